From an optimization exercise on the open Yosys and OpenROAD flow, aimed at small area; shortcuts taken in it are not production practice. RTL that was checked went through simulation tests only; none was proved equivalent to the original. Order is by start time. A run may have started before the one above it ended, and the first run may already hold edits. The series may have gaps, and a smaller design here may also do less where the tests do not look. The RTL of run 1 was laid out without a check of its function. Power and IR drop assume default switching activity.

## flow/run.sh

```bash
#!/bin/bash
# synth_recipe.tcl (not shown) runs the flow's synth.tcl, then flattens the netlist and writes it again
# the make line also repeats each setting of config.mk as NAME=value (left out here)
make -C /OpenROAD-flow-scripts/flow DESIGN_CONFIG=/design/flow/config.mk WORK_HOME=/design/flow/orfs CLKGATE_MAP_FILE= SYNTH_SCRIPT=/design/flow/synth_recipe.tcl finish
```

## flow/config.mk

```make
export PLATFORM = sky130hd
export DESIGN_NAME = decode_stage
export DESIGN_NICKNAME = decode_stage
export VERILOG_FILES = /design/flow/design.v
export SDC_FILE = /design/flow/constraint.sdc
export NUM_CORES = 4
export LEC_CHECK = 0
export CAP_MARGIN = 20
export CORE_MARGIN = 2
export CORE_UTILIZATION = 40
export SETUP_SLACK_MARGIN = 0.4
export SLEW_MARGIN = 20
```

## flow/constraint.sdc

```tcl
create_clock -name core_clock -period 7.0 [get_ports {clk}]
set_input_delay 1.4000 -clock core_clock [delete_from_list [all_inputs] [get_ports {clk}]]
set_output_delay 1.4000 -clock core_clock [all_outputs]
set_load 0.01 [all_outputs]
```

## flow/design.v

```verilog
`default_nettype none
package decode_pkg;
    typedef logic [31:0] word_t;         
    typedef logic [4:0]  reg_addr_t;     
    typedef logic [3:0]  alu_op_t;       
    typedef logic [2:0]  dmem_info_t;    
    typedef logic [5:0]  opcode_t;
    typedef logic [5:0]  func_t;
    localparam alu_op_t alu_add = 4'h0;
    localparam alu_op_t alu_sub = 4'h1;
    localparam alu_op_t alu_and = 4'h2;
    localparam alu_op_t alu_or  = 4'h3;
    localparam alu_op_t alu_xor = 4'h4;
    localparam alu_op_t alu_slt = 4'h5;
    localparam alu_op_t alu_nop = 4'hf;
    localparam opcode_t op_rtype = 6'h00;
    localparam opcode_t op_fp    = 6'h01;    
    localparam opcode_t op_j     = 6'h02;
    localparam opcode_t op_jal   = 6'h03;
    localparam opcode_t op_beqz  = 6'h04;
    localparam opcode_t op_bnez  = 6'h05;
    localparam opcode_t op_addi  = 6'h08;
    localparam opcode_t op_andi  = 6'h0c;
    localparam opcode_t op_ori   = 6'h0d;
    localparam opcode_t op_xori  = 6'h0e;
    localparam opcode_t op_jr    = 6'h12;
    localparam opcode_t op_jalr  = 6'h13;
    localparam func_t fn_add = 6'h20;
    localparam func_t fn_sub = 6'h22;
    localparam func_t fn_and = 6'h24;
    localparam func_t fn_or  = 6'h25;
    localparam func_t fn_xor = 6'h26;
    localparam func_t fn_slt = 6'h2a;
    localparam reg_addr_t link_reg  = 5'd31;
    localparam word_t     link_step = 32'd4;
    typedef struct packed {
        logic reg_write;     
        logic fp_write;      
        logic mem_read;
        logic mem_write;
        logic imm_src;       
        logic link;          
        logic branch;        
    } ctrl_t;
    typedef struct packed {
        logic      valid;
        logic      fp;
        reg_addr_t addr;
        word_t     value;
    } fwd_t;
    typedef struct packed {
        logic      we;
        logic      fp;       
        reg_addr_t addr;
        word_t     data;
    } wb_t;
    typedef struct packed {
        ctrl_t      ctrl;
        alu_op_t    alu_op;
        word_t      op_a;
        word_t      op_b;
        word_t      imm;
        dmem_info_t dmem;
        reg_addr_t  dest;
        reg_addr_t  src_a;
        reg_addr_t  src_b;
    } id_ex_t;
endpackage
`default_nettype wire
`default_nettype none
module decode_control #(
    parameter int unsigned LINK_BUBBLES = 2,
    parameter int unsigned LOAD_BUBBLES = 9
) (
    input  logic                   clk,
    input  logic                   reset,
    input  logic                   stall,
    input  decode_pkg::word_t      instruction,
    output decode_pkg::ctrl_t      ctrl,
    output decode_pkg::alu_op_t    alu_op,
    output decode_pkg::dmem_info_t dmem,
    output logic                   insert_bubble,
    output logic                   fetch_hold
);
    localparam int unsigned MAX_BUBBLES =
        (LOAD_BUBBLES > LINK_BUBBLES) ? LOAD_BUBBLES : LINK_BUBBLES;
    localparam int CNT_W = $clog2(MAX_BUBBLES + 2);
    typedef logic [CNT_W-1:0] cnt_t;
    typedef enum logic [1:0] {
        st_idle,
        st_link_wait,
        st_load_wait
    } state_t;
    state_t                state;
    cnt_t                  count;        
    decode_pkg::opcode_t   opcode;
    decode_pkg::func_t     func;
    decode_pkg::alu_op_t   func_op;
    function automatic decode_pkg::alu_op_t func_to_alu(input decode_pkg::func_t fn);
        decode_pkg::alu_op_t op;
        case (fn)
            decode_pkg::fn_add: op = decode_pkg::alu_add;
            decode_pkg::fn_sub: op = decode_pkg::alu_sub;
            decode_pkg::fn_and: op = decode_pkg::alu_and;
            decode_pkg::fn_or:  op = decode_pkg::alu_or;
            decode_pkg::fn_xor: op = decode_pkg::alu_xor;
            decode_pkg::fn_slt: op = decode_pkg::alu_slt;
            default:            op = decode_pkg::alu_nop;    
        endcase
        func_to_alu = op;
    endfunction
    assign opcode  = instruction[31:26];
    assign func    = instruction[5:0];
    assign func_op = func_to_alu(func);
    always_comb
    begin
        ctrl   = '0;
        alu_op = decode_pkg::alu_nop;
        dmem   = '0;
        case (opcode)
            decode_pkg::op_rtype:
            begin
                ctrl.reg_write = (func_op != decode_pkg::alu_nop);
                alu_op         = func_op;
            end
            decode_pkg::op_fp:
            begin
                ctrl.fp_write = (func_op != decode_pkg::alu_nop);
                alu_op        = func_op;
            end
            decode_pkg::op_addi, decode_pkg::op_andi,
            decode_pkg::op_ori, decode_pkg::op_xori:
            begin
                ctrl.reg_write = 1'b1;
                ctrl.imm_src   = 1'b1;
                case (opcode)
                    decode_pkg::op_andi: alu_op = decode_pkg::alu_and;
                    decode_pkg::op_ori:  alu_op = decode_pkg::alu_or;
                    decode_pkg::op_xori: alu_op = decode_pkg::alu_xor;
                    default:             alu_op = decode_pkg::alu_add;
                endcase
            end
            decode_pkg::op_beqz, decode_pkg::op_bnez:
                ctrl.branch = 1'b1;                  
            decode_pkg::op_jal, decode_pkg::op_jalr:
            begin
                ctrl.reg_write = 1'b1;
                ctrl.link      = 1'b1;
                alu_op         = decode_pkg::alu_add;    
            end
            default:
            begin
                if (opcode[5:4] == 2'b10)            
                begin
                    ctrl.reg_write = ~opcode[3];
                    ctrl.mem_read  = ~opcode[3];
                    ctrl.mem_write = opcode[3];
                    ctrl.imm_src   = 1'b1;
                    alu_op         = decode_pkg::alu_add;
                    dmem           = opcode[2:0];
                end
            end
        endcase
    end
    always_ff @(posedge clk)
    begin
        if (reset)
        begin
            state <= st_idle;
            count <= '0;
        end
        else if (!stall)
        begin
            case (state)
                st_idle:
                begin
                    if (ctrl.link && LINK_BUBBLES != 0)
                    begin
                        state <= st_link_wait;
                        count <= cnt_t'(LINK_BUBBLES);
                    end
                    else if (ctrl.mem_read && LOAD_BUBBLES != 0)
                    begin
                        state <= st_load_wait;
                        count <= cnt_t'(LOAD_BUBBLES);
                    end
                end
                st_link_wait, st_load_wait:
                begin
                    count <= count - 1'b1;
                    if (count == cnt_t'(1))
                        state <= st_idle;            
                end
                default:
                    state <= st_idle;
            endcase
        end
    end
    assign insert_bubble = (count != '0);
    assign fetch_hold    = (state != st_idle);
endmodule
`default_nettype wire
`default_nettype none
module reg_file #(
    parameter bit HARD_ZERO = 1'b1
) (
    input  logic                  clk,
    input  logic                  reset,
    input  logic                  we,
    input  decode_pkg::reg_addr_t wr_addr,
    input  decode_pkg::word_t     wr_data,
    input  decode_pkg::reg_addr_t rd_addr_a,
    input  decode_pkg::reg_addr_t rd_addr_b,
    output decode_pkg::word_t     rd_data_a,
    output decode_pkg::word_t     rd_data_b
);
    decode_pkg::word_t regs [32];
    logic              wr_en;
    assign wr_en = we && !(HARD_ZERO && wr_addr == '0);     
    always_ff @(posedge clk)
    begin
        if (reset)
        begin
            for (int i = 0; i < 32; i++)
                regs[i] <= '0;
        end
        else if (wr_en)
        begin
            regs[wr_addr] <= wr_data;
        end
    end
    assign rd_data_a = (HARD_ZERO && rd_addr_a == '0)   ? '0 :
                       (wr_en && wr_addr == rd_addr_a) ? wr_data :
                                                         regs[rd_addr_a];
    assign rd_data_b = (HARD_ZERO && rd_addr_b == '0)   ? '0 :
                       (wr_en && wr_addr == rd_addr_b) ? wr_data :
                                                         regs[rd_addr_b];
endmodule
`default_nettype wire
`default_nettype none
module branch_unit (
    input  decode_pkg::word_t   instruction,
    input  decode_pkg::word_t   pc_plus_four,
    input  decode_pkg::ctrl_t   ctrl,
    input  decode_pkg::word_t   rs_data,
    input  decode_pkg::fwd_t    fwd_ex,
    input  decode_pkg::fwd_t    fwd_mem,
    output logic                jump_taken,
    output decode_pkg::word_t   target
);
    decode_pkg::opcode_t   opcode;
    decode_pkg::reg_addr_t rs;
    decode_pkg::word_t     rs_value;      
    decode_pkg::word_t     branch_target;
    decode_pkg::word_t     jump_target;
    logic                  hit_ex;
    logic                  hit_mem;
    logic                  jump_imm;
    logic                  jump_reg;
    logic                  cond;
    assign opcode = instruction[31:26];
    assign rs     = instruction[25:21];
    assign hit_ex  = fwd_ex.valid && !fwd_ex.fp && fwd_ex.addr != '0 && fwd_ex.addr == rs;
    assign hit_mem = fwd_mem.valid && !fwd_mem.fp && fwd_mem.addr != '0 &&
                     fwd_mem.addr == rs;
    assign rs_value = hit_ex  ? fwd_ex.value :
                      hit_mem ? fwd_mem.value :
                                rs_data;
    assign jump_imm = (opcode == decode_pkg::op_j) || (opcode == decode_pkg::op_jal);
    assign jump_reg = (opcode == decode_pkg::op_jr) || (opcode == decode_pkg::op_jalr);
    assign cond = (rs_value == '0) ^ instruction[26];
    assign branch_target = pc_plus_four + {{16{instruction[15]}}, instruction[15:0]};
    assign jump_target   = pc_plus_four + {{6{instruction[25]}}, instruction[25:0]};
    assign jump_taken = jump_imm || jump_reg || (ctrl.branch && cond);
    assign target = jump_reg ? rs_value :
                    jump_imm ? jump_target :
                               branch_target;
endmodule
`default_nettype wire
`default_nettype none
module operand_latch (
    input  logic                   clk,
    input  logic                   reset,
    input  logic                   stall,
    input  logic                   insert_bubble,
    input  decode_pkg::word_t      instruction,
    input  decode_pkg::word_t      pc_plus_four,
    input  decode_pkg::ctrl_t      ctrl,
    input  decode_pkg::alu_op_t    alu_op,
    input  decode_pkg::dmem_info_t dmem,
    input  decode_pkg::word_t      int_a,
    input  decode_pkg::word_t      int_b,
    input  decode_pkg::word_t      fp_a,
    input  decode_pkg::word_t      fp_b,
    output decode_pkg::id_ex_t     id_ex
);
    decode_pkg::opcode_t   opcode;
    decode_pkg::reg_addr_t rs;
    decode_pkg::reg_addr_t rt;
    decode_pkg::reg_addr_t rd;
    decode_pkg::reg_addr_t dest;
    decode_pkg::word_t     op_a;
    decode_pkg::word_t     op_b;
    decode_pkg::word_t     imm;
    logic                  zero_ext;
    assign opcode = instruction[31:26];
    assign rs     = instruction[25:21];
    assign rt     = instruction[20:16];
    assign rd     = instruction[15:11];
    assign zero_ext = (opcode == decode_pkg::op_andi) || (opcode == decode_pkg::op_ori) ||
                      (opcode == decode_pkg::op_xori);
    assign imm = {{16{instruction[15] & ~zero_ext}}, instruction[15:0]};
    assign op_a = ctrl.link     ? pc_plus_four :
                  ctrl.fp_write ? fp_a :
                                  int_a;
    assign op_b = ctrl.link     ? decode_pkg::link_step :
                  ctrl.fp_write ? fp_b :
                                  int_b;
    always_comb
    begin
        if (!(ctrl.reg_write || ctrl.fp_write))
            dest = '0;                           
        else if (ctrl.link)
            dest = decode_pkg::link_reg;
        else if (opcode == decode_pkg::op_rtype || opcode == decode_pkg::op_fp)
            dest = rd;
        else
            dest = rt;
    end
    always_ff @(posedge clk)
    begin
        if (reset)
        begin
            id_ex.ctrl   <= '0;
            id_ex.alu_op <= decode_pkg::alu_nop;
        end
        else if (!stall)
        begin
            id_ex.ctrl   <= insert_bubble ? '0 : ctrl;
            id_ex.alu_op <= insert_bubble ? decode_pkg::alu_nop : alu_op;
        end
    end
    always_ff @(posedge clk)
    begin
        if (!stall)
        begin
            if (insert_bubble)
            begin
                id_ex.op_a  <= '0;
                id_ex.op_b  <= '0;
                id_ex.imm   <= '0;
                id_ex.dmem  <= '0;
                id_ex.dest  <= '0;
                id_ex.src_a <= '0;
                id_ex.src_b <= '0;
            end
            else
            begin
                id_ex.op_a  <= op_a;
                id_ex.op_b  <= op_b;
                id_ex.imm   <= imm;
                id_ex.dmem  <= dmem;
                id_ex.dest  <= dest;
                id_ex.src_a <= ctrl.link ? '0 : rs;   
                id_ex.src_b <= ctrl.link ? '0 : rt;
            end
        end
    end
endmodule
`default_nettype wire
`default_nettype none
module decode_stage #(
    parameter int unsigned LINK_BUBBLES = 2,
    parameter int unsigned LOAD_BUBBLES = 9
) (
    input  logic               clk,
    input  logic               reset,
    input  decode_pkg::word_t  instruction,
    input  decode_pkg::word_t  pc_plus_four,
    input  logic               stall,
    input  decode_pkg::wb_t    wb,
    input  decode_pkg::fwd_t   fwd_ex,
    input  decode_pkg::fwd_t   fwd_mem,
    output decode_pkg::id_ex_t id_ex,
    output logic               jump_taken,
    output decode_pkg::word_t  target,
    output logic               fetch_hold
);
    decode_pkg::ctrl_t      ctrl;
    decode_pkg::alu_op_t    alu_op;
    decode_pkg::dmem_info_t dmem;
    logic                   insert_bubble;
    decode_pkg::word_t      int_a;
    decode_pkg::word_t      int_b;
    decode_pkg::word_t      fp_a;
    decode_pkg::word_t      fp_b;
    decode_control #(
        .LINK_BUBBLES (LINK_BUBBLES),
        .LOAD_BUBBLES (LOAD_BUBBLES)
    ) control (
        .clk           (clk),
        .reset         (reset),
        .stall         (stall),
        .instruction   (instruction),
        .ctrl          (ctrl),
        .alu_op        (alu_op),
        .dmem          (dmem),
        .insert_bubble (insert_bubble),
        .fetch_hold    (fetch_hold)
    );
    reg_file #(.HARD_ZERO(1'b1)) int_regs (
        .clk       (clk),
        .reset     (reset),
        .we        (wb.we && !wb.fp),
        .wr_addr   (wb.addr),
        .wr_data   (wb.data),
        .rd_addr_a (instruction[25:21]),
        .rd_addr_b (instruction[20:16]),
        .rd_data_a (int_a),
        .rd_data_b (int_b)
    );
    reg_file #(.HARD_ZERO(1'b0)) fp_regs (       
        .clk       (clk),
        .reset     (reset),
        .we        (wb.we && wb.fp),
        .wr_addr   (wb.addr),
        .wr_data   (wb.data),
        .rd_addr_a (instruction[25:21]),
        .rd_addr_b (instruction[20:16]),
        .rd_data_a (fp_a),
        .rd_data_b (fp_b)
    );
    branch_unit branch (
        .instruction  (instruction),
        .pc_plus_four (pc_plus_four),
        .ctrl         (ctrl),
        .rs_data      (int_a),
        .fwd_ex       (fwd_ex),
        .fwd_mem      (fwd_mem),
        .jump_taken   (jump_taken),
        .target       (target)
    );
    operand_latch latch (
        .clk           (clk),
        .reset         (reset),
        .stall         (stall),
        .insert_bubble (insert_bubble),
        .instruction   (instruction),
        .pc_plus_four  (pc_plus_four),
        .ctrl          (ctrl),
        .alu_op        (alu_op),
        .dmem          (dmem),
        .int_a         (int_a),
        .int_b         (int_b),
        .fp_a          (fp_a),
        .fp_b          (fp_b),
        .id_ex         (id_ex)
    );
endmodule
`default_nettype wire
```

==> impl_metrics.json, run 1 <==
{
  "status": "finished clean",
  "worst_margin_pin_slew_ns": 1.23,
  "seq_area_um2": 64800,
  "placement.io_buffers": 342,
  "dpl.hpwl_mm": 308,
  "synth.cells.most_frequent": "sky130_fd_sc_hd__edfxtp_1, sky130_fd_sc_hd__and2_1, sky130_fd_sc_hd__mux4_2",
  "detailroute.via_count": 80000,
  "clock_path_buffers": 4,
  "crit_start": "instruction[21]",
  "report.final.setup_viol": 0,
  "cts_buffers": 233,
  "routed_wl_mm": 486,
  "fin_crit_sh": 0.956,
  "grt_pass1_vias": 79300,
  "max-cap-violations": 0,
  "tritoncts_clock_tree": "done",
  "critical_path.startpoint_type": "primary input",
  "critical-path-max-stage-delay_ns": 0.51,
  "cts-root-buf": "sky130_fd_sc_hd__clkbuf_16",
  "floorplan.initialDensity": 0.402,
  "timing.critical_path.mode_cell": "sky130_fd_sc_hd__nand4_1",
  "area_growth_syn_to_layout_pct": 14.6,
  "gr-total-overflow": 0,
  "design.die.area_um2": 300000,
  "synth-edff-count": 2147,
  "critical_path_class": "in2out",
  "via_per_inst": 6.51,
  "drv_slew": 0,
  "routed_wire_length_per_instance_um": 39.6,
  "ant_nets": 0,
  "route.met2.wl_mm": 215,
  "synth_top_area_frac": 0.546,
  "cts.sinks": 2164,
  "grt_start_max_net_pins": 99,
  "routability_congestion": 0.979,
  "yosys_most_used_dff": "sky130_fd_sc_hd__edfxtp_1",
  "yosys_warnings": 4,
  "std_cell_rows": 199,
  "postSynthRegisterBits": 2164,
  "worst-r2r-setup-slack_ns": 3.49,
  "die_width_um": 548,
  "clkSlewWorstSetupHoldPaths_ns": 0.06,
  "fin_worst_skew_ns": 0.0451,
  "cp-endpoint": "jump_taken",
  "detailedRoute.firstIterationViolations": 12700,
  "worstRegToRegCells": 8,
  "synthCells": 7873,
  "peakVddDrop_uv": 216,
  "synthMostInstantiatedCell": "sky130_fd_sc_hd__edfxtp_1",
  "slew_headroom": 0.176,
  "postSynthAreaPerCell_um2": 15.0,
  "crit_required_ns": 5.60,
  "worstReg2RegStart": "fp_regs.regs[31][26]",
  "powerDensity_nw_per_um2": 243,
  "multi_input_area_um2": 50200,
  "initial_antenna_violation_count": 49,
  "total_global_route_track_usage": 0.320,
  "die_h_um": 548,
  "critical_path.cell_chain": "buf_12 > bufbuf_16 > buf_4 > mux4_2 > o22ai_1 > nor2_1 > nand4_1 > a31oi_1 > a211oi_1 > nand4_1 > nor4_4 > xnor2_1 > o21ai_2 > clkdlybuf4s15_2",
  "synth_seq_area_share": 0.548,
  "worstPathMaxFanout": 15,
  "final_hold_viol_count": 0,
  "synth.top_cells.by_area": "sky130_fd_sc_hd__edfxtp_1, sky130_fd_sc_hd__mux4_2, sky130_fd_sc_hd__and2_1",
  "fraction_of_synthesis_flops_using_an_asynchronous_set_or_reset_pin": 0,
  "grt_first_pass_wirelength_mm": 662,
  "drc": 0,
  "cts_hold_repair.buffers": 0,
  "totalNegativeSetupSlack_ns": 0,
  "clock_tree.htree_level_count": 4,
  "ys_types": 83,
  "clkLatencyLatePin_ns": 0.92,
  "cp.arrival_ns": 5.29,
  "power_leakage_uw": 0.0464,
  "timing.rr.end": "latch.id_ex[108]",
  "maxClockFrequency_ghz": 0.149,
  "wl_met1_mm": 174,
  "yosysTopAreaCell": "sky130_fd_sc_hd__edfxtp_1",
  "drive_gt1_frac": 0.277,
  "drt-pass1-iter-count": 6,
  "fin_crit_ns": 6.69,
  "core_um2": 294000,
  "route.top_layer_used": "met5",
  "nets": 8387,
  "setup.worst_path.end_class": "output port",
  "fillerInstances": 25400,
  "setup_repair_after_global_routing_missed_its_margin": "true",
  "holdCritPathClass": "reg2reg",
  "num_io_pins": 343,
  "post_synth_instance_area_um2": 118000,
  "wl_met3_mm": 65.9,
  "slowest_stage": "sky130_fd_sc_hd__o22ai_1",
  "whs_ns": 0.458
}
[flip-flops by register name (all words and copies together) (netlist names)]
| name | cells |
|---|---|
| control.count | 4 |
| int_regs.regs | 1024 |
| latch.id_ex | 110 |
| control.state | 2 |
| fp_regs.regs | 1024 |
[per-stage QoR]
step	setup slack (ns)	cell area, um^2	util	instances	power (uW)
after global routing	0.340	135000	0.461	12300	33600
final	0.307	135000	0.461	12300	33000
after detailed placement	-0.209	128000	0.434	11800	20700
after floorplan	0.555	118000	-	7904	18100
after global placement	-0.211	128000	0.434	11800	20700
after CTS	0.397	135000	0.460	12300	32800
[critical path, delay by kind of cell]
family                    cells  cell delay (ns)
AOI/OAI and AO/OA             4             1.04
xor gates and xnor gates      1             0.15
buffers and inverters         4             1.01
muxes                         1             0.49
and+or+nand+nor               4             1.14
[area by class of cell]
cell class              instances  share of cell area
flip-flops and latches       2164               0.478
diodes                         13            0.000240
inverters                      26            0.000776
clock inverters               134             0.00830
multi-input cells            4837               0.370
well taps                    3919              0.0362
repair buffers                904              0.0600
clock buffers                 289              0.0456
[kinds of logic (layout without fill, tap and decap cells)]
group	after synthesis	after routing	synth area share
multiplexers	1340	1340	0.238
AO/OA/AOI/OAI	597	597	0.0344
AND/OR/NAND/NOR	2783	2783	0.137
flip-flops	2164	2164	0.548
adder cells (fa/ha/maj)	37	37	0.00398
buffers and inverters	903	1353	0.0339
other	1	45	0.0000317
XOR/XNOR	48	48	0.00356
[worst min path at each step]
stage | from | to | slack [ns] | cells past startpoint
3_3_place_gp | latch.id_ex[117] | latch.id_ex[117] | 0.45 | 2
6_report | latch.id_ex[117] | latch.id_ex[117] | 0.46 | 2
4_1_cts | latch.id_ex[117] | latch.id_ex[117] | 0.46 | 2
2_1_floorplan | control.state[0] | control.state[0] | 0.46 | 2
3_5_place_dp | latch.id_ex[117] | latch.id_ex[117] | 0.45 | 2
5_1_grt | latch.id_ex[117] | latch.id_ex[117] | 0.49 | 2
[where the power goes]
part	internal [uW]	switching [uW]	leakage [uW]	total (uW)
sequential	15000	353	0.0206	15300
clock	6870	5410	0.00355	12300
combinational	2150	3180	0.0222	5330
[what timing repair did]
item                                    CTS  global route
gates resized for setup                  54            34
endpoints found under the hold margin     0             0
pin swaps                                 6             7
endpoints found under the setup margin   19            18
setup buffers                             1             1
gates cloned                              4             0
[cell usage in the layout, fill, tap and decap left out, types with 32 or more instances in the layout]
| cell | n |
|---|---|
| sky130_fd_sc_hd__a211oi_1 | 40 |
| sky130_fd_sc_hd__and2_1 | 1977 |
| sky130_fd_sc_hd__a22oi_1 | 41 |
| sky130_fd_sc_hd__nor2_1 | 135 |
| sky130_fd_sc_hd__edfxtp_1 | 2147 |
| sky130_fd_sc_hd__nand4_1 | 35 |
| sky130_fd_sc_hd__clkinv_1 | 64 |
| sky130_fd_sc_hd__clkbuf_16 | 237 |
| sky130_fd_sc_hd__clkbuf_1 | 47 |
| sky130_fd_sc_hd__nor3_1 | 111 |
| sky130_fd_sc_hd__buf_4 | 520 |
| sky130_fd_sc_hd__nor2_4 | 36 |
| sky130_fd_sc_hd__buf_12 | 33 |
| sky130_fd_sc_hd__clkinv_2 | 34 |
| sky130_fd_sc_hd__nor2_2 | 33 |
| sky130_fd_sc_hd__nand2_1 | 239 |
| sky130_fd_sc_hd__or2_2 | 52 |
| sky130_fd_sc_hd__o21ai_0 | 44 |
| sky130_fd_sc_hd__mux4_2 | 1145 |
| sky130_fd_sc_hd__mux2i_1 | 146 |
| sky130_fd_sc_hd__nand3_1 | 42 |
| sky130_fd_sc_hd__conb_1 | 32 |
| sky130_fd_sc_hd__o22ai_1 | 53 |
| sky130_fd_sc_hd__o211ai_1 | 78 |
| sky130_fd_sc_hd__ha_1 | 34 |
| sky130_fd_sc_hd__clkdlybuf4s50_1 | 288 |
| sky130_fd_sc_hd__a21oi_1 | 139 |
[routing by layer]
layer | track usage | vias up
li1 | - | 30900
met1 | 0.408 | 42000
met2 | 0.481 | 5898
met3 | 0.109 | 1180
met4 | 0.176 | 14
met5 | 0 | -
==> run 2: changes to the inputs <==
==> flow/design.v (replaced) <==
`default_nettype none
package decode_pkg;
    typedef logic [31:0] word_t;         
    typedef logic [4:0]  reg_addr_t;     
    typedef logic [3:0]  alu_op_t;       
    typedef logic [2:0]  dmem_info_t;    
    typedef logic [5:0]  opcode_t;
    typedef logic [5:0]  func_t;
    localparam alu_op_t alu_add = 4'h0;
    localparam alu_op_t alu_sub = 4'h1;
    localparam alu_op_t alu_and = 4'h2;
    localparam alu_op_t alu_or  = 4'h3;
    localparam alu_op_t alu_xor = 4'h4;
    localparam alu_op_t alu_slt = 4'h5;
    localparam alu_op_t alu_nop = 4'hf;
    localparam opcode_t op_rtype = 6'h00;
    localparam opcode_t op_fp    = 6'h01;    
    localparam opcode_t op_j     = 6'h02;
    localparam opcode_t op_jal   = 6'h03;
    localparam opcode_t op_beqz  = 6'h04;
    localparam opcode_t op_bnez  = 6'h05;
    localparam opcode_t op_addi  = 6'h08;
    localparam opcode_t op_andi  = 6'h0c;
    localparam opcode_t op_ori   = 6'h0d;
    localparam opcode_t op_xori  = 6'h0e;
    localparam opcode_t op_jr    = 6'h12;
    localparam opcode_t op_jalr  = 6'h13;
    localparam func_t fn_add = 6'h20;
    localparam func_t fn_sub = 6'h22;
    localparam func_t fn_and = 6'h24;
    localparam func_t fn_or  = 6'h25;
    localparam func_t fn_xor = 6'h26;
    localparam func_t fn_slt = 6'h2a;
    localparam reg_addr_t link_reg  = 5'd31;
    localparam word_t     link_step = 32'd4;
    typedef struct packed {
        logic reg_write;     
        logic fp_write;      
        logic mem_read;
        logic mem_write;
        logic imm_src;       
        logic link;          
        logic branch;        
    } ctrl_t;
    typedef struct packed {
        logic      valid;
        logic      fp;
        reg_addr_t addr;
        word_t     value;
    } fwd_t;
    typedef struct packed {
        logic      we;
        logic      fp;       
        reg_addr_t addr;
        word_t     data;
    } wb_t;
    typedef struct packed {
        ctrl_t      ctrl;
        alu_op_t    alu_op;
        word_t      op_a;
        word_t      op_b;
        word_t      imm;
        dmem_info_t dmem;
        reg_addr_t  dest;
        reg_addr_t  src_a;
        reg_addr_t  src_b;
    } id_ex_t;
endpackage
`default_nettype wire
`default_nettype none
module decode_control (
    input  logic                   clk,
    input  logic                   reset,
    input  logic                   stall,
    input  decode_pkg::word_t      instruction,
    output decode_pkg::ctrl_t      ctrl,
    output decode_pkg::alu_op_t    alu_op,
    output decode_pkg::dmem_info_t dmem,
    output logic                   insert_bubble,
    output logic                   fetch_hold
);
    logic [3:0]            count;        
    decode_pkg::opcode_t   opcode;
    decode_pkg::func_t     func;
    decode_pkg::alu_op_t   func_op;
    function automatic decode_pkg::alu_op_t func_to_alu(input decode_pkg::func_t fn);
        decode_pkg::alu_op_t op;
        case (fn)
            decode_pkg::fn_add: op = decode_pkg::alu_add;
            decode_pkg::fn_sub: op = decode_pkg::alu_sub;
            decode_pkg::fn_and: op = decode_pkg::alu_and;
            decode_pkg::fn_or:  op = decode_pkg::alu_or;
            decode_pkg::fn_xor: op = decode_pkg::alu_xor;
            decode_pkg::fn_slt: op = decode_pkg::alu_slt;
            default:            op = decode_pkg::alu_nop;    
        endcase
        func_to_alu = op;
    endfunction
    assign opcode  = instruction[31:26];
    assign func    = instruction[5:0];
    assign func_op = func_to_alu(func);
    always_comb
    begin
        ctrl   = '0;
        alu_op = decode_pkg::alu_nop;
        dmem   = '0;
        case (opcode)
            decode_pkg::op_rtype:
            begin
                ctrl.reg_write = (func_op != decode_pkg::alu_nop);
                alu_op         = func_op;
            end
            decode_pkg::op_fp:
            begin
                ctrl.fp_write = (func_op != decode_pkg::alu_nop);
                alu_op        = func_op;
            end
            decode_pkg::op_addi, decode_pkg::op_andi,
            decode_pkg::op_ori, decode_pkg::op_xori:
            begin
                ctrl.reg_write = 1'b1;
                ctrl.imm_src   = 1'b1;
                case (opcode)
                    decode_pkg::op_andi: alu_op = decode_pkg::alu_and;
                    decode_pkg::op_ori:  alu_op = decode_pkg::alu_or;
                    decode_pkg::op_xori: alu_op = decode_pkg::alu_xor;
                    default:             alu_op = decode_pkg::alu_add;
                endcase
            end
            decode_pkg::op_beqz, decode_pkg::op_bnez:
                ctrl.branch = 1'b1;
            decode_pkg::op_jal, decode_pkg::op_jalr:
            begin
                ctrl.reg_write = 1'b1;
                ctrl.link      = 1'b1;
                alu_op         = decode_pkg::alu_add;
            end
            default:
            begin
                if (opcode[5:4] == 2'b10)            
                begin
                    ctrl.reg_write = ~opcode[3];
                    ctrl.mem_read  = ~opcode[3];
                    ctrl.mem_write = opcode[3];
                    ctrl.imm_src   = 1'b1;
                    alu_op         = decode_pkg::alu_add;
                    dmem           = opcode[2:0];
                end
            end
        endcase
    end
    always_ff @(posedge clk)
    begin
        if (reset)
            count <= '0;
        else if (!stall)
        begin
            if (count != '0)
                count <= count - 1'b1;
            else if (ctrl.link)
                count <= 4'd2;
            else if (ctrl.mem_read)
                count <= 4'd9;
        end
    end
    assign insert_bubble = (count != '0);
    assign fetch_hold    = insert_bubble;
endmodule
`default_nettype wire
`default_nettype none
module reg_file (
    input  logic                  clk,
    input  logic                  reset,
    input  logic                  we,
    input  logic                  wr_fp,
    input  decode_pkg::reg_addr_t wr_addr,
    input  decode_pkg::word_t     wr_data,
    input  logic                  fp_sel,
    input  decode_pkg::reg_addr_t rd_addr_a,
    input  decode_pkg::reg_addr_t rd_addr_b,
    output decode_pkg::word_t     rd_int_or_a,   
    output logic                  rd_int_hit_a,  
    output logic                  rd_int_zero_a, 
    output decode_pkg::word_t     rd_data_a,
    output decode_pkg::word_t     rd_data_b
);
    logic [31:1][31:0] int_regs;
    logic [31:0][31:0] fp_regs;
    logic [31:0] wr_dec;
    logic [31:0] rd_dec_a;
    logic [31:0] rd_dec_b;
    logic [31:0] int_we;
    logic [31:0] fp_we;
    logic [31:0] int_en;
    logic [31:0] fp_en;
    logic [31:0] wr_masked;
    logic        int_wr;
    assign wr_dec   = 32'd1 << wr_addr;
    assign rd_dec_a = 32'd1 << rd_addr_a;
    assign rd_dec_b = 32'd1 << rd_addr_b;
    assign int_wr = we && !wr_fp && wr_addr != '0;            
    assign int_we = {32{we && !wr_fp}} & wr_dec & ~32'd1;
    assign fp_we  = {32{we && wr_fp}} & wr_dec;
    assign int_en    = int_we | {32{reset}};
    assign fp_en     = fp_we | {32{reset}};
    assign wr_masked = wr_data & {32{!reset}};
    for (genvar i = 1; i < 32; i++)
    begin : g_int
        always_ff @(posedge clk)
            if (int_en[i])
                int_regs[i] <= wr_masked;
    end
    logic [31:1] int_nz;
    logic        wr_nz;
    assign wr_nz = wr_masked != '0;
    for (genvar i = 1; i < 32; i++)
    begin : g_int_nz
        always_ff @(posedge clk)
            if (int_en[i])
                int_nz[i] <= wr_nz;
    end
    assign rd_int_zero_a = (rd_dec_a[31:1] & int_nz) == '0;
    for (genvar i = 0; i < 32; i++)
    begin : g_fp
        always_ff @(posedge clk)
            if (fp_en[i])
                fp_regs[i] <= wr_masked;
    end
    logic [31:0] int_or_a;
    logic [31:0] fp_or_a;
    logic [31:0] int_or_b;
    logic [31:0] fp_or_b;
    always_comb
    begin
        for (int b = 0; b < 32; b++)
        begin
            logic [30:0] ti_a;
            logic [30:0] ti_b;
            logic [31:0] tf_a;
            logic [31:0] tf_b;
            for (int i = 1; i < 32; i++)
            begin
                ti_a[i - 1] = rd_dec_a[i] & int_regs[i][b];
                ti_b[i - 1] = rd_dec_b[i] & int_regs[i][b];
            end
            for (int i = 0; i < 32; i++)
            begin
                tf_a[i] = rd_dec_a[i] & fp_regs[i][b];
                tf_b[i] = rd_dec_b[i] & fp_regs[i][b];
            end
            int_or_a[b] = |ti_a;
            int_or_b[b] = |ti_b;
            fp_or_a[b]  = |tf_a;
            fp_or_b[b]  = |tf_b;
        end
    end
    logic int_hit_a;
    logic fp_hit_a;
    logic int_hit_b;
    logic fp_hit_b;
    assign int_hit_a = int_wr && wr_addr == rd_addr_a;
    assign fp_hit_a  = we && wr_fp && wr_addr == rd_addr_a;
    assign int_hit_b = int_wr && wr_addr == rd_addr_b;
    assign fp_hit_b  = we && wr_fp && wr_addr == rd_addr_b;
    assign rd_int_or_a  = int_or_a;
    assign rd_int_hit_a = int_hit_a;
    assign rd_data_a = fp_sel ? (fp_hit_a ? wr_data : fp_or_a) :
                                (int_hit_a ? wr_data : int_or_a);
    assign rd_data_b = fp_sel ? (fp_hit_b ? wr_data : fp_or_b) :
                                (int_hit_b ? wr_data : int_or_b);
endmodule
`default_nettype wire
`default_nettype none
module branch_unit (
    input  decode_pkg::word_t   instruction,
    input  decode_pkg::word_t   pc_plus_four,
    input  decode_pkg::ctrl_t   ctrl,
    input  decode_pkg::word_t   rs_or,         
    input  logic                rs_hit_wb,     
    input  logic                rs_zero,       
    input  decode_pkg::word_t   wb_data,
    input  decode_pkg::fwd_t    fwd_ex,
    input  decode_pkg::fwd_t    fwd_mem,
    output logic                jump_taken,
    output decode_pkg::word_t   target
);
    decode_pkg::opcode_t   opcode;
    decode_pkg::reg_addr_t rs;
    decode_pkg::word_t     rs_value;      
    decode_pkg::word_t     offset;
    logic                  hit_ex;
    logic                  hit_mem;
    logic                  jump_imm;
    logic                  jump_reg;
    logic                  cond;
    assign opcode = instruction[31:26];
    assign rs     = instruction[25:21];
    assign hit_ex  = fwd_ex.valid && !fwd_ex.fp && fwd_ex.addr != '0 && fwd_ex.addr == rs;
    assign hit_mem = fwd_mem.valid && !fwd_mem.fp && fwd_mem.addr != '0 &&
                     fwd_mem.addr == rs;
    assign rs_value = hit_ex    ? fwd_ex.value :
                      hit_mem   ? fwd_mem.value :
                      rs_hit_wb ? wb_data :
                                  rs_or;
    assign jump_imm = (opcode == decode_pkg::op_j) || (opcode == decode_pkg::op_jal);
    assign jump_reg = (opcode == decode_pkg::op_jr) || (opcode == decode_pkg::op_jalr);
    assign cond = (hit_ex  ? fwd_ex.value == '0 :
                   hit_mem ? fwd_mem.value == '0 :
                   rs_hit_wb ? wb_data == '0 :
                             rs_zero) ^ instruction[26];
    assign offset = jump_imm ? {{6{instruction[25]}}, instruction[25:0]} :
                               {{16{instruction[15]}}, instruction[15:0]};
    assign jump_taken = jump_imm || jump_reg || (ctrl.branch && cond);
    assign target = jump_reg ? rs_value : pc_plus_four + offset;
endmodule
`default_nettype wire
`default_nettype none
module operand_latch (
    input  logic                   clk,
    input  logic                   reset,
    input  logic                   stall,
    input  logic                   insert_bubble,
    input  decode_pkg::word_t      instruction,
    input  decode_pkg::word_t      pc_plus_four,
    input  decode_pkg::ctrl_t      ctrl,
    input  decode_pkg::alu_op_t    alu_op,
    input  decode_pkg::dmem_info_t dmem,
    input  decode_pkg::word_t      rd_a,
    input  decode_pkg::word_t      rd_b,
    output decode_pkg::id_ex_t     id_ex
);
    decode_pkg::opcode_t   opcode;
    decode_pkg::reg_addr_t rs;
    decode_pkg::reg_addr_t rt;
    logic                  zero_ext;
    logic                  imm_hi;       
    logic                  imm_hi_q;
    logic [15:0]           imm_lo_q;
    assign opcode = instruction[31:26];
    assign rs     = instruction[25:21];
    assign rt     = instruction[20:16];
    assign zero_ext = (opcode == decode_pkg::op_andi) || (opcode == decode_pkg::op_ori) ||
                      (opcode == decode_pkg::op_xori);
    assign imm_hi = instruction[15] & ~zero_ext;
    typedef enum logic [2:0] {
        cls_none, cls_rtype, cls_fp, cls_imm, cls_branch, cls_link, cls_load, cls_store
    } cls_t;
    cls_t       cls;
    cls_t       cls_q;
    logic [2:0] alu_q;
    always_comb
    begin
        if (ctrl.fp_write)       cls = cls_fp;
        else if (ctrl.branch)    cls = cls_branch;
        else if (ctrl.link)      cls = cls_link;
        else if (ctrl.mem_read)  cls = cls_load;
        else if (ctrl.mem_write) cls = cls_store;
        else if (ctrl.imm_src)   cls = cls_imm;
        else if (ctrl.reg_write) cls = cls_rtype;
        else                     cls = cls_none;
    end
    always_ff @(posedge clk)
    begin
        if (reset)
        begin
            cls_q <= cls_none;
            alu_q <= 3'b111;
        end
        else if (!stall)
        begin
            cls_q <= insert_bubble ? cls_none : cls;
            alu_q <= insert_bubble ? 3'b111 : alu_op[2:0];
        end
    end
    assign id_ex.ctrl.reg_write = cls_q == cls_rtype || cls_q == cls_imm ||
                                  cls_q == cls_link || cls_q == cls_load;
    assign id_ex.ctrl.fp_write  = cls_q == cls_fp;
    assign id_ex.ctrl.mem_read  = cls_q == cls_load;
    assign id_ex.ctrl.mem_write = cls_q == cls_store;
    assign id_ex.ctrl.imm_src   = cls_q == cls_imm || cls_q == cls_load || cls_q == cls_store;
    assign id_ex.ctrl.link      = cls_q == cls_link;
    assign id_ex.ctrl.branch    = cls_q == cls_branch;
    assign id_ex.alu_op         = {alu_q[2] & alu_q[1], alu_q};
    always_comb
    begin
        case (cls_q)
            cls_rtype, cls_fp: id_ex.dest = imm_lo_q[15:11];
            cls_imm, cls_load: id_ex.dest = id_ex.src_b;
            cls_link:          id_ex.dest = decode_pkg::link_reg;
            default:           id_ex.dest = '0;
        endcase
    end
    always_ff @(posedge clk)
    begin
        if (!stall)
        begin
            if (insert_bubble)
            begin
                id_ex.op_a  <= '0;
                id_ex.op_b  <= '0;
                imm_hi_q    <= 1'b0;
                imm_lo_q    <= '0;
                id_ex.dmem  <= '0;
                id_ex.src_a <= '0;
                id_ex.src_b <= '0;
            end
            else
            begin
                id_ex.op_a  <= ctrl.link ? pc_plus_four : rd_a;
                id_ex.op_b  <= ctrl.link ? decode_pkg::link_step : rd_b;
                imm_hi_q    <= imm_hi;
                imm_lo_q    <= instruction[15:0];
                id_ex.dmem  <= dmem;
                id_ex.src_a <= ctrl.link ? '0 : rs;   
                id_ex.src_b <= ctrl.link ? '0 : rt;
            end
        end
    end
    assign id_ex.imm = {{16{imm_hi_q}}, imm_lo_q};
endmodule
`default_nettype wire
`default_nettype none
module decode_stage (
    input  logic               clk,
    input  logic               reset,
    input  decode_pkg::word_t  instruction,
    input  decode_pkg::word_t  pc_plus_four,
    input  logic               stall,
    input  decode_pkg::wb_t    wb,
    input  decode_pkg::fwd_t   fwd_ex,
    input  decode_pkg::fwd_t   fwd_mem,
    output decode_pkg::id_ex_t id_ex,
    output logic               jump_taken,
    output decode_pkg::word_t  target,
    output logic               fetch_hold
);
    decode_pkg::ctrl_t      ctrl;
    decode_pkg::alu_op_t    alu_op;
    decode_pkg::dmem_info_t dmem;
    logic                   insert_bubble;
    decode_pkg::word_t      rd_a;
    decode_pkg::word_t      rd_int_or_a;
    logic                   rd_int_hit_a;
    logic                   rd_int_zero_a;
    decode_pkg::word_t      rd_b;
    decode_control control (
        .clk           (clk),
        .reset         (reset),
        .stall         (stall),
        .instruction   (instruction),
        .ctrl          (ctrl),
        .alu_op        (alu_op),
        .dmem          (dmem),
        .insert_bubble (insert_bubble),
        .fetch_hold    (fetch_hold)
    );
    reg_file regs (
        .clk       (clk),
        .reset     (reset),
        .we        (wb.we),
        .wr_fp     (wb.fp),
        .wr_addr   (wb.addr),
        .wr_data   (wb.data),
        .fp_sel    (ctrl.fp_write),
        .rd_addr_a (instruction[25:21]),
        .rd_addr_b (instruction[20:16]),
        .rd_int_or_a  (rd_int_or_a),
        .rd_int_hit_a (rd_int_hit_a),
        .rd_int_zero_a(rd_int_zero_a),
        .rd_data_a (rd_a),
        .rd_data_b (rd_b)
    );
    branch_unit branch (
        .instruction  (instruction),
        .pc_plus_four (pc_plus_four),
        .ctrl         (ctrl),
        .rs_or        (rd_int_or_a),
        .rs_hit_wb    (rd_int_hit_a),
        .rs_zero      (rd_int_zero_a),
        .wb_data      (wb.data),
        .fwd_ex       (fwd_ex),
        .fwd_mem      (fwd_mem),
        .jump_taken   (jump_taken),
        .target       (target)
    );
    operand_latch latch (
        .clk           (clk),
        .reset         (reset),
        .stall         (stall),
        .insert_bubble (insert_bubble),
        .instruction   (instruction),
        .pc_plus_four  (pc_plus_four),
        .ctrl          (ctrl),
        .alu_op        (alu_op),
        .dmem          (dmem),
        .rd_a          (rd_a),
        .rd_b          (rd_b),
        .id_ex         (id_ex)
    );
endmodule
`default_nettype wire
==> flow/config.mk (replaced) <==
export PLATFORM = sky130hd
export DESIGN_NAME = decode_stage
export DESIGN_NICKNAME = decode_stage
export VERILOG_FILES = /design/flow/design.v
export SDC_FILE = /design/flow/constraint.sdc
export NUM_CORES = 4
export LEC_CHECK = 0
export CAP_MARGIN = 10
export CORE_MARGIN = 2
export CORE_UTILIZATION = 40
export CTS_BUF_LIST = sky130_fd_sc_hd__clkbuf_4 sky130_fd_sc_hd__clkbuf_8
export CTS_CLUSTER_SIZE = 20
export SETUP_SLACK_MARGIN = 0.05
export SLEW_MARGIN = 10
==> impl_metrics.json, run 2 <==
{
  "die_width_um": 492,
  "tritoncts_clock_tree": "done",
  "yosysTopAreaCell": "sky130_fd_sc_hd__edfxtp_1",
  "yosys_most_used_dff": "sky130_fd_sc_hd__edfxtp_1",
  "floorplan.initialDensity": 0.401,
  "via_per_inst": 7.85,
  "nets": 8143,
  "final_hold_viol_count": 0,
  "stdcell_count": 11400,
  "setup.worst_path.end_class": "output port",
  "postLayoutCoreUtil": 0.483,
  "postSynthRegisterBits": 2151,
  "fillerInstances": 20700,
  "final_common_cell": "sky130_fd_sc_hd__edfxtp_1",
  "grt_start_max_net_pins": 70,
  "fraction_of_synthesis_flops_using_an_asynchronous_set_or_reset_pin": 0,
  "design_power_total_uw": 32300,
  "synthCells": 7119,
  "worstRegToRegCells": 7,
  "worstPathMaxFanout": 28,
  "drive_gt1_frac": 0.177,
  "power_leakage_uw": 0.0401,
  "largest_register_ff_count": 1024,
  "fin_crit_ns": 7.13,
  "gr-total-overflow": 0,
  "worst-r2r-setup-slack_ns": 3.26,
  "clkLatencyLatePin_ns": 1.17,
  "critical_path.startpoint_type": "primary input",
  "fin_worst_skew_ns": 0.102,
  "report.final.setup_viol": 7,
  "cts-root-buf": "sky130_fd_sc_hd__clkbuf_8",
  "largest_registers_in_the_final_layout": "regs.fp_regs (1024), regs.int_regs (992), latch.id_ex (77)",
  "cp.arrival_ns": 5.73,
  "crit_required_ns": 5.60,
  "cts_hold_repair.buffers": 0,
  "seq_area_um2": 64500,
  "std_cell_rows": 179,
  "ys_types": 89,
  "dpl.hpwl_mm": 343,
  "yosys_warnings": 4,
  "drt-pass1-iter-count": 22,
  "post_route_setup_slack_ns": -0.135,
  "clock_tree.htree_level_count": 5,
  "routability_congestion": 1.06,
  "failed_layout_checks": "capacitance limit, slew limit, setup timing",
  "whs_path_depth": 2,
  "routed_wire_length_per_instance_um": 49.8,
  "placed_area_um2": 107000,
  "synth_top_area_frac": 0.675,
  "status": "failed layout checks",
  "area_growth_syn_to_layout_pct": 20.4,
  "fin_crit_sh": 1.02,
  "num_io_pins": 343,
  "die_h_um": 492,
  "multi_input_area_um2": 29500,
  "postSynthAreaPerCell_um2": 13.4,
  "synth.cells.most_frequent": "sky130_fd_sc_hd__edfxtp_1, sky130_fd_sc_hd__a22oi_1, sky130_fd_sc_hd__nand2_1",
  "clkSlewWorstSetupHoldPaths_ns": 0.06,
  "powerDensity_nw_per_um2": 282,
  "slew_headroom": -0.0307,
  "post-route-cell-area_um2": 115000,
  "design.die.area_um2": 242000,
  "holdCritPathClass": "reg2reg",
  "drc": 0,
  "placement.io_buffers": 342,
  "core_um2": 237000,
  "grt_pass1_vias": 81200,
  "post_synth_instance_area_um2": 95300,
  "cts_buffers": 373,
  "place.detailed.instances": 10700,
  "drv_slew": 44,
  "grt_first_pass_wirelength_mm": 735,
  "initial_antenna_violation_count": 54,
  "total_global_route_track_usage": 0.449,
  "layout.cells.most_common_list": "sky130_fd_sc_hd__edfxtp_1, sky130_fd_sc_hd__a22oi_1, sky130_fd_sc_hd__nand2_1",
  "maxClockFrequency_ghz": 0.140,
  "worst_margin_pin_slew_ns": 1.54,
  "regMostFlops": "regs.fp_regs",
  "ant_nets": 0,
  "peakVddDrop_uv": 252,
  "synth-edff-count": 2141,
  "setup_repair_after_global_routing_missed_its_margin": "true",
  "cts.sinks": 2151,
  "clock_path_buffers": 4,
  "synth.top_cells.by_area": "sky130_fd_sc_hd__edfxtp_1, sky130_fd_sc_hd__a22oi_1, sky130_fd_sc_hd__nand2_1",
  "synth_seq_area_share": 0.677,
  "critical_path_class": "in2out",
  "detailroute.via_count": 89600,
  "detailedRoute.firstIterationViolations": 23300,
  "synthMostInstantiatedCell": "sky130_fd_sc_hd__edfxtp_1",
  "routed_wl_mm": 568,
  "max-cap-violations": 3
}
## run 2: changes by cell type in the layout (fill, tap and decap cells not counted), sizes merged, moves of 68 or more
cell    change
and2     -1939
a22oi    +1659
mux4     -1170
nand2     +370
nand3     +250
nand4     +188
clkbuf    +187
nor4      +146
mux2i     -119
and3       +99
a22o       +86
o21ai      +68
## run 2: worst paths after layout
path | startpoint | endpoint
max reg2reg | regs.int_regs[761] | latch.id_ex[107]
min reg2reg | control.count[2] | control.count[2]
max | instruction[23] | target[16]
min | control.count[2] | control.count[2]
## run 2: layout make-up
type | count | share of cell area
sequential | 2151 | 0.562
clock buffer | 476 | 0.0521
multi-input combinational | 4383 | 0.257
antenna | 53 | 0.00116
tap | 3167 | 0.0345
inverter | 22 | 0.000785
clock inverter | 168 | 0.0103
timing repair buffer | 994 | 0.0817
## run 2: kinds of logic (layout without fill, tap and decap cells)
group / count (synthesis) / count (layout) / share of synthesized area
muxes: 28 / 28 / 0.00295
buffers and inverters: 589 / 1660 / 0.0269
other: 0 / 53 / 0
AOI/OAI and AO/OA: 2405 / 2405 / 0.187
and+or+nand+nor: 1870 / 1874 / 0.0983
DFF: 2151 / 2151 / 0.677
xor gates and xnor gates: 40 / 40 / 0.00368
adders and majority gates: 36 / 36 / 0.00475
## run 2: repair_timing
item,4_1_cts,5_1_grt
gates resized for setup,16,9
setup buffers,10,40
setup endpoints to repair,10,12
gates cloned,0,5
pin swaps,3,12
## run 2: metal layers
layer | wire length [um] | track usage | part of all wire
met3 | 109000 | 0.238 | 0.19
met4 | 65100 | 0.382 | 0.11
met2 | 218000 | 0.602 | 0.38
met5 | 276 | 0.00998 | 0.00049
met1 | 175000 | 0.522 | 0.31
## run 2: metrics by stage
stage               worst slack [ns]  hold WS, ns  TNS (ns)
floorplan                       1.38        0.467         0
global placement              -0.873        0.486     -3.04
detailed placement            -0.822        0.511     -2.85
CTS                           0.0607        0.519         0
global route                  0.0237        0.554         0
finish                        -0.135        0.516    -0.382
## run 2: report_power, final
group	internal [uW]	switching, uW
logic	1240	3100
clock network	6180	5520
registers	15500	747
## run 2: worst max-delay path, stage by stage
cell                              delay (ns)
sky130_fd_sc_hd__clkdlybuf4s50_1        0.52
sky130_fd_sc_hd__buf_12                 0.20
sky130_fd_sc_hd__nand3b_1               0.33
sky130_fd_sc_hd__nor2_4                 0.39
sky130_fd_sc_hd__buf_12                 0.37
sky130_fd_sc_hd__a22oi_1                0.18
sky130_fd_sc_hd__and3_1                 0.21
sky130_fd_sc_hd__and4b_1                0.21
sky130_fd_sc_hd__a31oi_2                0.68
sky130_fd_sc_hd__buf_4                  0.27
sky130_fd_sc_hd__a21oi_1                0.13
sky130_fd_sc_hd__o22ai_1                0.19
sky130_fd_sc_hd__clkdlybuf4s50_1        0.58
==> run 3: changes to the inputs <==
==> flow/flow/run.sh (new file) <==
#!/bin/bash
# Layout: the standard ORFS flow (standard.sh), unchanged synthesis, with
# a few extra ORFS settings for area: plain buf_1 cells on the ports instead of
# the delay buffers buffer_ports picks, no dummy loads in the clock tree, and
# downsizing of non-critical cells after global routing.
set -euo pipefail
here=$(pwd)
export BUFFER_PORTS_ARGS="-buffer_cell sky130_fd_sc_hd__buf_1"
export CTS_ARGS="-sink_clustering_enable -repair_clock_nets -dont_use_dummy_load -sink_clustering_size 25 -sink_clustering_max_diameter 80"
export RECOVER_POWER=100
bash standard.sh finish > "$here/standard.log" 2>&1
==> flow/standard.sh (new file) <==
#!/bin/bash
# synth_recipe.tcl (not shown) runs the flow's synth.tcl, then flattens the netlist and writes it again
# the make line also repeats each setting of config.mk as NAME=value (left out here)
make -C /OpenROAD-flow-scripts/flow DESIGN_CONFIG=/design/flow/config.mk WORK_HOME=/design/flow/orfs CLKGATE_MAP_FILE= SYNTH_SCRIPT=/design/flow/synth_recipe.tcl "${@:-finish}"
--- a/flow/config.mk
+++ b/flow/config.mk
@@ -6,9 +6,9 @@
 export NUM_CORES = 4
 export LEC_CHECK = 0
 export CAP_MARGIN = 10
+export CELL_PAD_IN_SITES_DETAIL_PLACEMENT = 1
+export CELL_PAD_IN_SITES_GLOBAL_PLACEMENT = 1
 export CORE_MARGIN = 2
 export CORE_UTILIZATION = 40
-export CTS_BUF_LIST = sky130_fd_sc_hd__clkbuf_4 sky130_fd_sc_hd__clkbuf_8
-export CTS_CLUSTER_SIZE = 20
 export SETUP_SLACK_MARGIN = 0.05
 export SLEW_MARGIN = 10
removed: flow/run.sh
==> impl_metrics.json, run 3 <==
{
  "status": "failed layout checks",
  "failed_layout_checks": "capacitance limit, slew limit, setup timing",
  "regMostFlops": "regs.fp_regs",
  "whs_path_depth": 2,
  "synth.top_cells.by_area": "sky130_fd_sc_hd__edfxtp_1, sky130_fd_sc_hd__a22oi_1, sky130_fd_sc_hd__nand2_1",
  "routability_congestion": 1.02,
  "postSynthRegisterBits": 2151,
  "ant_nets": 0,
  "crit_start": "wb[35]",
  "clkLatencyLatePin_ns": 0.88,
  "whs_endpoint": "control.count[2]",
  "largest_registers_in_the_final_layout": "regs.fp_regs (1024), regs.int_regs (992), latch.id_ex (77)",
  "largest_register_ff_count": 1024,
  "critical_path_class": "in2reg",
  "design.die.area_um2": 242000,
  "routed_wire_length_per_instance_um": 53.7,
  "worstPathMaxFanout": 12,
  "setup_repair_after_global_routing_missed_its_margin": "true",
  "pwr.group.sequential_uw": 16400,
  "power.share.switching": 0.292,
  "power_share_of_the_clock_group": 0.281,
  "switching_power_uw": 8240,
  "die_width_um": 492,
  "drv_slew": 3241,
  "grt_start_max_net_pins": 65,
  "worst_margin_pin_slew_ns": 5.38,
  "tritoncts_clock_tree": "done",
  "num_io_pins": 343,
  "cts_buffers": 137,
  "fin_worst_skew_ns": 0.0768,
  "clkSlewWorstSetupHoldPaths_ns": 0.09,
  "worst-r2r-setup-slack_ns": 2.35,
  "timing.critical_path.buf_inv": 2,
  "crit_required_ns": 7.48,
  "powerDensity_nw_per_um2": 264,
  "power_leakage_uw": 0.0360,
  "group_drawing_the_most_power": "sequential cells",
  "fin_crit_ns": 7.34,
  "drt-pass1-iter-count": 9,
  "placement.io_buffers": 342,
  "yosys_most_used_dff": "sky130_fd_sc_hd__edfxtp_1",
  "slew_headroom": -2.62,
  "pg_clk_uw": 7910,
  "seq_power_share": 0.580,
  "fraction_of_synthesis_flops_using_an_asynchronous_set_or_reset_pin": 0,
  "slowest_stage": "sky130_fd_sc_hd__o21ai_0",
  "setup.worst_path.end_class": "flop",
  "detailroute.via_count": 85100,
  "nets": 7795,
  "max-cap-violations": 105,
  "clock_path_buffers": 3,
  "final_common_cell": "sky130_fd_sc_hd__edfxtp_1",
  "cp-endpoint": "regs.fp_regs[976]",
  "stdcell_count": 10800,
  "critPathTopFamily": "compound AO/OA/AOI/OAI gates",
  "ys_types": 89,
  "critical_hold_path_startpoint": "control.count[2]",
  "routed_wl_mm": 579,
  "layout.cells.most_common_list": "sky130_fd_sc_hd__edfxtp_1, sky130_fd_sc_hd__a22oi_1, sky130_fd_sc_hd__nand2_1",
  "cts-root-buf": "sky130_fd_sc_hd__clkbuf_16",
  "final_hold_viol_count": 0,
  "synthCells": 7119,
  "grt_first_pass_wirelength_mm": 751,
  "detailedRoute.firstIterationViolations": 19200,
  "cts.sinks": 2151,
  "combinationalPowerShare": 0.139,
  "drc": 0,
  "timing.rr.end": "latch.id_ex[92]",
  "critical-path-max-stage-delay_ns": 4.12,
  "dpl.hpwl_mm": 353,
  "holdCritPathClass": "reg2reg",
  "grt_pass1_vias": 80100,
  "area_growth_syn_to_layout_pct": 12.2,
  "core_um2": 237000,
  "synth_seq_area_share": 0.677,
  "fillerInstances": 24000,
  "peakVddDrop_uv": 298,
  "power.combinational.total_uw": 3930,
  "total_global_route_track_usage": 0.461,
  "cellInternalPower_uw": 20000,
  "gr-total-overflow": 0,
  "worstRegToRegCells": 8,
  "place.detailed.instances": 10600,
  "fin_crit_sh": 1.05,
  "synth-edff-count": 2141,
  "synth_top_area_frac": 0.675,
  "timing.critical_path.depth": 4,
  "multi_input_area_um2": 29100,
  "postSynthAreaPerCell_um2": 13.4,
  "yosys_warnings": 4,
  "critical_path.cell_chain": "clkbuf_1 > nand3_1 > o21ai_0 > clkbuf_2",
  "report.final.setup_viol": 25,
  "seq_area_um2": 64500,
  "floorplan.initialDensity": 0.401,
  "design_power_total_uw": 28200,
  "worstReg2RegStart": "control.count[0]",
  "critical_path.startpoint_type": "primary input",
  "post_route_setup_slack_ns": -0.340,
  "via_per_inst": 7.89,
  "maxClockFrequency_ghz": 0.136,
  "initial_antenna_violation_count": 42,
  "die_h_um": 492,
  "drive_gt1_frac": 0.101,
  "yosysTopAreaCell": "sky130_fd_sc_hd__edfxtp_1",
  "clock_tree.htree_level_count": 4,
  "synthMostInstantiatedCell": "sky130_fd_sc_hd__edfxtp_1",
  "synth.cells.most_frequent": "sky130_fd_sc_hd__edfxtp_1, sky130_fd_sc_hd__a22oi_1, sky130_fd_sc_hd__nand2_1",
  "post_synth_instance_area_um2": 95300,
  "cp.arrival_ns": 7.82,
  "std_cell_rows": 179
}
run 3: cell types whose count changed in the layout (fill, tap and decap cells not counted), moves of 78 or more:
| cell | previous run | this run |
|---|---|---|
| sky130_fd_sc_hd__clkdlybuf4s50_1 | 340 | 0 |
| sky130_fd_sc_hd__buf_1 | 0 | 333 |
| sky130_fd_sc_hd__clkinv_1 | 86 | 1 |
| sky130_fd_sc_hd__clkbuf_8 | 384 | 0 |
| sky130_fd_sc_hd__clkbuf_4 | 92 | 0 |
| sky130_fd_sc_hd__buf_4 | 567 | 390 |
| sky130_fd_sc_hd__clkbuf_1 | 0 | 78 |
| sky130_fd_sc_hd__clkbuf_16 | 1 | 137 |
run 3: per-stage QoR:
| stage | setup slack (ns) | TNS [ns] | utilization | instance area (um^2) | hold slack, ns |
|---|---|---|---|---|---|
| final | -0.340 | -6.10 | 0.450 | 107000 | 0.533 |
| after global routing | 0.00454 | 0 | 0.450 | 107000 | 0.579 |
| after CTS | 0.183 | 0 | 0.453 | 108000 | 0.534 |
| after detailed placement | -0.0840 | -0.0840 | 0.439 | 104000 | 0.521 |
| after global placement | -0.0961 | -0.108 | 0.439 | 104000 | 0.486 |
| after floorplan | 1.38 | 0 | - | 95300 | 0.467 |
run 3: cell type report:
type | count | area share
antenna | 33 | 0.000772
tap | 3167 | 0.0371
inverter | 22 | 0.000831
multi-input combinational | 4382 | 0.272
clock buffer | 137 | 0.0321
sequential | 2151 | 0.603
timing repair buffer | 883 | 0.0545
run 3: routing by layer:
metal	wire length, um	up-vias	track usage
met5	478	-	0.00294
met4	52900	38	0.344
met3	97500	2390	0.187
li1	-	30200	-
met2	233000	9622	0.638
met1	195000	42900	0.577
run 3: what timing repair did:
item                       CTS  global route
cloned                       1             2
pin swaps                    1             6
gates resized for setup      1             0
setup buffers                0            12
hold buffers                 0             0
setup endpoints to repair    1             2
run 3: power by group through the flow:
stage,registers [uW],clock network (uW),logic (uW)
floorplan,16300,0,1510
global placement,16500,0,3700
detailed placement,16500,0,3720
CTS,16200,7810,3730
run 3: logic make-up (layout without fill, tap and decap cells):
kind of cell / count (synthesis) / in the layout / share of synthesized area
DFF: 2151 / 2151 / 0.677
adders and majority gates: 36 / 36 / 0.00475
other: 0 / 33 / 0
xor gates and xnor gates: 40 / 40 / 0.00368
and+or+nand+nor: 1870 / 1873 / 0.0983
buffers and inverters: 589 / 1042 / 0.0269
AOI/OAI and AO/OA: 2405 / 2405 / 0.187
muxes: 28 / 28 / 0.00295
run 3: worst min-delay path by stage:
stage	start	cells after the start	endpoint
2_1_floorplan	control.count[2]	2	control.count[2]
3_3_place_gp	control.count[2]	2	control.count[2]
3_5_place_dp	control.count[2]	2	control.count[2]
4_1_cts	control.count[2]	2	control.count[2]
==> run 4: changes to the inputs <==
==> flow/flow/run.sh (replaced) <==
#!/bin/bash
# Layout: the standard ORFS flow (standard.sh), unchanged synthesis, with
# two extra ORFS settings for area: plain buf_1 cells on the ports instead of
# the delay buffers buffer_ports picks, and larger sink clusters without dummy
# loads in the clock tree.
set -euo pipefail
here=$(pwd)
export BUFFER_PORTS_ARGS="-buffer_cell sky130_fd_sc_hd__buf_1"
export CTS_ARGS="-sink_clustering_enable -repair_clock_nets -dont_use_dummy_load -sink_clustering_size 25 -sink_clustering_max_diameter 80"
bash standard.sh finish > "$here/standard.log" 2>&1
==> flow/config.mk (replaced) <==
export PLATFORM = sky130hd
export DESIGN_NAME = decode_stage
export DESIGN_NICKNAME = decode_stage
export VERILOG_FILES = /design/flow/design.v
export SDC_FILE = /design/flow/constraint.sdc
export NUM_CORES = 4
export LEC_CHECK = 0
export CAP_MARGIN = 20
export CELL_PAD_IN_SITES_DETAIL_PLACEMENT = 1
export CELL_PAD_IN_SITES_GLOBAL_PLACEMENT = 1
export CORE_MARGIN = 2
export CORE_UTILIZATION = 40
export SETUP_SLACK_MARGIN = 0.3
export SLEW_MARGIN = 20
==> impl_metrics.json, run 4 <==
{
  "report.final.setup_viol": 1,
  "fin_crit_sh": 1.00,
  "cts_buffers": 136,
  "num_io_pins": 343,
  "drc": 0,
  "slowest_stage": "sky130_fd_sc_hd__a31oi_2",
  "switching_power_uw": 8260,
  "die_width_um": 492,
  "maxClockFrequency_ghz": 0.143,
  "yosys_most_used_dff": "sky130_fd_sc_hd__edfxtp_1",
  "grt_first_pass_wirelength_mm": 751,
  "setup.worst_path.end_class": "output port",
  "timing.rr.end": "latch.id_ex[93]",
  "critical-path-max-stage-delay_ns": 0.63,
  "std_cell_rows": 179,
  "synthCells": 7119,
  "grt_start_max_net_pins": 65,
  "power.share.switching": 0.293,
  "layout.cells.most_common_list": "sky130_fd_sc_hd__edfxtp_1, sky130_fd_sc_hd__a22oi_1, sky130_fd_sc_hd__nand2_1",
  "initial_antenna_violation_count": 40,
  "total_global_route_track_usage": 0.462,
  "synth-edff-count": 2141,
  "critical_path_class": "in2out",
  "power_share_of_the_clock_group": 0.280,
  "synthMostInstantiatedCell": "sky130_fd_sc_hd__edfxtp_1",
  "final_common_cell": "sky130_fd_sc_hd__edfxtp_1",
  "cts_hold_repair.buffers": 0,
  "postSynthRegisterBits": 2151,
  "clkSlewWorstSetupHoldPaths_ns": 0.07,
  "via_per_inst": 7.93,
  "placed_area_um2": 104000,
  "setup_repair_after_global_routing_missed_its_margin": "true",
  "drive_gt1_frac": 0.121,
  "whs_endpoint": "control.count[2]",
  "synth_top_area_frac": 0.675,
  "cellInternalPower_uw": 19900,
  "combinationalPowerShare": 0.142,
  "post_route_setup_slack_ns": -0.0118,
  "failed_layout_checks": "setup timing",
  "fraction_of_synthesis_flops_using_an_asynchronous_set_or_reset_pin": 0,
  "ant_nets": 0,
  "synth.top_cells.by_area": "sky130_fd_sc_hd__edfxtp_1, sky130_fd_sc_hd__a22oi_1, sky130_fd_sc_hd__nand2_1",
  "fin_worst_skew_ns": 0.0806,
  "detailroute.via_count": 85500,
  "drt-pass1-iter-count": 10,
  "powerDensity_nw_per_um2": 261,
  "final_hold_viol_count": 0,
  "nets": 7804,
  "ys_types": 89,
  "timing.critical_path.buf_inv": 7,
  "largest_registers_in_the_final_layout": "regs.fp_regs (1024), regs.int_regs (992), latch.id_ex (77)",
  "routed_wire_length_per_instance_um": 53.7,
  "critical_hold_path_startpoint": "control.count[2]",
  "detailedRoute.firstIterationViolations": 20000,
  "clkLatencyLatePin_ns": 0.88,
  "routed_wl_mm": 579,
  "synth.cells.most_frequent": "sky130_fd_sc_hd__edfxtp_1, sky130_fd_sc_hd__a22oi_1, sky130_fd_sc_hd__nand2_1",
  "seq_power_share": 0.578,
  "area_growth_syn_to_layout_pct": 13.3,
  "grt_pass1_vias": 79800,
  "largest_register_ff_count": 1024,
  "post_synth_instance_area_um2": 95300,
  "worstReg2RegStart": "control.count[1]",
  "critical_path.startpoint_type": "primary input",
  "regMostFlops": "regs.fp_regs",
  "postLayoutCoreUtil": 0.455,
  "dpl.hpwl_mm": 354,
  "peakVddDrop_uv": 288,
  "status": "failed layout checks",
  "worst_margin_pin_slew_ns": 1.33,
  "max-cap-violations": 0,
  "power_leakage_uw": 0.0365,
  "core_um2": 237000,
  "crit_required_ns": 5.60,
  "placement.io_buffers": 342,
  "yosys_warnings": 4,
  "critPathTopFamily": "buffers and inverters",
  "clock_path_buffers": 3,
  "die_h_um": 492,
  "post-route-cell-area_um2": 108000,
  "slew_headroom": 0.113,
  "postSynthAreaPerCell_um2": 13.4,
  "critical_path.cell_chain": "buf_1 > buf_4 > nor3b_2 > buf_12 > and2_4 > buf_4 > a22oi_1 > nand2_1 > nor4_1 > a31oi_2 > buf_4 > a21oi_1 > o22ai_1 > buf_4 > buf_1",
  "fin_crit_ns": 7.01,
  "worstPathMaxFanout": 26,
  "cts-root-buf": "sky130_fd_sc_hd__clkbuf_16",
  "routability_congestion": 1.02,
  "gr-total-overflow": 0,
  "drv_slew": 0,
  "timing.critical_path.mode_cell": "sky130_fd_sc_hd__buf_4",
  "tritoncts_clock_tree": "done",
  "clock_tree.htree_level_count": 4,
  "cp.arrival_ns": 5.61,
  "design.die.area_um2": 242000,
  "cts.sinks": 2151,
  "whs_path_depth": 2,
  "yosysTopAreaCell": "sky130_fd_sc_hd__edfxtp_1",
  "fillerInstances": 24000,
  "floorplan.initialDensity": 0.401,
  "worstRegToRegCells": 10,
  "worst-r2r-setup-slack_ns": 3.14,
  "holdCritPathClass": "reg2reg",
  "synth_seq_area_share": 0.677
}
[run 4: cell type report]
class	count	area, um^2	share of cell area
tap	3167	3960	0.0367
inverter	22	92.6	0.000857
sequential	2151	64500	0.597
clock buffer	136	3400	0.0315
multi-input combinational	4382	29600	0.274
antenna	37	92.6	0.000857
timing repair buffer	893	6330	0.0586
[run 4: worst register-to-register path, stage by stage, from the launching register on]
cell and delay [ns]:
sky130_fd_sc_hd__dfxtp_1 0.30, sky130_fd_sc_hd__inv_1 0.09, sky130_fd_sc_hd__ha_1 0.22, sky130_fd_sc_hd__inv_1 0.08
sky130_fd_sc_hd__nor3_2 0.44, sky130_fd_sc_hd__buf_4 0.24, sky130_fd_sc_hd__clkinv_1 0.30, sky130_fd_sc_hd__nor2_1 0.66
sky130_fd_sc_hd__o221ai_1 0.74, sky130_fd_sc_hd__a21oi_1 0.53, sky130_fd_sc_hd__a21o_1 0.13
[run 4: cell families after synthesis]
family                   synth area share
AO/OA/AOI/OAI                       0.187
XOR/XNOR                          0.00368
adder cells (fa/ha/maj)           0.00475
buffers and inverters              0.0269
flip-flops                          0.677
multiplexers                      0.00295
AND/OR/NAND/NOR                    0.0983
[run 4: power by group through the flow]
stage                     registers, uW  clock network, uW  logic, uW
after detailed placement          16500                  0       3720
after global placement            16500                  0       3700
after floorplan                   16300                  0       1510
final                             16300               7880       3990
after CTS                         16200               7790       3740
after global routing              16300               8140       3940
[run 4: worst max-delay path by stage]
stage | startpoint | end | slack (ns) | depth (start not counted)
2_1_floorplan | instruction[28] | target[24] | 1.38 | 14
3_3_place_gp | instruction[24] | target[1] | -0.1 | 10
3_5_place_dp | instruction[24] | target[12] | -0.07 | 15
4_1_cts | instruction[21] | target[4] | 0.29 | 11
5_1_grt | instruction[24] | target[12] | 0.08 | 14
6_report | instruction[24] | target[12] | -0.01 | 15
[run 4: per-stage QoR]
stage               instances  total power (uW)  setup WS (ns)  TNS [ns]  hold slack (ns)
CTS                     10700             27700          0.292         0            0.536
finish                  10800             28200        -0.0118   -0.0118            0.534
global placement        10600             20200        -0.0961    -0.108            0.486
detailed placement      10600             20200        -0.0700   -0.0700            0.522
global route            10800             28400         0.0787         0            0.576
floorplan                7119             17800           1.38         0            0.467
[run 4: layer usage]
metal | wire (um) | vias to the layer above | track usage
met5 | 502 | - | 0.00920
met4 | 54400 | 28 | 0.349
met3 | 96900 | 2533 | 0.186
met2 | 232000 | 9933 | 0.638
met1 | 195000 | 42900 | 0.577
li1 | - | 30200 | -
[run 4: timing repair]
action | 4_1_cts | 5_1_grt
gates cloned | 3 | 0
pin swaps | 3 | 4
endpoints found under the setup margin | 3 | 7
setup buffers | 10 | 8
resized for setup | 1 | 7
==> run 5: changes to the inputs <==
==> flow/run.sh (new file) <==
#!/bin/bash
# synth_recipe.tcl (not shown) runs the flow's synth.tcl, then flattens the netlist and writes it again
# the make line also repeats each setting of config.mk as NAME=value (left out here)
make -C /OpenROAD-flow-scripts/flow DESIGN_CONFIG=/design/flow/config.mk WORK_HOME=/design/flow/orfs CLKGATE_MAP_FILE= SYNTH_SCRIPT=/design/flow/synth_recipe.tcl finish
--- a/flow/config.mk
+++ b/flow/config.mk
@@ -10,5 +10,7 @@
 export CELL_PAD_IN_SITES_GLOBAL_PLACEMENT = 1
 export CORE_MARGIN = 2
 export CORE_UTILIZATION = 40
+export CTS_CLUSTER_DIAMETER = 80
+export CTS_CLUSTER_SIZE = 25
 export SETUP_SLACK_MARGIN = 0.3
 export SLEW_MARGIN = 20
removed: flow/flow/run.sh
removed: flow/standard.sh
==> impl_metrics.json, run 5 <==
{
  "clkSlewWorstSetupHoldPaths_ns": 0.08,
  "synth-edff-count": 2141,
  "postLayoutCoreUtil": 0.479,
  "yosys_most_used_dff": "sky130_fd_sc_hd__edfxtp_1",
  "synth.top_cells.by_area": "sky130_fd_sc_hd__edfxtp_1, sky130_fd_sc_hd__a22oi_1, sky130_fd_sc_hd__nand2_1",
  "drive_gt1_frac": 0.157,
  "synth.cells.most_frequent": "sky130_fd_sc_hd__edfxtp_1, sky130_fd_sc_hd__a22oi_1, sky130_fd_sc_hd__nand2_1",
  "cp.arrival_ns": 5.50,
  "setup_repair_after_global_routing_missed_its_margin": "true",
  "whs_path_depth": 2,
  "whs_ns": 0.520,
  "critical_path_class": "in2out",
  "worst_margin_pin_slew_ns": 1.35,
  "detailroute.via_count": 87800,
  "drt-pass1-iter-count": 10,
  "power_share_of_the_clock_group": 0.310,
  "routability_congestion": 0.984,
  "setup.worst_path.end_class": "output port",
  "routed_wire_length_per_instance_um": 53.8,
  "cts_buffers": 137,
  "cts-root-buf": "sky130_fd_sc_hd__clkbuf_16",
  "tritoncts_clock_tree": "done",
  "gr-total-overflow": 0,
  "combinationalPowerShare": 0.147,
  "num_io_pins": 343,
  "drv_slew": 0,
  "synthCells": 7119,
  "critical-path-max-stage-delay_ns": 0.67,
  "ys_types": 89,
  "routed_wl_mm": 596,
  "power_leakage_uw": 0.0393,
  "seq_area_um2": 64500,
  "fin_crit_ns": 6.90,
  "critPathTopFamily": "buffers and inverters",
  "yosys_warnings": 4,
  "timing.critical_path.buf_inv": 6,
  "status": "finished clean",
  "total_global_route_track_usage": 0.474,
  "worstRegToRegCells": 8,
  "postSynthRegisterBits": 2151,
  "design.die.area_um2": 242000,
  "max-cap-violations": 0,
  "timing.critical_path.depth": 14,
  "via_per_inst": 7.91,
  "final_hold_viol_count": 0,
  "power.share.switching": 0.299,
  "regMostFlops": "regs.fp_regs",
  "cts_hold_repair.buffers": 0,
  "synthMostInstantiatedCell": "sky130_fd_sc_hd__edfxtp_1",
  "synth_seq_area_share": 0.677,
  "worstPathMaxFanout": 16,
  "report.final.setup_viol": 0,
  "placement.io_buffers": 342,
  "clock_path_buffers": 3,
  "critical_path.cell_chain": "clkdlybuf4s50_1 > buf_12 > nor3b_4 > buf_4 > and2_4 > buf_12 > a22oi_1 > nand2_1 > nor4_2 > buf_4 > a31oi_4 > a21oi_1 > o22ai_1 > clkdlybuf4s50_1",
  "dpl.hpwl_mm": 365,
  "cellInternalPower_uw": 21000,
  "postSynthAreaPerCell_um2": 13.4,
  "synth_top_area_frac": 0.675,
  "area_growth_syn_to_layout_pct": 19.2,
  "grt_first_pass_wirelength_mm": 771,
  "floorplan.initialDensity": 0.401,
  "fillerInstances": 23600,
  "design_power_total_uw": 30000,
  "detailedRoute.firstIterationViolations": 19800,
  "die_width_um": 492,
  "clkLatencyLatePin_ns": 0.91,
  "core_um2": 237000,
  "post_synth_instance_area_um2": 95300,
  "crit_required_ns": 5.60,
  "largest_register_ff_count": 1024,
  "cts.sinks": 2151,
  "switching_power_uw": 8950,
  "totalNegativeSetupSlack_ns": 0,
  "layout.cells.most_common_list": "sky130_fd_sc_hd__edfxtp_1, sky130_fd_sc_hd__a22oi_1, sky130_fd_sc_hd__buf_4",
  "die_h_um": 492,
  "fraction_of_synthesis_flops_using_an_asynchronous_set_or_reset_pin": 0,
  "final_common_cell": "sky130_fd_sc_hd__edfxtp_1",
  "nets": 8005,
  "drc": 0,
  "maxClockFrequency_ghz": 0.145,
  "fin_worst_skew_ns": 0.0536,
  "fin_crit_sh": 0.986,
  "grt_start_max_net_pins": 77,
  "largest_registers_in_the_final_layout": "regs.fp_regs (1024), regs.int_regs (992), latch.id_ex (77)",
  "critical_path.startpoint_type": "primary input",
  "initial_antenna_violation_count": 47,
  "multi_input_area_um2": 29900,
  "powerDensity_nw_per_um2": 264,
  "yosysTopAreaCell": "sky130_fd_sc_hd__edfxtp_1",
  "std_cell_rows": 179,
  "clock_tree.htree_level_count": 4,
  "slew_headroom": 0.0981,
  "seq_power_share": 0.543,
  "holdCritPathClass": "reg2reg",
  "slowest_stage": "sky130_fd_sc_hd__clkdlybuf4s50_1",
  "grt_pass1_vias": 81600,
  "peakVddDrop_uv": 156,
  "ant_nets": 0
}
[run 5: area by class of cell]
class,count,share of cell area
inverters,22,0.000793
clock buffers,148,0.0317
repair buffers,1087,0.0916
well taps,3167,0.0349
multi-input cells,4388,0.263
diodes,40,0.000881
flip-flops and latches,2151,0.568
clock inverters,92,0.00948
[run 5: worst reg2reg max path: cells and delay by family (launching register included)]
family / cells / cell delay, ns
compound gates: 4 / 1.64
buf+inv: 1 / 0.25
flops: 1 / 0.51
simple gates: 3 / 1.29
[run 5: per-stage QoR]
| step | setup WS (ns) | cells | cell area (um^2) |
|---|---|---|---|
| floorplan | 1.38 | 7119 | 95300 |
| detailed placement | -0.604 | 10700 | 107000 |
| global route | 0.217 | 11100 | 114000 |
| CTS | 0.139 | 11000 | 113000 |
| finish | 0.0975 | 11100 | 114000 |
| global placement | -0.839 | 10700 | 107000 |
[run 5: worst paths after layout]
| kind | slack [ns] | end | start |
|---|---|---|---|
| worst max register to register | 3.00 | latch.id_ex[105] | regs.fp_regs[279] |
| worst min register to register | 0.52 | control.count[2] | control.count[2] |
| worst max-delay path | 0.1 | target[12] | instruction[24] |
| worst min-delay path | 0.52 | control.count[2] | control.count[2] |
[run 5: what timing repair did]
action | in CTS | in global routing
pin swaps | 13 | 18
setup buffers | 49 | 45
cloned | 4 | 7
resized for setup | 27 | 48
endpoints found under the setup margin | 31 | 31
[run 5: logic make-up after synthesis]
| kind of cell | synth area share |
|---|---|
| compound gates | 0.187 |
| flops | 0.677 |
| simple gates | 0.0983 |
| buf+inv | 0.0269 |
| xor+xnor | 0.00368 |
| fa+ha+maj | 0.00475 |
| mux | 0.00295 |
[run 5: routing by layer]
metal | part of all wire | GRT usage
met3 | 0.17 | 0.184
met2 | 0.40 | 0.661
met1 | 0.34 | 0.598
met4 | 0.094 | 0.341
met5 | 0.00021 | 0
[run 5: power by group through the flow]
| stage | clock network (uW) | logic [uW] | registers, uW |
|---|---|---|---|
| 3_5_place_dp | 0 | 4090 | 16500 |
| 5_1_grt | 9580 | 4370 | 16300 |
| 6_report | 9290 | 4410 | 16300 |
| 2_1_floorplan | 0 | 1510 | 16300 |
| 4_1_cts | 9200 | 4130 | 16200 |
| 3_3_place_gp | 0 | 4050 | 16500 |

-- re-timing with driven ports --
In the flow no input, the clock included, has a driving cell. The finished layouts below were timed again as built, in two steps. Step 1 assumes that a clkbuf_16 drives the clock port and a buf_2 every other input. Step 2 also shifts input and output timing later by t, the mid clock arrival at the registers, as if the neighbouring blocks saw the same clock. a / b / c = ideal ports / drivers / drivers and shift; a / b = the first two.
run | t, ns | setup WS [ns] | hold slack, ns | latest minus earliest clock arrival (ns) | worst register clock-pin slew, ns
run 1 | 1.004 | 0.307 / 0.233 / 0.205 | 0.458 / 0.458 / 0.458 | 0.053 / 0.053 | 0.07 / 0.07
run 2 | 1.208 | -0.135 / -0.206 / -0.206 | 0.516 / 0.516 / 0.516 | 0.110 / 0.110 | 0.07 / 0.07
run 3 | 0.943 | -0.340 / -0.323 / -1.266 | 0.533 / 0.533 / 0.533 | 0.090 / 0.090 | 0.11 / 0.11
run 4 | 0.935 | -0.012 / -0.043 / -0.043 | 0.534 / 0.534 / 0.534 | 0.093 / 0.093 | 0.11 / 0.11
run 5 | 0.995 | 0.098 / 0.064 / 0.064 | 0.520 / 0.520 / 0.520 | 0.054 / 0.055 | 0.11 / 0.11
The setup slack of run 3, which loses most, moves by +0.017 ns with the drivers and by -0.926 ns with both steps.
